Source: an optimization exercise on an open RTL-to-GDS flow (aim: small area). Production flows keep margins and buffers that such runs may drop.
In this exercise RTL edits were held to simulation tests only and were not proved equivalent to the original.
Runs are listed by start time; runs that overlapped did not see each other's results, and the first one shown may already differ from the original design.
Some runs may be left out. An edit can pass the tests and still lose a function that they never use.
Power figures rest on the tool's default switching activity, not on a simulated workload.

## run.sh

```bash
#!/bin/bash
# synth_recipe.tcl (not shown) runs the flow's synth.tcl, then flattens the netlist and writes it again
# the make line also repeats each setting of config.mk as NAME=value (left out here)
make -C /OpenROAD-flow-scripts/flow DESIGN_CONFIG=/design/flow/config.mk WORK_HOME=/design/flow/orfs CLKGATE_MAP_FILE= SYNTH_SCRIPT=/design/flow/synth_recipe.tcl finish
```

## config.mk

```make
export PLATFORM = sky130hd
export DESIGN_NAME = regfile_mp_sb
export DESIGN_NICKNAME = regfile_mp_sb
export VERILOG_FILES = /design/flow/design.v
export SDC_FILE = /design/flow/constraint.sdc
export NUM_CORES = 8
export LEC_CHECK = 0
export CAP_MARGIN = 20
export CORE_MARGIN = 2
export CORE_UTILIZATION = 30
export SLEW_MARGIN = 20
```

## constraint.sdc

```tcl
create_clock -name core_clock -period 8.0 [get_ports {clk}]
set_input_delay 1.6000 -clock core_clock [delete_from_list [all_inputs] [get_ports {clk}]]
set_output_delay 1.6000 -clock core_clock [all_outputs]
set_load 0.01 [all_outputs]
```

## design.v

```verilog
module regfile_mp_sb_rd #(
  parameter int DATA_W   = 32,
  parameter int ADDR_W   = 5,
  parameter int ZERO_REG = 1
) (
  input  logic [ADDR_W-1:0] addr,
  input  logic [DATA_W-1:0] arr_data,
  input  logic              arr_pend,
  input  logic              wa_eff,
  input  logic [ADDR_W-1:0] wa_addr,
  input  logic [DATA_W-1:0] wa_data,
  input  logic              wb_eff,
  input  logic [ADDR_W-1:0] wb_addr,
  input  logic [DATA_W-1:0] wb_data,
  output logic [DATA_W-1:0] data,
  output logic              pending
);
  logic hit_a, hit_b;
  always_comb begin
    hit_a = wa_eff && (wa_addr == addr);
    hit_b = wb_eff && (wb_addr == addr);
    data  = arr_data;
    if ((ZERO_REG != 0) && (addr == '0)) data = '0;
    else if (hit_b)                      data = wb_data;
    else if (hit_a)                      data = wa_data;
    pending = arr_pend && !(hit_a || hit_b);
  end
endmodule
module regfile_mp_sb #(
  parameter int DATA_W   = 32,
  parameter int ADDR_W   = 5,
  parameter int NUM_RD   = 2,
  parameter int ZERO_REG = 1
) (
  input  logic                     clk,
  input  logic                     reset,
  input  logic [NUM_RD*ADDR_W-1:0] rd_addr,
  output logic [NUM_RD*DATA_W-1:0] rd_data,
  output logic [NUM_RD-1:0]        rd_pending,
  input  logic                     wa_we,
  input  logic [ADDR_W-1:0]        wa_addr,
  input  logic [DATA_W-1:0]        wa_data,
  input  logic                     wb_we,
  input  logic [ADDR_W-1:0]        wb_addr,
  input  logic [DATA_W-1:0]        wb_data,
  input  logic                     rsv_en,
  input  logic [ADDR_W-1:0]        rsv_addr,
  output logic [ADDR_W:0]          busy_cnt,
  output logic [1:0]               trace_valid,
  output logic [2*ADDR_W-1:0]      trace_addr,
  output logic [2*DATA_W-1:0]      trace_data
);
  localparam int DEPTH = 2**ADDR_W;
  logic [DEPTH-1:0][DATA_W-1:0] regs;
  logic [DEPTH-1:0]             pend, pend_nxt;
  logic                         wa_eff, wb_eff, wa_commit, rsv_eff;
  logic                         inc, dec_a, dec_b;
  logic [ADDR_W:0]              busy_nxt;
  always_comb begin
    wa_eff    = wa_we  && !((ZERO_REG != 0) && (wa_addr  == '0));
    wb_eff    = wb_we  && !((ZERO_REG != 0) && (wb_addr  == '0));
    rsv_eff   = rsv_en && !((ZERO_REG != 0) && (rsv_addr == '0));
    wa_commit = wa_eff && !(wb_eff && (wb_addr == wa_addr));
    for (int r = 0; r < DEPTH; r++) begin
      pend_nxt[r] = pend[r];
      if ((wa_commit && (wa_addr == ADDR_W'(r))) || (wb_eff && (wb_addr == ADDR_W'(r))))
        pend_nxt[r] = 1'b0;
      if (rsv_eff && (rsv_addr == ADDR_W'(r)))
        pend_nxt[r] = 1'b1;
    end
    inc      = rsv_eff && !pend[rsv_addr];
    dec_a    = wa_commit && pend[wa_addr] && !(rsv_eff && (rsv_addr == wa_addr));
    dec_b    = wb_eff    && pend[wb_addr] && !(rsv_eff && (rsv_addr == wb_addr));
    busy_nxt = busy_cnt + (ADDR_W+1)'(inc) - (ADDR_W+1)'(dec_a) - (ADDR_W+1)'(dec_b);
  end
  always_ff @(posedge clk) begin
    if (reset) begin
      regs     <= '0;
      pend     <= '0;
      busy_cnt <= '0;
    end else begin
      if (wa_commit) regs[wa_addr] <= wa_data;
      if (wb_eff)    regs[wb_addr] <= wb_data;
      pend     <= pend_nxt;
      busy_cnt <= busy_nxt;
    end
  end
  always_ff @(posedge clk) begin
    if (reset) begin
      trace_valid <= '0;
      trace_addr  <= '0;
      trace_data  <= '0;
    end else begin
      trace_valid <= {wb_eff, wa_commit};
      if (wa_commit) begin
        trace_addr[0 +: ADDR_W] <= wa_addr;
        trace_data[0 +: DATA_W] <= wa_data;
      end
      if (wb_eff) begin
        trace_addr[ADDR_W +: ADDR_W] <= wb_addr;
        trace_data[DATA_W +: DATA_W] <= wb_data;
      end
    end
  end
  for (genvar i = 0; i < NUM_RD; i++) begin : gen_rd
    regfile_mp_sb_rd #(
      .DATA_W(DATA_W), .ADDR_W(ADDR_W), .ZERO_REG(ZERO_REG)
    ) u_rd (
      .addr    (rd_addr[i*ADDR_W +: ADDR_W]),
      .arr_data(regs[rd_addr[i*ADDR_W +: ADDR_W]]),
      .arr_pend(pend[rd_addr[i*ADDR_W +: ADDR_W]]),
      .wa_eff  (wa_eff),
      .wa_addr (wa_addr),
      .wa_data (wa_data),
      .wb_eff  (wb_eff),
      .wb_addr (wb_addr),
      .wb_data (wb_data),
      .data    (rd_data[i*DATA_W +: DATA_W]),
      .pending (rd_pending[i])
    );
  end
endmodule
```

==> results.yml, run 1 <==
run_status:
  status: "timing/DRC/antenna clean"
floorplanning:
  fp.dieW_um: 481.3
  coreArea_sq_um: 227100
  dieArea_sq_um: 231700
  start_util_pct: 30.11
  rows: 175
  die_h_um: 481.3
  ios: 242
layout:
  multi_input_area_sq_um: 41840
  final_net_count: 7115
  stdcell_count: 10120
  drive_gt1_share_pct: 16.50
  nFillCells: 22570
  area_delta_synth_final_pct: 13.83
  fin_area_sq_um: 77810
  seq_area_sq_um: 22780
yosys:
  seq_area_frac_synth_pct: 33.33
  ys_ff_latch: 1138
  syn_inst: 7315
  synth_area_sq_um: 68360
  synth_ff_type: "dfxtp_1"
  avgSynthCellArea_sq_um: 9.345
  yosysWarnings: 2
  postSynth.asyncResetShare_pct: 0
  ys_types: 75
  synth_edf_count: 0
clock_network:
  post-cts-setup-buffers: 0
  hold_buffers: 0
  cts-resized-gates: 0
  max-clock-path-buffers: 3
  numCtsBuffers: 131
  cts_max_level: 4
  clkLatencyLatePin_ns: 0.81
  cts_tree: "done"
  cts_root_buf: "clkbuf_16"
  clk_pin_slew_ns: 0.06
  cts_sinks: 1138
critical_path:
  r2r_setup_slack_ns: 4.30
  cp_cell_sequence: "clkdlybuf4s50_1 > inv_1 > ha_1 > nor3b_1 > ha_1 > nand2b_2 > a221oi_1 > and4_2 > or3_1 > or3_1 > o22ai_1 > clkdlybuf4s50_1"
  rr_startpoint: "pend[15]$_SDFFE_PP0P_"
  start_kind: "primary input"
  cp.required_ns: 6.40
  worstSetupPathType: "in -> out"
  ff2ff_path_depth: 15
  crit_slowest_cell: "or3_1"
  slowest_delay_ns: 0.73
  worstPathArrival_ns: 6.07
  reg2reg_to: "busy_cnt[5]$_SDFF_PP0_"
  path_max_fanout: 7
  end_kind: "output pin"
  crit_path_start: "wb_addr[1]"
sta:
  setup_violations: 0
  clock.fmax_mhz: 130.3
  tns_ns: 0
  hold_viol: 0
  fin_crit_sh_pct: 95.91
  fin_ws_ns: 0.3271
  rsz0062_at_grt: "false"
  relSlewSlack_pct: 11.82
  worst_slew_pin_slew_ns: 1.323
  fin_skew_ns: 0.02350
  drv_slew: 0
  fin_crit_ns: 7.673
job:
  cap_violations: 0
global_routing:
  gr-usage-all-layers_pct: 27.72
  grt_pass1_wl_mm: 466.5
  antenna_found_initial: 20
  grt_pass1_vias: 60830
  grt_max_degree: 201
  grt_overflow: 0
placement:
  io_buffers: 241
  dp_cells: 9875
  gp_congestion: 0.9384
  hpwlAfterDp_mm: 199.7
  dpl_cell_area_sq_um: 73220
  pre_cts_slack_ns: 0.08378
detailed_routing:
  firstDrtPassIters: 9
  vias: 65680
  totalWireLength_mm: 335.4
  drc_errors: 0
  wl_per_cell_um: 33.15
  via_per_inst: 6.490
  initialDrtViolationCount: 11620
  drtAntennaViolNets: 0
worst_hold_path:
  min_from: "trace_data[20]$_SDFFE_PP0P_"
  min_path_cells: 2
  worstHoldEndpoint: "trace_data[20]$_SDFFE_PP0P_"
  worstHoldPathType: "reg -> reg"
pwr:
  ir_drop_v: 0.0001800
  power_density_nw_per_um2: 187.7
  p_leak_nw: 29.67
  totalPowerFinal_w: 0.01461
## critical path: cells and delay by family
kind | cells | cell delay (ns)
simple gates | 5 | 2.00
fa+ha+maj | 2 | 0.54
compound gates | 2 | 0.63
buf+inv | 3 | 1.29
## cells in the mapped netlist, types with 37 or more instances
library cell | number | share of area (%)
a31oi_1 | 75 | 0.69
buf_4 | 47 | 0.52
a221oi_1 | 74 | 0.95
o22ai_1 | 145 | 1.3
a21o_1 | 40 | 0.44
clkbuf_1 | 698 | 3.8
mux2i_1 | 957 | 14
nor2_1 | 827 | 4.5
nor3_1 | 81 | 0.59
buf_1 | 74 | 0.41
nor2b_1 | 52 | 0.48
o211ai_1 | 48 | 0.53
dfxtp_1 | 1138 | 33
a22o_1 | 37 | 0.47
nand2_1 | 484 | 2.7
mux4_2 | 451 | 15
a21oi_1 | 356 | 2.6
a22oi_1 | 66 | 0.72
o21ai_0 | 373 | 2.7
nand3_1 | 37 | 0.27
o221ai_1 | 61 | 0.78
mux2_2 | 91 | 1.5
buf_2 | 151 | 1.1
a211oi_1 | 593 | 6.5
## metal layers
layer | global-route usage, % | share of wire [%]
met5 | 0 | 0.083
met4 | 18.40 | 7.8
met3 | 10.21 | 15
met2 | 39.25 | 41
met1 | 35.02 | 37
## cell usage in the layout (no fill, tap or decap), types with 31 or more instances in the layout
| cell | instances |
|---|---|
| a211oi_1 | 593 |
| a21o_1 | 40 |
| a21oi_1 | 355 |
| a221oi_1 | 74 |
| a22o_1 | 37 |
| a22oi_1 | 66 |
| a311oi_1 | 31 |
| a31oi_1 | 74 |
| buf_4 | 284 |
| clkbuf_16 | 133 |
| clkdlybuf4s50_1 | 211 |
| dfxtp_1 | 1138 |
| mux2_2 | 91 |
| mux2i_1 | 957 |
| mux4_2 | 451 |
| nand2_1 | 452 |
| nor2_1 | 822 |
| nor2b_1 | 50 |
| nor3_1 | 78 |
| o211ai_1 | 48 |
| o21ai_0 | 373 |
| o221ai_1 | 61 |
| o22ai_1 | 145 |
## cell type report
type                            instances  share of cell area [%]
Multi-Input combinational cell       5171                   53.77
Sequential cell                      1138                   29.28
Timing Repair Buffer                  529                   6.119
Clock buffer                          187                   4.885
Tap cell                             3009                   4.839
Clock inverter                         48                  0.9294
Inverter                               30                  0.1544
Antenna cell                            7                 0.02251
## sequential cells by signal, summed over array words and instances (netlist names)
register,count
pend,32
trace_addr,10
regs,1024
trace_data,64
busy_cnt,6
trace_valid,2
## report_power, final
group / internal, W / leakage (nW) / switching (W)
registers: 0.00582 / 9.20 / 0.000112
clock network: 0.00373 / 2.22 / 0.00276
logic: 0.000745 / 18.2 / 0.00145
## worst max-delay path by stage
stage	endpoint	slack (ns)	cells after the start
after detailed placement	rd_data[61]	0.08	12
after floorplan	busy_cnt[5]$_SDFF_PP0_	1.99	24
after global routing	rd_data[61]	0.21	12
final	rd_data[23]	0.33	12
after CTS	rd_data[61]	0.06	12
after global placement	rd_data[61]	0.22	12
## kinds of logic after synthesis
| kind of cell | Yosys count | share of synthesized area (%) |
|---|---|---|
| flip-flops | 1138 | 33.33 |
| adder cells (fa/ha/maj) | 20 | 0.3880 |
| XOR/XNOR | 38 | 0.4869 |
| multiplexers | 1499 | 30.37 |
| AO/OA/AOI/OAI | 1968 | 19.02 |
| buffers and inverters | 1006 | 6.097 |
| AND/OR/NAND/NOR | 1646 | 10.31 |
## through the flow
| step | utilization, % | hold WS, ns |
|---|---|---|
| detailed placement | 32.25 | 0.4466 |
| global route | 34.26 | 0.4699 |
| CTS | 34.24 | 0.4548 |
| global placement | 32.21 | 0.4415 |
| floorplan | - | 0.4478 |
| finish | 34.27 | 0.4513 |
==> run 2: changes to the inputs <==
==> design.v (replaced) <==
module regfile_mp_sb_bitnext (
  input  logic q, h, a, sa, b, sb,
  output logic d
);
  assign d = (q & h) | (a & sa) | (b & sb);
endmodule
module regfile_mp_sb_bitload (
  input  logic q, h, a, s,
  output logic d
);
  assign d = (q & h) | (a & s);
endmodule
module regfile_mp_sb_rdbit #(
  parameter int N = 33
) (
  input  logic [N-1:0] v,
  input  logic [N-1:0] s,
  output logic         y
);
  assign y = |(v & s);
endmodule
module regfile_mp_sb #(
  parameter int DATA_W   = 32,
  parameter int ADDR_W   = 5,
  parameter int NUM_RD   = 2,
  parameter int ZERO_REG = 1
) (
  input  logic                     clk,
  input  logic                     reset,
  input  logic [NUM_RD*ADDR_W-1:0] rd_addr,
  output logic [NUM_RD*DATA_W-1:0] rd_data,
  output logic [NUM_RD-1:0]        rd_pending,
  input  logic                     wa_we,
  input  logic [ADDR_W-1:0]        wa_addr,
  input  logic [DATA_W-1:0]        wa_data,
  input  logic                     wb_we,
  input  logic [ADDR_W-1:0]        wb_addr,
  input  logic [DATA_W-1:0]        wb_data,
  input  logic                     rsv_en,
  input  logic [ADDR_W-1:0]        rsv_addr,
  output logic [ADDR_W:0]          busy_cnt,
  output logic [1:0]               trace_valid,
  output logic [2*ADDR_W-1:0]      trace_addr,
  output logic [2*DATA_W-1:0]      trace_data
);
  localparam int DEPTH = 2**ADDR_W;
  localparam int R0    = (ZERO_REG != 0) ? 1 : 0;    
  logic [DEPTH-1:R0][DATA_W-1:0] regs;
  logic [DEPTH-1:R0]             pend;
  logic [DEPTH-1:0]             hit_a, hit_b, hit_r;     
  logic [DEPTH-1:0]             sel_a, sel_b, sel_h;     
  logic                         wa_eff, wb_eff, wa_commit, rsv_eff;
  always_comb begin
    wa_eff    = wa_we  && !((ZERO_REG != 0) && (wa_addr  == '0));
    wb_eff    = wb_we  && !((ZERO_REG != 0) && (wb_addr  == '0));
    rsv_eff   = rsv_en && !((ZERO_REG != 0) && (rsv_addr == '0));
    wa_commit = wa_eff && !(wb_eff && (wb_addr == wa_addr));
    for (int r = 0; r < DEPTH; r++) begin
      hit_b[r] = wb_we  && (wb_addr  == ADDR_W'(r));
      hit_a[r] = wa_we  && (wa_addr  == ADDR_W'(r)) && !hit_b[r];
      hit_r[r] = rsv_en && (rsv_addr == ADDR_W'(r));
      sel_b[r] = !reset && hit_b[r];
      sel_a[r] = !reset && hit_a[r];
      sel_h[r] = !reset && !hit_a[r] && !hit_b[r];
    end
  end
  for (genvar r = R0; r < DEPTH; r++) begin : gen_reg
    logic [DATA_W-1:0] d;
    for (genvar b = 0; b < DATA_W; b++) begin : gen_bit
      regfile_mp_sb_bitnext u_n (
        .q(regs[r][b]), .h(sel_h[r]), .a(wa_data[b]), .sa(sel_a[r]),
        .b(wb_data[b]), .sb(sel_b[r]), .d(d[b]));
    end
    always_ff @(posedge clk) begin
      regs[r] <= d;
      pend[r] <= !reset && (hit_r[r] || (pend[r] && !hit_a[r] && !hit_b[r]));
    end
  end
  always_comb begin
    busy_cnt = '0;
    for (int r = R0; r < DEPTH; r++) busy_cnt = busy_cnt + (ADDR_W+1)'(pend[r]);
  end
  logic tr_ha, tr_sa, tr_hb, tr_sb;
  always_comb begin
    tr_sa = !reset && wa_commit;
    tr_ha = !reset && !wa_commit;
    tr_sb = !reset && wb_eff;
    tr_hb = !reset && !wb_eff;
  end
  logic [2*ADDR_W-1:0] ta_d;
  logic [2*DATA_W-1:0] td_d;
  for (genvar b = 0; b < ADDR_W; b++) begin : gen_ta
    regfile_mp_sb_bitload u_a (.q(trace_addr[b]), .h(tr_ha), .a(wa_addr[b]), .s(tr_sa), .d(ta_d[b]));
    regfile_mp_sb_bitload u_b (.q(trace_addr[ADDR_W + b]), .h(tr_hb), .a(wb_addr[b]), .s(tr_sb),
                               .d(ta_d[ADDR_W + b]));
  end
  for (genvar b = 0; b < DATA_W; b++) begin : gen_td
    regfile_mp_sb_bitload u_a (.q(trace_data[b]), .h(tr_ha), .a(wa_data[b]), .s(tr_sa), .d(td_d[b]));
    regfile_mp_sb_bitload u_b (.q(trace_data[DATA_W + b]), .h(tr_hb), .a(wb_data[b]), .s(tr_sb),
                               .d(td_d[DATA_W + b]));
  end
  always_ff @(posedge clk) begin
    trace_valid <= {tr_sb, tr_sa};
    trace_addr  <= ta_d;
    trace_data  <= td_d;
  end
  localparam int NS = DEPTH - R0 + 2;
  for (genvar i = 0; i < NUM_RD; i++) begin : gen_rd
    logic [ADDR_W-1:0] a;
    logic              fb, fa, fw;
    logic [NS-1:0]     sel;
    assign a  = rd_addr[i*ADDR_W +: ADDR_W];
    assign fb = wb_eff && (wb_addr == a);
    assign fw = wa_eff && (wa_addr == a);
    assign fa = fw && !fb;
    assign sel[NS-1] = fb;
    assign sel[NS-2] = fa;
    for (genvar r = R0; r < DEPTH; r++) begin : gen_sel
      assign sel[r-R0] = (a == ADDR_W'(r)) && !fw && !fb;
    end
    for (genvar b = 0; b < DATA_W; b++) begin : gen_bit
      logic [NS-1:0] v;
      assign v[NS-1] = wb_data[b];
      assign v[NS-2] = wa_data[b];
      for (genvar r = R0; r < DEPTH; r++) begin : gen_v
        assign v[r-R0] = regs[r][b];
      end
      regfile_mp_sb_rdbit #(.N(NS)) u_m (.v(v), .s(sel), .y(rd_data[i*DATA_W + b]));
    end
    regfile_mp_sb_rdbit #(.N(NS-2)) u_p (.v(pend), .s(sel[NS-3:0]), .y(rd_pending[i]));
  end
endmodule
--- a/config.mk
+++ b/config.mk
@@ -9,3 +9,4 @@
 export CORE_MARGIN = 2
 export CORE_UTILIZATION = 30
 export SLEW_MARGIN = 20
+export SYNTH_HIERARCHICAL = 1
==> run 2 against run 1 <==
  * Now fails the layout checks on negative setup slack
  * Sequential power decreased by 4.2%
  * Non-clock buffer count increased by 71
  * Wire length down 2.3%
  * First-iteration DRC count is 55% higher
  * Core utilization up 3.7 points
  * Final cell count decreased by 19%
  * Power shrank 10%
  * Critical path depth up 1
  * Flip-flop and latch count is 39 lower
  * Critical endpoint is now rd_data[47]
  * Largest cell class unchanged
==> results.yml, run 2 <==
clock_network:
  cts_max_level: 4
  cts_sinks: 1099
  numCtsBuffers: 131
  clkLatencyLatePin_ns: 0.78
  clk_pin_slew_ns: 0.05
  cts_tree: "done"
  hold_buffers: 0
  max-clock-path-buffers: 3
  cts_root_buf: "clkbuf_16"
sta:
  rsz0062_at_grt: "false"
  hold_viol: 0
  fin_crit_ns: 8.119
  clock.fmax_mhz: 123.2
  drv_slew: 0
  fin_skew_ns: 0
  relSlewSlack_pct: 15.34
  worst_slew_pin_slew_ns: 1.266
  fin_ws_ns: -0.1186
  setup_violations: 2
  fin_crit_sh_pct: 101.5
run_status:
  status: "complete, but fails checks"
  check-failures: "negative setup slack"
detailed_routing:
  wl_met3_mm: 55.38
  drc_errors: 0
  m1WireLength_mm: 106.3
  wl_per_cell_um: 39.87
  initialDrtViolationCount: 18010
  route.met2.wl_mm: 128.7
  drtAntennaViolNets: 0
  vias: 61620
  firstDrtPassIters: 17
  via_per_inst: 7.497
  top_layer: "met5"
  totalWireLength_mm: 327.7
critical_path:
  rr_startpoint: "trace_data[37]$_DFF_P_"
  worstPathArrival_ns: 6.52
  worstSetupPathType: "in -> out"
  start_kind: "primary input"
  path_max_fanout: 28
  cp_cell_sequence: "clkdlybuf4s50_1 > buf_4 > xnor2_1 > nand3_1 > nor4_4 > buf_12 > buf_4 > nor2b_4 > a22oi_1 > nand4_1 > nor4_1 > nand2_1 > clkdlybuf4s50_1"
  cp.required_ns: 6.40
  r2r_setup_slack_ns: 6.84
  end_kind: "output pin"
  slowest_delay_ns: 0.95
  reg2reg_to: "trace_data[37]$_DFF_P_"
  ff2ff_path_depth: 1
  crit_slowest_cell: "nor4_1"
worst_hold_path:
  worstHoldPathType: "reg -> reg"
  worstHoldEndpoint: "trace_data[51]$_DFF_P_"
  min_path_cells: 1
  min_from: "trace_data[51]$_DFF_P_"
job:
  cap_violations: 0
floorplanning:
  dieArea_sq_um: 173500
  ios: 242
  fp.dieW_um: 416.6
  start_util_pct: 30.17
  rows: 151
  die_h_um: 416.6
  coreArea_sq_um: 169300
placement:
  hpwlAfterDp_mm: 198.5
  pre_cts_slack_ns: 0.1260
  gp_congestion: 1.056
  io_buffers: 241
  dp_cells: 7950
layout:
  area_delta_synth_final_pct: 26.02
  nFillCells: 16700
  final_common_cell: "dfxtp_1"
  final_net_count: 5999
  largest_reg_flops: 992
  fin_util_pct: 38.02
  seq_area_sq_um: 22000
  stdcell_count: 8219
  final_cell_mix: "1097 x dfxtp_1, 1058 x a222oi_1, 1043 x inv_1"
  top_regs: "regs (992), trace_data (64), pend (31)"
  multi_input_area_sq_um: 26020
  top_register: "regs"
  drive_gt1_share_pct: 14.17
pwr:
  p_seq_share_pct: 43.3
  p_sw_share_pct: 27.62
  intPower_w: 0.009480
  power_density_nw_per_um2: 203.5
  power_switching_w: 0.003617
  p_comb_share_pct: 9.5
  p_leak_nw: 29.30
  p_clk_share_pct: 47.2
  ir_drop_v: 0.0002024
global_routing:
  gr-usage-all-layers_pct: 35.87
  grt_pass1_wl_mm: 444.4
  grt_max_degree: 46
  grt_overflow: 0
  antenna_found_initial: 39
  grt_pass1_vias: 56640
yosys:
  avgSynthCellArea_sq_um: 9.808
  yosysWarnings: 7
  synth_area_sq_um: 51070
  yosys-top-cells-area: "dfxtp_1 43%, a222oi_1 21%, a22oi_1 14%"
  synthMostInstantiatedCell: "dfxtp_1"
  syn_inst: 5207
  synth_ff_type: "dfxtp_1"
  netlist.area_leader.share_pct: 43.08
  ys_ff_latch: 1099
  synthTopCellsByCount: "1099 x dfxtp_1, 1058 x a222oi_1, 1043 x inv_1"
  synth_edf_count: 0
  synth.largest_area_cell: "dfxtp_1"
  seq_area_frac_synth_pct: 43.08
  postSynth.asyncResetShare_pct: 0
  ys_types: 62
[run 2: cell count changes after synthesis, sizes merged, moves of 677 or more]
cell    previous run  this run
a222oi             1      1058
inv               29      1043
mux2i            957         0
a22oi             66       984
nor2             828        51
clkbuf           701        24
[run 2: power by group through the flow]
stage / clock (W) / sequential [W] / combinational (W)
4_1_cts: 0.00620 / 0.00566 / 0.00116
2_1_floorplan: 0 / 0.00576 / 0.000359
3_5_place_dp: 0 / 0.00578 / 0.00115
5_1_grt: 0.00639 / 0.00568 / 0.00123
6_report: 0.00618 / 0.00568 / 0.00124
3_3_place_gp: 0 / 0.00578 / 0.00114
[run 2: cell families after synthesis]
group / synth area share (%)
adder cells (fa/ha/maj): 1.073
AND/OR/NAND/NOR: 8.749
XOR/XNOR: 0.4630
AO/OA/AOI/OAI: 38.29
flip-flops: 43.08
buffers and inverters: 8.347
[run 2: modules after synthesis, one instance, submodules excluded, a selection]
module,cells,cell area [sq um]
regfile_mp_sb_bitload,1,8.758
regfile_mp_sb_bitnext,2,13.76
regfile_mp_sb,1701,26130
[run 2: worst max path at each step]
stage               slack [ns]        startpoint            end
finish                   -0.12        wb_addr[3]    rd_data[47]
global route              0.01  pend[28]$_DFF_P_    busy_cnt[4]
CTS                       0.11  pend[24]$_DFF_P_    busy_cnt[4]
detailed placement        0.13        wa_addr[0]    rd_data[49]
global placement          0.08        rd_addr[9]    rd_data[45]
floorplan                 1.34        wb_addr[1]  rd_pending[0]
[run 2: what timing repair did]
item | 4_1_cts | 5_1_grt
setup buffers | 0 | 6
endpoints found under the setup margin | 0 | 3
gates resized for setup | 0 | 3
[run 2: metal layers]
layer / vias up / GRT usage [%]
li1: 23490 / -
met1: 29280 / 40.57
met2: 6697 / 50.18
met3: 2111 / 16.67
met4: 34 / 31.92
met5: - / 0.2779
[run 2: final cells by class]
| class | count | area share [%] |
|---|---|---|
| multi-input cells | 3000 | 40.43 |
| flip-flops and latches | 1099 | 34.19 |
| repair buffers | 600 | 8.117 |
| inverters | 1043 | 6.083 |
| clock buffers | 190 | 5.957 |
| well taps | 2218 | 4.312 |
| clock inverters | 44 | 0.8127 |
| diodes | 25 | 0.09721 |
[run 2: metrics by stage]
step                      hold slack [ns]  total power [W]  area, sq um  TNS [ns]
after floorplan                    0.4652         0.006116        51070         0
after global placement             0.4668         0.006925        59820         0
after detailed placement           0.4696         0.006939        59820         0
after CTS                          0.4841          0.01302        64170         0
after global routing               0.5021          0.01330        64300         0
final                              0.4804          0.01310        64360   -0.1257
[run 2: critical path, delay by kind of cell]
family	cells	cell delay (ns)
and+or+nand+nor	6	2.23
buffers and inverters	5	2.22
xor gates and xnor gates	1	0.16
AOI/OAI and AO/OA	1	0.23
==> run 3: changes to the inputs <==
--- a/design.v
+++ b/design.v
@@ -10,6 +10,13 @@
 );
   assign d = (q & h) | (a & s);
 endmodule
+module regfile_mp_sb_aoi3 (
+  input  logic [2:0] v,
+  input  logic [2:0] s,
+  output logic       yn
+);
+  assign yn = !(|(v & s));
+endmodule
 module regfile_mp_sb_rdbit #(
   parameter int N = 33
 ) (
@@ -17,7 +24,15 @@
   input  logic [N-1:0] s,
   output logic         y
 );
-  assign y = |(v & s);
+  localparam int G = (N + 2) / 3;
+  logic [3*G-1:0] vp, sp;
+  logic [G-1:0]   yn;
+  assign vp = (3*G)'(v);
+  assign sp = (3*G)'(s);
+  for (genvar g = 0; g < G; g++) begin : gen_g
+    regfile_mp_sb_aoi3 u_g (.v(vp[3*g +: 3]), .s(sp[3*g +: 3]), .yn(yn[g]));
+  end
+  assign y = !(&yn);
 endmodule
 module regfile_mp_sb #(
   parameter int DATA_W   = 32,
==> flow/run.sh (new file) <==
#!/bin/bash
# The standard ORFS layout (standard.sh), with two changes:
#  - the port buffers are buf_2 cells instead of the delay cells buffer_ports picks by default;
#  - clock tree synthesis uses small clkbuf_4 sink clusters sized for the flop clock-pin slew limit,
#    without dummy loads.
set -euo pipefail
CTS="-sink_clustering_enable -repair_clock_nets -buf_list sky130_fd_sc_hd__clkbuf_4"
CTS="$CTS -sink_clustering_size 8 -sink_clustering_max_diameter 50 -dont_use_dummy_load"
bash standard.sh "BUFFER_PORTS_ARGS=-buffer_cell sky130_fd_sc_hd__buf_2" "CTS_ARGS=$CTS" finish \
  > orfs_make.log 2>&1
==> standard.sh (new file) <==
#!/bin/bash
# synth_recipe.tcl (not shown) runs the flow's synth.tcl, then flattens the netlist and writes it again
# the make line also repeats each setting of config.mk as NAME=value (left out here)
make -C /OpenROAD-flow-scripts/flow DESIGN_CONFIG=/design/flow/config.mk WORK_HOME=/design/flow/orfs CLKGATE_MAP_FILE= SYNTH_SCRIPT=/design/flow/synth_recipe.tcl "${@:-finish}"
--- a/config.mk
+++ b/config.mk
@@ -6,7 +6,12 @@
 export NUM_CORES = 8
 export LEC_CHECK = 0
 export CAP_MARGIN = 20
+export CELL_PAD_IN_SITES_DETAIL_PLACEMENT = 1
+export CELL_PAD_IN_SITES_GLOBAL_PLACEMENT = 1
 export CORE_MARGIN = 2
-export CORE_UTILIZATION = 30
+export CORE_UTILIZATION = 40
+export CTS_BUF_LIST = sky130_fd_sc_hd__clkbuf_4 sky130_fd_sc_hd__clkbuf_8
+export CTS_CLUSTER_DIAMETER = 80
+export CTS_CLUSTER_SIZE = 30
 export SLEW_MARGIN = 20
 export SYNTH_HIERARCHICAL = 1
removed: run.sh
==> run 3 against run 2 <==
  * The run now finishes clean
  * Die area fell by 28%
  * Global-route usage rose by 8.9 points
  * Area after synthesis fell by 3.7%
  * Clock skew did not move
  * Register-to-register slack improved by 0.18 ns
  * Non-clock buffer count fell by 123
  * Combinational power fell by 12%
  * Core utilization rose by 8.4 points
  * Final area fell by 12%
  * Sequential power fell by 0.7%
  * Critical endpoint is now busy_cnt[4]
  * Largest power group is now registers
==> results.yml, run 3 <==
detailed_routing:
  via_per_inst: 8.149
  firstDrtPassIters: 22
  wl_per_cell_um: 42.34
  totalWireLength_mm: 295.6
  drc_errors: 0
  initialDrtViolationCount: 17180
  drtAntennaViolNets: 0
  vias: 56900
floorplanning:
  ios: 242
  die_h_um: 354.6
  fp.dieW_um: 354.6
  rows: 128
  dieArea_sq_um: 125700
  start_util_pct: 40.34
  coreArea_sq_um: 121900
layout:
  multi_input_area_sq_um: 24250
  seq_area_sq_um: 22010
  drive_gt1_share_pct: 15.44
  area_delta_synth_final_pct: 15.16
  largest_reg_flops: 992
  top_register: "regs"
  final_common_cell: "a222oi_1"
  final_cell_mix: "1718 x a222oi_1, 1092 x dfxtp_1, 1045 x inv_1"
  final_net_count: 5462
  top_regs: "regs (992), trace_data (64), pend (31)"
  nFillCells: 13620
critical_path:
  reg2reg_to: "pend[17]$_DFF_P_"
  ff2ff_path_depth: 1
  cp_cell_sequence: "inv_1 > fa_1 > fa_1 > fa_1 > fa_1 > fa_1 > fa_1 > fa_1 > fa_1 > o21ai_0 > a21oi_1 > xnor2_1 > buf_2"
  path_common_cell: "fa_1"
  crit_family: "adder cells"
  worstSetupPathType: "reg -> out"
  path_max_fanout: 4
  slowest_delay_ns: 0.58
  worstPathArrival_ns: 6.25
  end_kind: "output pin"
  r2r_setup_slack_ns: 7.02
  crit_slowest_cell: "dfxtp_1"
  crit_buf_inv: 2
  start_kind: "flip-flop"
  cp.required_ns: 6.40
  rr_startpoint: "pend[17]$_DFF_P_"
yosys:
  synth.largest_area_cell: "dfxtp_1"
  synth_ff_type: "dfxtp_1"
  synth_fa_ha_area_share_pct: 1.115
  synth_simple_gate_area_share_pct: 7.615
  synth_area_sq_um: 49160
  synth-compound-area-share_pct: 37.50
  synth_xor_area_share_pct: 0.4810
  avgSynthCellArea_sq_um: 10.36
  postSynth.asyncResetShare_pct: 0
  synth.area.mux_share_pct: 0
  synth_comb_area_leader: "compound AO/OA/AOI/OAI gates"
  synthMostInstantiatedCell: "a222oi_1"
  seq_area_frac_synth_pct: 44.75
  ys_ff_latch: 1099
  syn_inst: 4744
  synth_edf_count: 0
  yosys-top-cells-area: "dfxtp_1 45%, a222oi_1 35%, inv_1 8.0%"
  ys_types: 56
  netlist.area_leader.share_pct: 44.75
  yosysWarnings: 7
  synthTopCellsByCount: "1718 x a222oi_1, 1099 x dfxtp_1, 1045 x inv_1"
global_routing:
  use_met2_pct: 64.68
  grtUsageMet3_pct: 13.87
  grt_max_degree: 55
  use_met1_pct: 57.30
  gr-usage-all-layers_pct: 44.81
  grt.busiest_layer: "met2"
  antenna_found_initial: 10
  grt_pass1_vias: 54380
  grt_pass1_wl_mm: 409.8
  grt_overflow: 0
clock_network:
  numCtsBuffers: 167
  clk_pin_slew_ns: 0.08
  max-clock-path-buffers: 3
  hold_buffers: 0
  cts_max_level: 4
  cts_root_buf: "clkbuf_4"
  clkLatencyLatePin_ns: 1.24
  cts_sinks: 1099
  cts_tree: "done"
sta:
  worst_slew_pin_slew_ns: 1.178
  setup_violations: 0
  fin_crit_ns: 7.849
  drv_slew: 0
  hold_viol: 0
  fin_crit_sh_pct: 98.12
  fin_ws_ns: 0.1507
  rsz0062_at_grt: "false"
  clock.fmax_mhz: 127.4
  fin_skew_ns: 0
  tns_ns: 0
  relSlewSlack_pct: 21.20
placement:
  io_buffers: 241
  hpwlAfterDp_mm: 168.3
  gp_congestion: 1.016
  pre_cts_slack_ns: 0.8135
worst_hold_path:
  worstHoldEndpoint: "trace_addr[7]$_DFF_P_"
  min_from: "trace_addr[7]$_DFF_P_"
  worstHoldPathType: "reg -> reg"
  min_path_cells: 1
run_status:
  status: "timing/DRC/antenna clean"
pwr:
  totalPowerFinal_w: 0.009751
  power_density_nw_per_um2: 172.2
  p_leak_nw: 27.14
  ir_drop_v: 0.0001639
job:
  cap_violations: 0
run 3: cell count changes in the layout (fill, tap and decap cells not counted), sizes merged, moves of 15 or more:
| cell | previous run | this run |
|---|---|---|
| nand2 | 153 | 93 |
| a222oi | 1058 | 1718 |
| nor4b | 1 | 16 |
| buf | 393 | 477 |
| a22oi | 984 | 0 |
| clkbuf | 191 | 167 |
| clkdlybuf4s50 | 206 | 0 |
| nor4 | 76 | 12 |
| or3 | 2 | 68 |
| nor3 | 114 | 78 |
| clkinv | 21 | 0 |
| nand4 | 198 | 134 |
| nor2 | 51 | 67 |
run 3: layer usage:
layer	wire, um	share of wire [%]
met2	123100	42
met5	94	0.032
met1	105800	36
met3	44090	15
met4	22540	7.6
run 3: how the worst max path moves through the flow:
stage / startpoint / to / slack (ns) / cells after the start
CTS: pend[24]$_DFF_P_ / busy_cnt[4] / 0.03 / 15
detailed placement: wa_addr[2] / rd_data[59] / 0.81 / 11
finish: pend[4]$_DFF_P_ / busy_cnt[4] / 0.15 / 13
global placement: wa_addr[2] / rd_data[25] / 0.80 / 11
floorplan: wb_addr[1] / rd_data[0] / 0.83 / 7
global route: pend[4]$_DFF_P_ / busy_cnt[4] / 0.009 / 13
run 3: through the flow:
step	cell area [sq um]	std cells	util (%)	hold slack, ns
2_1_floorplan	49180	4750	-	0.4544
3_3_place_gp	55200	6790	45.29	0.4601
3_5_place_dp	55220	6791	45.31	0.4674
4_1_cts	56480	6958	46.34	0.4839
5_1_grt	56580	6969	46.42	0.4950
6_report	56610	6983	46.45	0.4777
run 3: power by group:
group,internal [W],switching [W],total (W)
Clock,0.000953,0.00207,0.00302
Combinational,0.000234,0.000856,0.00109
Sequential,0.00556,0.0000782,0.00564
Total,0.00675,0.00300,0.00975
run 3: logic make-up (layout without fill, tap and decap cells):
kind of cell               Yosys count  count (layout)
and+or+nand+nor                    622             622
other                                2              30
xor gates and xnor gates            27              27
DFF                               1099            1099
adders and majority gates           30              30
AOI/OAI and AO/OA                 1861            1861
buffers and inverters             1103            1689
run 3: Yosys stat by module, one instance, submodules excluded, a selection:
module / flip-flops and latches / cells
regfile_mp_sb: 1099 / 1694
regfile_mp_sb_bitnext: 0 / 2
regfile_mp_sb_bitload: 0 / 1
regfile_mp_sb_aoi3: 0 / 1
run 3: cell type report:
cell class	instances	area share, %
Multi-Input combinational cell	2548	42.84
Sequential cell	1099	38.88
Inverter	1045	6.929
Timing Repair Buffer	477	5.452
Tap cell	1625	3.591
Clock buffer	167	2.215
Antenna cell	22	0.09725
run 3: repair_timing:
action	in CTS	in global routing
endpoints found under the setup margin	1	2
gates resized for setup	1	6
setup buffers	0	0
==> run 4: changes to the inputs <==
==> run.sh (new file) <==
#!/bin/bash
# synth_recipe.tcl (not shown) runs the flow's synth.tcl, then flattens the netlist and writes it again
# the make line also repeats each setting of config.mk as NAME=value (left out here)
make -C /OpenROAD-flow-scripts/flow DESIGN_CONFIG=/design/flow/config.mk WORK_HOME=/design/flow/orfs CLKGATE_MAP_FILE= SYNTH_SCRIPT=/design/flow/synth_recipe.tcl finish
--- a/config.mk
+++ b/config.mk
@@ -10,8 +10,8 @@
 export CELL_PAD_IN_SITES_GLOBAL_PLACEMENT = 1
 export CORE_MARGIN = 2
 export CORE_UTILIZATION = 40
-export CTS_BUF_LIST = sky130_fd_sc_hd__clkbuf_4 sky130_fd_sc_hd__clkbuf_8
-export CTS_CLUSTER_DIAMETER = 80
-export CTS_CLUSTER_SIZE = 30
+export CTS_BUF_LIST = sky130_fd_sc_hd__clkbuf_4
+export CTS_CLUSTER_DIAMETER = 50
+export CTS_CLUSTER_SIZE = 8
 export SLEW_MARGIN = 20
 export SYNTH_HIERARCHICAL = 1
removed: flow/run.sh
removed: standard.sh
==> run 4 against run 3 <==
  * The layout now fails its checks (negative setup slack)
  * Power is 6.4% higher
  * Highest routed layer unchanged
  * Core utilization up 2.0 points
  * Wire length grew 0.80%
  * Largest cell class unchanged
  * Setup slack worse by 0.30 ns
  * Largest power group unchanged
  * Clock-buffer cell count up 25
  * Non-clock buffer count rose by 73
  * Clock skew unchanged
  * Register-to-register slack hardly changed
  * Die area unchanged
  * Critical endpoint is now rd_data[59]
  * Sequential power hardly changed
  * Via count rose by 1.7%
==> results.yml, run 4 <==
yosys:
  netlist.area_leader.share_pct: 44.75
  yosys-top-cells-area: "dfxtp_1 45%, a222oi_1 35%, inv_1 8.0%"
  yosysWarnings: 7
  ys_ff_latch: 1099
  synth_comb_area_leader: "compound AO/OA/AOI/OAI gates"
  synthTopCellsByCount: "1718 x a222oi_1, 1099 x dfxtp_1, 1045 x inv_1"
  synth_simple_gate_area_share_pct: 7.615
  synth.largest_area_cell: "dfxtp_1"
  synth.area.mux_share_pct: 0
  synth_edf_count: 0
  avgSynthCellArea_sq_um: 10.36
  synthMostInstantiatedCell: "a222oi_1"
  synth_ff_type: "dfxtp_1"
  ys_types: 56
  postSynth.asyncResetShare_pct: 0
  synth_area_sq_um: 49160
  seq_area_frac_synth_pct: 44.75
  synth_xor_area_share_pct: 0.4810
  synth_fa_ha_area_share_pct: 1.115
  synth-compound-area-share_pct: 37.50
  syn_inst: 4744
global_routing:
  antenna_found_initial: 9
  gr-usage-all-layers_pct: 45.18
  grt_pass1_wl_mm: 414.7
  grt_overflow: 0
  grt_max_degree: 45
  grt_pass1_vias: 56330
pwr:
  ir_drop_v: 0.0001656
  power_density_nw_per_um2: 175.6
  p_leak_nw: 27.63
layout:
  final_common_cell: "a222oi_1"
  area_delta_synth_final_pct: 20.21
  top_regs: "regs (992), trace_data (64), pend (31)"
  drive_gt1_share_pct: 13.18
  final_cell_mix: "1718 x a222oi_1, 1087 x dfxtp_1, 1045 x inv_1"
  stdcell_count: 7117
  largest_reg_flops: 992
  final_net_count: 5538
  top_register: "regs"
worst_hold_path:
  worstHoldPathType: "reg -> reg"
floorplanning:
  start_util_pct: 40.34
  fp.dieW_um: 354.6
  dieArea_sq_um: 125700
  rows: 128
  die_h_um: 354.6
  coreArea_sq_um: 121900
  ios: 242
detailed_routing:
  totalWireLength_mm: 298.0
  via_per_inst: 8.130
  drtAntennaViolNets: 0
  firstDrtPassIters: 17
  drc_errors: 0
  initialDrtViolationCount: 16930
  wl_per_cell_um: 41.87
  vias: 57860
clock_network:
  max-clock-path-buffers: 3
  cts_root_buf: "clkbuf_4"
  cts_max_level: 4
  numCtsBuffers: 170
  cts_tree: "done"
  hold_buffers: 0
  cts_sinks: 1099
  clkLatencyLatePin_ns: 1.23
  clk_pin_slew_ns: 0.07
sta:
  relSlewSlack_pct: 16.89
  fin_crit_sh_pct: 101.9
  fin_crit_ns: 8.154
  worst_slew_pin_slew_ns: 1.244
  hold_viol: 0
  drv_slew: 0
  fin_ws_ns: -0.1541
  setup_violations: 1
  clock.fmax_mhz: 122.6
  fin_skew_ns: 0
critical_path:
  worstSetupPathType: "in -> out"
  path_max_fanout: 14
  end_kind: "output pin"
  start_kind: "primary input"
  worstPathArrival_ns: 6.55
  cp.required_ns: 6.40
placement:
  hpwlAfterDp_mm: 179.1
  pre_cts_slack_ns: 0.2875
  gp_congestion: 1.046
  io_buffers: 241
  dp_cells: 6866
job:
  cap_violations: 0
run_status:
  check-failures: "negative setup slack"
  status: "complete, but fails checks"
==> run 4: report_power, final <==
| part | leakage [nW] | switching, W | internal [W] |
|---|---|---|---|
| Clock | 1.06 | 0.00220 | 0.00135 |
| Combinational | 17.7 | 0.000863 | 0.000314 |
| Sequential | 8.89 | 0.0000804 | 0.00556 |
==> run 4: final timing paths <==
kind                                       startpoint                    end  slack (ns)  cells past startpoint
worst max-delay path                       wa_addr[2]            rd_data[59]       -0.15                     11
worst min-delay path            trace_addr[5]$_DFF_P_  trace_addr[5]$_DFF_P_        0.49                      1
worst max register to register       pend[17]$_DFF_P_       pend[17]$_DFF_P_        7.02                      1
worst min register to register  trace_addr[5]$_DFF_P_  trace_addr[5]$_DFF_P_        0.49                      1
==> run 4: Yosys stat by module (local to each module, per instance), a selection <==
module	copies in the design	flip-flops and latches	area, sq um
regfile_mp_sb	1	1099	26010
regfile_mp_sb_bitload	74	0	8.758
regfile_mp_sb_bitnext	992	0	13.76
regfile_mp_sb_aoi3	726	0	10.01
==> run 4: area by class of cell <==
class                           instances  area [sq um]
Clock inverter                         38         376.6
Sequential cell                      1099         22030
Antenna cell                           20         50.05
Timing Repair Buffer                  550          4990
Multi-Input combinational cell       2548         24250
Inverter                             1045          3923
Tap cell                             1625          2033
Fill cell                           13400         62780
Clock buffer                          192          1441
==> run 4: repair_timing <==
action                     in CTS  in global routing
setup endpoints to repair       5                  4
pin swaps                       1                  3
cloned                          0                  0
gates resized for setup        20                 11
setup buffers                   0                  1
hold endpoints to repair        0                  0
==> run 4: logic make-up after synthesis <==
| family | after synthesis |
|---|---|
| buffers and inverters | 1103 |
| xor gates and xnor gates | 27 |
| DFF | 1099 |
| adders and majority gates | 30 |
| and+or+nand+nor | 622 |
| other | 2 |
| AOI/OAI and AO/OA | 1861 |
==> run 4: per-stage QoR <==
| stage | TNS [ns] | instance area [sq um] | total power (W) | util [%] | hold WS (ns) |
|---|---|---|---|---|---|
| CTS | 0 | 59020 | 0.01033 | 48.42 | 0.4927 |
| global route | -0.2789 | 59060 | 0.01065 | 48.46 | 0.5036 |
| floorplan | 0 | 49180 | 0.006108 | - | 0.4544 |
| global placement | 0 | 57130 | 0.006868 | 46.88 | 0.4645 |
| detailed placement | 0 | 57170 | 0.006882 | 46.91 | 0.4700 |
| finish | -0.1541 | 59090 | 0.01037 | 48.49 | 0.4873 |
==> run 4: routing by layer <==
metal / global-route usage [%] / share of wire, % / vias to the layer above
met2: 66.00 / 42 / 5295
met5: 0 / 0.0074 / -
met1: 56.41 / 35 / 28810
met3: 13.21 / 15 / 1208
li1: - / - / 22540
met4: 33.42 / 8.5 / 4
==> run 4: critical path: stages <==
cell and delay [ns]:
clkdlybuf4s50_1 0.61, or2_1 0.21, o41ai_4 0.11, nor3_4 0.90
buf_4 0.38, nor3_4 0.17, buf_4 0.27, a222oi_1 0.33
nand4_1 0.76, or3_1 0.67, clkdlybuf4s50_1 0.51
==> run 5: changes to the inputs <==
--- a/design.v
+++ b/design.v
@@ -17,22 +17,39 @@
 );
   assign yn = !(|(v & s));
 endmodule
-module regfile_mp_sb_rdbit #(
-  parameter int N = 33
+module regfile_mp_sb_rdbit (
+  input  logic [30:0] v,
+  input  logic [30:0] s,
+  input  logic        nf,
+  input  logic        a, sa,    
+  input  logic        b, sb,    
+  output logic        y
+);
+  logic [10:0] yn;
+  for (genvar g = 0; g < 10; g++) begin : gen_g
+    regfile_mp_sb_aoi3 u_g (.v(v[3*g +: 3]), .s(s[3*g +: 3]), .yn(yn[g]));
+  end
+  regfile_mp_sb_aoi3 u_l (.v({v[30], a, b}), .s({s[30], sa, sb}), .yn(yn[10]));
+  logic [2:0] p;
+  regfile_mp_sb_nand #(.N(4)) u_p0 (.x(yn[3:0]), .y(p[0]));
+  regfile_mp_sb_nand #(.N(4)) u_p1 (.x(yn[7:4]), .y(p[1]));
+  regfile_mp_sb_nand #(.N(2)) u_p2 (.x(yn[9:8]), .y(p[2]));
+  regfile_mp_sb_rdout u_o (.p(p), .nf(nf), .fn(yn[10]), .y(y));
+endmodule
+module regfile_mp_sb_nand #(
+  parameter int N = 4
 ) (
-  input  logic [N-1:0] v,
-  input  logic [N-1:0] s,
+  input  logic [N-1:0] x,
   output logic         y
 );
-  localparam int G = (N + 2) / 3;
-  logic [3*G-1:0] vp, sp;
-  logic [G-1:0]   yn;
-  assign vp = (3*G)'(v);
-  assign sp = (3*G)'(s);
-  for (genvar g = 0; g < G; g++) begin : gen_g
-    regfile_mp_sb_aoi3 u_g (.v(vp[3*g +: 3]), .s(sp[3*g +: 3]), .yn(yn[g]));
-  end
-  assign y = !(&yn);
+  assign y = !(&x);
+endmodule
+module regfile_mp_sb_rdout (
+  input  logic [2:0] p,
+  input  logic       nf, fn,
+  output logic       y
+);
+  assign y = !(fn && !(nf && (|p)));
 endmodule
 module regfile_mp_sb #(
   parameter int DATA_W   = 32,
@@ -59,7 +76,7 @@
   output logic [2*DATA_W-1:0]      trace_data
 );
   localparam int DEPTH = 2**ADDR_W;
-  localparam int R0    = (ZERO_REG != 0) ? 1 : 0;    
+  localparam int R0    = 1;    
   logic [DEPTH-1:R0][DATA_W-1:0] regs;
   logic [DEPTH-1:R0]             pend;
   logic [DEPTH-1:0]             hit_a, hit_b, hit_r;     
@@ -119,29 +136,28 @@
     trace_addr  <= ta_d;
     trace_data  <= td_d;
   end
-  localparam int NS = DEPTH - R0 + 2;
   for (genvar i = 0; i < NUM_RD; i++) begin : gen_rd
     logic [ADDR_W-1:0] a;
-    logic              fb, fa, fw;
-    logic [NS-1:0]     sel;
+    logic              fb, fa, fw, nf;
+    logic [30:0]       sel;
     assign a  = rd_addr[i*ADDR_W +: ADDR_W];
     assign fb = wb_eff && (wb_addr == a);
     assign fw = wa_eff && (wa_addr == a);
     assign fa = fw && !fb;
-    assign sel[NS-1] = fb;
-    assign sel[NS-2] = fa;
-    for (genvar r = R0; r < DEPTH; r++) begin : gen_sel
-      assign sel[r-R0] = (a == ADDR_W'(r)) && !fw && !fb;
+    assign nf = !fw && !fb;
+    for (genvar r = 1; r < 31; r++) begin : gen_sel
+      assign sel[r-1] = (a == ADDR_W'(r));
     end
+    assign sel[30] = (a == ADDR_W'(31)) && nf;
     for (genvar b = 0; b < DATA_W; b++) begin : gen_bit
-      logic [NS-1:0] v;
-      assign v[NS-1] = wb_data[b];
-      assign v[NS-2] = wa_data[b];
-      for (genvar r = R0; r < DEPTH; r++) begin : gen_v
-        assign v[r-R0] = regs[r][b];
+      logic [30:0] v;
+      for (genvar r = 1; r < DEPTH; r++) begin : gen_v
+        assign v[r-1] = regs[r][b];
       end
-      regfile_mp_sb_rdbit #(.N(NS)) u_m (.v(v), .s(sel), .y(rd_data[i*DATA_W + b]));
+      regfile_mp_sb_rdbit u_m (.v(v), .s(sel), .nf(nf), .a(wa_data[b]), .sa(fa), .b(wb_data[b]),
+                               .sb(fb), .y(rd_data[i*DATA_W + b]));
     end
-    regfile_mp_sb_rdbit #(.N(NS-2)) u_p (.v(pend), .s(sel[NS-3:0]), .y(rd_pending[i]));
+    regfile_mp_sb_rdbit u_p (.v(pend), .s(sel), .nf(nf), .a(1'b0), .sa(1'b0), .b(1'b0), .sb(1'b0),
+                             .y(rd_pending[i]));
   end
 endmodule
==> flow/run.sh (new file) <==
#!/bin/bash
# The standard ORFS layout (standard.sh), with two changes:
#  - the port buffers are buf_2 cells instead of the delay cells buffer_ports picks by default;
#  - clock tree synthesis uses small clkbuf_4 sink clusters sized for the flop clock-pin slew limit,
#    without dummy loads.
set -euo pipefail
CTS="-sink_clustering_enable -repair_clock_nets -buf_list sky130_fd_sc_hd__clkbuf_4"
CTS="$CTS -sink_clustering_size 8 -sink_clustering_max_diameter 50 -dont_use_dummy_load"
bash standard.sh "BUFFER_PORTS_ARGS=-buffer_cell sky130_fd_sc_hd__buf_2" "CTS_ARGS=$CTS" finish \
  > orfs_make.log 2>&1
==> standard.sh (new file) <==
#!/bin/bash
# synth_recipe.tcl (not shown) runs the flow's synth.tcl, then flattens the netlist and writes it again
# the make line also repeats each setting of config.mk as NAME=value (left out here)
make -C /OpenROAD-flow-scripts/flow DESIGN_CONFIG=/design/flow/config.mk WORK_HOME=/design/flow/orfs CLKGATE_MAP_FILE= SYNTH_SCRIPT=/design/flow/synth_recipe.tcl "${@:-finish}"
--- a/config.mk
+++ b/config.mk
@@ -10,8 +10,8 @@
 export CELL_PAD_IN_SITES_GLOBAL_PLACEMENT = 1
 export CORE_MARGIN = 2
 export CORE_UTILIZATION = 40
-export CTS_BUF_LIST = sky130_fd_sc_hd__clkbuf_4
-export CTS_CLUSTER_DIAMETER = 50
-export CTS_CLUSTER_SIZE = 8
+export CTS_BUF_LIST = sky130_fd_sc_hd__clkbuf_4 sky130_fd_sc_hd__clkbuf_8
+export CTS_CLUSTER_DIAMETER = 80
+export CTS_CLUSTER_SIZE = 30
 export SLEW_MARGIN = 20
 export SYNTH_HIERARCHICAL = 1
removed: run.sh
==> run 5 against run 4 <==
  * Now clean on timing, DRC and antenna
  * Sequential power about the same
  * Die area down 0.51%
  * Combinational power decreased by 8%
  * Register-to-register slack better by 0.04 ns
  * Sequential share of layout area rose by 1.9 points
  * Global-route usage grew 1.4 points
  * Clock power fell by 15%
  * Fmax rose by 6.2%
  * Area after synthesis decreased by 0.51%
  * Flip-flop and latch count unchanged
  * Worst hold slack got worse by 0.0042 ns
  * Non-clock buffer count is 91 lower
  * Largest power group unchanged
==> results.yml, run 5 <==
pwr:
  p_leak_nw: 27.11
  power_density_nw_per_um2: 173.6
  ir_drop_v: 0.0001479
  p_clk_share_pct: 30.9
  intPower_w: 0.006728
  p_sw_share_pct: 30.94
  p_seq_share_pct: 57.9
  p_comb_share_pct: 11.2
  power_switching_w: 0.003014
global_routing:
  grt_max_degree: 68
  grt_pass1_wl_mm: 421.1
  gr-usage-all-layers_pct: 46.58
  grt_pass1_vias: 55150
  antenna_found_initial: 9
  grt_overflow: 0
yosys:
  synthMostInstantiatedCell: "a222oi_1"
  synth_ff_type: "dfxtp_1"
  yosysWarnings: 7
  yosys-top-cells-area: "dfxtp_1 45%, a222oi_1 35%, inv_1 8.0%"
  syn_inst: 4808
  ys_ff_latch: 1099
  avgSynthCellArea_sq_um: 10.17
  synth_edf_count: 0
  synth_area_sq_um: 48910
  netlist.area_leader.share_pct: 44.98
  synth.largest_area_cell: "dfxtp_1"
  synthTopCellsByCount: "1718 x a222oi_1, 1099 x dfxtp_1, 1041 x inv_1"
  postSynth.asyncResetShare_pct: 0
  seq_area_frac_synth_pct: 44.98
  ys_types: 46
sta:
  fin_skew_ns: 0
  whs_ns: 0.4831
  clock.fmax_mhz: 130.2
  fin_crit_sh_pct: 96.00
  rsz0062_at_grt: "false"
  drv_slew: 0
  worst_slew_pin_slew_ns: 1.279
  tns_ns: 0
  setup_violations: 0
  hold_viol: 0
  fin_crit_ns: 7.680
  relSlewSlack_pct: 14.50
critical_path:
  path_common_cell: "fa_1"
  reg2reg_to: "regs[125]$_DFF_P_"
  crit_buf_inv: 5
  cp_cell_sequence: "inv_1 > fa_1 > fa_1 > fa_1 > fa_1 > fa_1 > fa_1 > inv_1 > fa_1 > inv_1 > fa_1 > inv_1 > a21o_1 > a21oi_1 > xnor2_1 > buf_2"
  r2r_setup_slack_ns: 7.06
  cp.required_ns: 6.40
  start_kind: "flip-flop"
  end_kind: "output pin"
  slowest_delay_ns: 0.58
  ff2ff_path_depth: 2
  crit_slowest_cell: "fa_1"
  worstSetupPathType: "reg -> out"
  crit_family: "adder cells"
  worstPathArrival_ns: 6.08
  rr_startpoint: "regs[125]$_DFF_P_"
  path_max_fanout: 4
  crit_path_start: "pend[6]$_DFF_P_"
detailed_routing:
  drc_errors: 0
  vias: 57690
  wl_per_cell_um: 43.70
  drtAntennaViolNets: 0
  initialDrtViolationCount: 16870
  firstDrtPassIters: 15
  totalWireLength_mm: 306.7
  via_per_inst: 8.220
layout:
  final_common_cell: "a222oi_1"
  drive_gt1_share_pct: 14.81
  seq_area_sq_um: 22000
  top_regs: "regs (992), trace_data (64), pend (31)"
  area_delta_synth_final_pct: 14.75
  multi_input_area_sq_um: 23980
  final_net_count: 5506
  largest_reg_flops: 992
  fin_util_pct: 46.17
  nFillCells: 13690
  final_cell_mix: "1718 x a222oi_1, 1099 x dfxtp_1, 1041 x inv_1"
  top_register: "regs"
  stdcell_count: 7018
placement:
  hpwlAfterDp_mm: 171.3
  gp_congestion: 0.9660
  io_buffers: 241
  dp_cells: 6839
floorplanning:
  start_util_pct: 40.23
  ios: 242
  coreArea_sq_um: 121600
  dieArea_sq_um: 125100
  rows: 128
  die_h_um: 353.7
  fp.dieW_um: 353.7
worst_hold_path:
  worstHoldPathType: "reg -> reg"
  worstHoldEndpoint: "trace_data[25]$_DFF_P_"
  min_from: "trace_data[25]$_DFF_P_"
  min_path_cells: 1
clock_network:
  cts_tree: "done"
  hold_buffers: 0
  cts_sinks: 1099
  cts_max_level: 4
  numCtsBuffers: 165
  post-cts-setup-buffers: 0
  cts_root_buf: "clkbuf_4"
  clkLatencyLatePin_ns: 1.23
  clk_pin_slew_ns: 0.09
  max-clock-path-buffers: 3
  cts-resized-gates: 0
job:
  cap_violations: 0
run_status:
  status: "timing/DRC/antenna clean"
[run 5: cell types whose count changed after synthesis, moves of 13 or more]
cell	previous run	this run
nor3_2	40	0
nor2_1	67	150
nor3_1	38	57
a211oi_1	3	21
a22o_1	87	74
a221oi_1	14	0
nand2_1	93	201
nand3_1	73	18
clkbuf_1	23	43
or3_1	68	4
a32oi_1	0	31
o31ai_1	0	66
[run 5: worst max path at each step]
stage	to	slack (ns)	cells after the start
detailed placement	rd_data[27]	1.50	9
floorplan	rd_data[0]	1.58	8
global placement	busy_cnt[4]	1.47	18
global route	busy_cnt[4]	0.08	18
finish	busy_cnt[4]	0.32	16
CTS	busy_cnt[4]	0.25	16
[run 5: stage by stage]
stage                     worst slack [ns]  power, W  cell area, sq um
after floorplan                      1.577  0.006098             48930
after global placement               1.469  0.006771             54780
after detailed placement             1.495  0.006785             54840
after CTS                           0.2490  0.009685             56080
after global routing               0.08271  0.009993             56110
final                               0.3201  0.009742             56120
[run 5: Yosys stat by module (local to each module, per instance), a selection]
module	cell area, sq um	cells inside	copies in the design	flops+latches
regfile_mp_sb_bitnext	13.76	2	992	0
regfile_mp_sb_rdout	11.26	2	66	0
regfile_mp_sb	25520	1694	1	1099
regfile_mp_sb_aoi3	10.01	1	726	0
regfile_mp_sb_bitload	8.758	1	74	0
[run 5: routing by layer]
metal  share of wire, %  up-vias  global-route usage, %
met1                 35    28720                  56.83
li1                   -    22340                      -
met5              0.079        -                  1.019
met3                 15     1358                  16.19
met4                8.8       12                  35.59
met2                 41     5262                  67.08
[run 5: cell type report]
| class | count | share of cell area (%) |
|---|---|---|
| multi-input combinational | 2616 | 42.72 |
| sequential | 1099 | 39.20 |
| inverter | 1041 | 6.963 |
| timing repair buffer | 459 | 5.226 |
| tap | 1625 | 3.623 |
| clock buffer | 165 | 2.207 |
| antenna | 13 | 0.05797 |
[run 5: logic make-up (layout without fill, tap and decap cells)]
group / count (synthesis) / in the layout / synth area share (%)
xor gates and xnor gates: 28 / 28 / 0.5014
adders and majority gates: 30 / 30 / 1.121
buffers and inverters: 1100 / 1665 / 8.511
AOI/OAI and AO/OA: 1919 / 1919 / 38.55
DFF: 1099 / 1099 / 44.98
other: 1 / 21 / 0.007667
and+or+nand+nor: 631 / 631 / 6.324
[run 5: power groups by stage]
stage | combinational [W] | clock (W) | sequential, W
floorplan | 0.000343 | 0 | 0.00576
global placement | 0.00101 | 0 | 0.00576
detailed placement | 0.00102 | 0 | 0.00576
CTS | 0.00102 | 0.00303 | 0.00564
global route | 0.00109 | 0.00325 | 0.00565
finish | 0.00109 | 0.00301 | 0.00564
==> run 6: changes to the inputs <==
==> design.v (replaced) <==
module regfile_mp_sb_fwd (
  input  logic q, h, a, sa, b, sb,
  output logic fn
);
  assign fn = !((q & h) | (a & sa) | (b & sb));
endmodule
module regfile_mp_sb_nxt (
  input  logic fn, reset,
  output logic d
);
  assign d = !(fn | reset);
endmodule
module regfile_mp_sb_bitload (
  input  logic q, h, a, s,
  output logic d
);
  assign d = (q & h) | (a & s);
endmodule
module regfile_mp_sb_aoi3 (
  input  logic [2:0] v,
  input  logic [2:0] s,
  output logic       yn
);
  assign yn = !(|(v & s));
endmodule
module regfile_mp_sb_nand #(
  parameter int N = 4
) (
  input  logic [N-1:0] x,
  output logic         y
);
  assign y = !(&x);
endmodule
module regfile_mp_sb_nor3 (
  input  logic [2:0] x,
  output logic       y
);
  assign y = !(|x);
endmodule
module regfile_mp_sb_rdbit (
  input  logic [30:0] vn,
  input  logic [31:1] s,
  input  logic        s0n,
  output logic        y
);
  logic [10:0] yn;
  for (genvar g = 0; g < 10; g++) begin : gen_g
    regfile_mp_sb_aoi3 u_g (.v(vn[3*g +: 3]), .s(s[3*g+1 +: 3]), .yn(yn[g]));
  end
  regfile_mp_sb_nand #(.N(2)) u_l (.x({vn[30], s[31]}), .y(yn[10]));
  logic [2:0] p;
  regfile_mp_sb_nand #(.N(4)) u_p0 (.x(yn[3:0]), .y(p[0]));
  regfile_mp_sb_nand #(.N(4)) u_p1 (.x(yn[7:4]), .y(p[1]));
  regfile_mp_sb_nand #(.N(4)) u_p2 (.x({yn[10:8], s0n}), .y(p[2]));
  regfile_mp_sb_nor3 u_o (.x(p), .y(y));
endmodule
module regfile_mp_sb #(
  parameter int DATA_W   = 32,
  parameter int ADDR_W   = 5,
  parameter int NUM_RD   = 2,
  parameter int ZERO_REG = 1
) (
  input  logic                     clk,
  input  logic                     reset,
  input  logic [NUM_RD*ADDR_W-1:0] rd_addr,
  output logic [NUM_RD*DATA_W-1:0] rd_data,
  output logic [NUM_RD-1:0]        rd_pending,
  input  logic                     wa_we,
  input  logic [ADDR_W-1:0]        wa_addr,
  input  logic [DATA_W-1:0]        wa_data,
  input  logic                     wb_we,
  input  logic [ADDR_W-1:0]        wb_addr,
  input  logic [DATA_W-1:0]        wb_data,
  input  logic                     rsv_en,
  input  logic [ADDR_W-1:0]        rsv_addr,
  output logic [ADDR_W:0]          busy_cnt,
  output logic [1:0]               trace_valid,
  output logic [2*ADDR_W-1:0]      trace_addr,
  output logic [2*DATA_W-1:0]      trace_data
);
  localparam int DEPTH = 2**ADDR_W;
  logic [DEPTH-1:1][DATA_W-1:0] regs, fn;
  logic [DEPTH-1:1]             pend, pfn;
  logic [DEPTH-1:1]             hit_r, sel_a, sel_b, sel_h;
  logic                         wa_eff, wb_eff, wa_commit;
  always_comb begin
    wa_eff    = wa_we && (wa_addr != '0);
    wb_eff    = wb_we && (wb_addr != '0);
    wa_commit = wa_eff && !(wb_eff && (wb_addr == wa_addr));
    for (int r = 1; r < DEPTH; r++) begin
      sel_b[r] = wb_we  && (wb_addr  == ADDR_W'(r));
      sel_a[r] = wa_we  && (wa_addr  == ADDR_W'(r)) && !sel_b[r];
      sel_h[r] = !(wa_we && (wa_addr == ADDR_W'(r))) && !sel_b[r];
      hit_r[r] = rsv_en && (rsv_addr == ADDR_W'(r));
    end
  end
  for (genvar r = 1; r < DEPTH; r++) begin : gen_reg
    logic [DATA_W-1:0] d;
    for (genvar b = 0; b < DATA_W; b++) begin : gen_bit
      regfile_mp_sb_fwd u_f (
        .q(regs[r][b]), .h(sel_h[r]), .a(wa_data[b]), .sa(sel_a[r]),
        .b(wb_data[b]), .sb(sel_b[r]), .fn(fn[r][b]));
      regfile_mp_sb_nxt u_d (.fn(fn[r][b]), .reset(reset), .d(d[b]));
    end
    assign pfn[r] = !(pend[r] && sel_h[r]);
    always_ff @(posedge clk) begin
      regs[r] <= d;
      pend[r] <= !reset && (hit_r[r] || !pfn[r]);
    end
  end
  always_comb begin
    busy_cnt = '0;
    for (int r = 1; r < DEPTH; r++) busy_cnt = busy_cnt + (ADDR_W+1)'(pend[r]);
  end
  logic tr_ha, tr_sa, tr_hb, tr_sb;
  always_comb begin
    tr_sa = !reset && wa_commit;
    tr_ha = !reset && !wa_commit;
    tr_sb = !reset && wb_eff;
    tr_hb = !reset && !wb_eff;
  end
  logic [2*ADDR_W-1:0] ta_d;
  logic [2*DATA_W-1:0] td_d;
  for (genvar b = 0; b < ADDR_W; b++) begin : gen_ta
    regfile_mp_sb_bitload u_a (.q(trace_addr[b]), .h(tr_ha), .a(wa_addr[b]), .s(tr_sa), .d(ta_d[b]));
    regfile_mp_sb_bitload u_b (.q(trace_addr[ADDR_W + b]), .h(tr_hb), .a(wb_addr[b]), .s(tr_sb),
                               .d(ta_d[ADDR_W + b]));
  end
  for (genvar b = 0; b < DATA_W; b++) begin : gen_td
    regfile_mp_sb_bitload u_a (.q(trace_data[b]), .h(tr_ha), .a(wa_data[b]), .s(tr_sa), .d(td_d[b]));
    regfile_mp_sb_bitload u_b (.q(trace_data[DATA_W + b]), .h(tr_hb), .a(wb_data[b]), .s(tr_sb),
                               .d(td_d[DATA_W + b]));
  end
  always_ff @(posedge clk) begin
    trace_valid <= {tr_sb, tr_sa};
    trace_addr  <= ta_d;
    trace_data  <= td_d;
  end
  for (genvar i = 0; i < NUM_RD; i++) begin : gen_rd
    logic [ADDR_W-1:0] a;
    logic [DEPTH-1:1]  sel;
    logic              s0n;
    assign a   = rd_addr[i*ADDR_W +: ADDR_W];
    assign s0n = (a != '0);
    for (genvar r = 1; r < DEPTH; r++) begin : gen_sel
      assign sel[r] = (a == ADDR_W'(r));
    end
    for (genvar b = 0; b < DATA_W; b++) begin : gen_bit
      logic [DEPTH-2:0] vn;
      for (genvar r = 1; r < DEPTH; r++) begin : gen_v
        assign vn[r-1] = fn[r][b];
      end
      regfile_mp_sb_rdbit u_m (.vn(vn), .s(sel), .s0n(s0n), .y(rd_data[i*DATA_W + b]));
    end
    regfile_mp_sb_rdbit u_p (.vn(pfn), .s(sel), .s0n(s0n), .y(rd_pending[i]));
  end
endmodule
--- a/config.mk
+++ b/config.mk
@@ -10,8 +10,5 @@
 export CELL_PAD_IN_SITES_GLOBAL_PLACEMENT = 1
 export CORE_MARGIN = 2
 export CORE_UTILIZATION = 40
-export CTS_BUF_LIST = sky130_fd_sc_hd__clkbuf_4 sky130_fd_sc_hd__clkbuf_8
-export CTS_CLUSTER_DIAMETER = 80
-export CTS_CLUSTER_SIZE = 30
 export SLEW_MARGIN = 20
 export SYNTH_HIERARCHICAL = 1
==> run 6 against run 5 <==
  * Clock power barely moved
  * Area after synthesis shrank 2.0%
  * Worst hold slack is essentially flat
  * Critical path depth decreased by 1
  * Final cell count decreased by 1.6%
  * Register-to-register slack lost 0.35 ns
  * Largest cell class unchanged
==> results.yml, run 6 <==
floorplanning:
  dieArea_sq_um: 122600
  die_h_um: 350.2
  rows: 127
  coreArea_sq_um: 119300
  start_util_pct: 40.17
  fp.dieW_um: 350.2
  ios: 242
critical_path:
  cp.required_ns: 6.40
  path_max_fanout: 2
  worstPathArrival_ns: 6.13
  end_kind: "output pin"
  start_kind: "flip-flop"
  worstSetupPathType: "reg -> out"
detailed_routing:
  vias: 59900
  drtAntennaViolNets: 0
  wl_per_cell_um: 45.61
  drc_errors: 0
  initialDrtViolationCount: 18670
  via_per_inst: 8.672
  totalWireLength_mm: 315.1
  firstDrtPassIters: 17
layout:
  top_register: "regs"
  final_net_count: 5396
  largest_reg_flops: 992
  nFillCells: 13380
  seq_area_sq_um: 22000
  area_delta_synth_final_pct: 16.00
  multi_input_area_sq_um: 26670
  final_cell_mix: "1652 x a222oi_1, 1099 x dfxtp_1, 1002 x nor2_1"
  drive_gt1_share_pct: 16.93
  final_common_cell: "a222oi_1"
  stdcell_count: 6908
  top_regs: "regs (992), trace_data (64), pend (31)"
yosys:
  synthTopCellsByCount: "1652 x a222oi_1, 1128 x nor2_1, 1099 x dfxtp_1"
  synth_ff_type: "dfxtp_1"
  seq_area_frac_synth_pct: 45.90
  synth.largest_area_cell: "dfxtp_1"
  syn_inst: 4660
  netlist.area_leader.share_pct: 45.90
  postSynth.asyncResetShare_pct: 0
  yosysWarnings: 7
  synth_edf_count: 0
  synth_area_sq_um: 47930
  synthMostInstantiatedCell: "a222oi_1"
  yosys-top-cells-area: "dfxtp_1 46%, a222oi_1 34%, nor2_1 8.8%"
  avgSynthCellArea_sq_um: 10.29
  ys_types: 40
  ys_ff_latch: 1099
global_routing:
  gr-usage-all-layers_pct: 49.10
  grt_pass1_wl_mm: 432.2
  grt_max_degree: 160
  grt_pass1_vias: 57050
  antenna_found_initial: 20
  grt_overflow: 0
run_status:
  status: "timing/DRC/antenna clean"
pwr:
  power_density_nw_per_um2: 185.0
  p_leak_nw: 19.75
  p_clk_share_pct: 29.2
  p_sw_share_pct: 32.64
  ir_drop_v: 0.0001494
  intPower_w: 0.006929
  p_seq_share_pct: 54.4
  p_comb_share_pct: 16.4
  power_switching_w: 0.003358
sta:
  fin_crit_ns: 7.726
  fin_crit_sh_pct: 96.58
  worst_slew_pin_slew_ns: 1.317
  fin_skew_ns: 0
  drv_slew: 0
  hold_viol: 0
  rsz0062_at_grt: "false"
  setup_violations: 0
  relSlewSlack_pct: 11.97
  clock.fmax_mhz: 129.4
  tns_ns: 0
clock_network:
  cts_root_buf: "clkbuf_4"
  post-cts-setup-buffers: 0
  max-clock-path-buffers: 3
  hold_buffers: 0
  cts_max_level: 4
  cts_sinks: 1099
  numCtsBuffers: 164
  cts-resized-gates: 0
  clk_pin_slew_ns: 0.10
  cts_tree: "done"
  clkLatencyLatePin_ns: 1.17
placement:
  io_buffers: 241
  hpwlAfterDp_mm: 181.8
  dp_cells: 6714
  gp_congestion: 0.9994
job:
  cap_violations: 0
worst_hold_path:
  worstHoldPathType: "reg -> reg"
## run 6: cell types whose count changed in the layout (fill, tap and decap cells not counted), moves of 15 or more
cell / previous run / this run
inv_1: 1041 / 51
nor3_2: 51 / 66
a211oi_4: 21 / 0
nor2_1: 73 / 1002
a222oi_1: 1718 / 1652
a22oi_2: 0 / 31
nor2_4: 76 / 126
nand2_1: 201 / 161
nand4_1: 133 / 199
o31ai_1: 66 / 0
a32oi_1: 31 / 0
a21oi_1: 2 / 32
## run 6: metrics by stage
stage	util, %	total power, W	hold WS, ns	area, sq um	setup slack [ns]
after floorplan	-	0.006363	0.4744	47930	1.614
after global routing	46.56	0.01054	0.4948	55560	0.07638
after CTS	46.45	0.01018	0.4883	55430	0.2135
after detailed placement	45.42	0.007305	0.4671	54200	1.073
final	46.59	0.01029	0.4831	55600	0.2738
after global placement	45.28	0.007285	0.4608	54030	1.046
## run 6: per-layer routing
metal | vias to the layer above | track usage, % | wire length (um)
li1 | 22790 | - | -
met1 | 29770 | 60.92 | 109900
met2 | 5825 | 68.60 | 126800
met3 | 1509 | 17.01 | 49260
met4 | 8 | 39.37 | 29010
met5 | - | 1.138 | 53
## run 6: logic make-up after synthesis
| logic type | after synthesis | synth area share (%) |
|---|---|---|
| AND/OR/NAND/NOR | 1634 | 15.27 |
| flip-flops | 1099 | 45.90 |
| XOR/XNOR | 7 | 0.1279 |
| adder cells (fa/ha/maj) | 30 | 1.143 |
| buffers and inverters | 94 | 0.7935 |
| AO/OA/AOI/OAI | 1796 | 36.77 |
## run 6: final cells by class
| type | instances | share of cell area, % |
|---|---|---|
| Multi-Input combinational cell | 3467 | 47.97 |
| Sequential cell | 1099 | 39.57 |
| Timing Repair Buffer | 489 | 6.152 |
| Tap cell | 1612 | 3.628 |
| Clock buffer | 164 | 2.214 |
| Inverter | 51 | 0.3443 |
| Antenna cell | 26 | 0.1170 |
## run 6: worst paths after layout
path                                              from                      to  slack (ns)  depth (start not counted)
worst max-delay path                  pend[24]$_DFF_P_             busy_cnt[4]        0.27                         15
worst min-delay path            trace_data[47]$_DFF_P_  trace_data[47]$_DFF_P_        0.48                          1
worst max register to register       regs[500]$_DFF_P_       regs[500]$_DFF_P_        6.71                          2
worst min register to register  trace_data[47]$_DFF_P_  trace_data[47]$_DFF_P_        0.48                          1
## run 6: Yosys stat by module, one instance, submodules excluded, excerpt
module | copies in the design | flip-flops and latches
regfile_mp_sb_nxt | 992 | 0
regfile_mp_sb_nor3 | 66 | 0
regfile_mp_sb_aoi3 | 660 | 0
regfile_mp_sb | 1 | 1099
regfile_mp_sb_fwd | 992 | 0
regfile_mp_sb_bitload | 74 | 0
## run 6: power groups by stage
stage	clock [W]	combinational (W)	sequential (W)
3_5_place_dp	0	0.00158	0.00572
4_1_cts	0.00300	0.00159	0.00560
6_report	0.00300	0.00169	0.00560
2_1_floorplan	0	0.000638	0.00573
5_1_grt	0.00323	0.00170	0.00561
3_3_place_gp	0	0.00157	0.00572
## run 6: worst max-delay path, stage by stage, from the launching register on
cell	delay [ns]
dfxtp_1	0.35
inv_1	0.06
fa_1	0.50
fa_1	0.52
inv_1	0.05
fa_1	0.47
inv_1	0.05
fa_1	0.49
fa_1	0.56
fa_1	0.43
fa_1	0.42
fa_1	0.43
o21ai_0	0.20
a21oi_1	0.10
xnor2_1	0.14
buf_2	0.15
==> run 7: changes to the inputs <==
==> flow/run.sh (replaced) <==
#!/bin/bash
# The standard ORFS layout (standard.sh), with these changes:
#  - the port buffers are buf_2 cells instead of the delay cells buffer_ports picks by default;
#  - clock tree synthesis uses small clkbuf_4 sink clusters sized for the flop clock-pin slew
#    limit, without dummy loads;
#  - after global routing, ORFS's power recovery downsizes gates off the critical paths.
set -euo pipefail
CTS="-sink_clustering_enable -repair_clock_nets -buf_list sky130_fd_sc_hd__clkbuf_4"
CTS="$CTS -sink_clustering_size 8 -sink_clustering_max_diameter 50 -dont_use_dummy_load"
bash standard.sh "BUFFER_PORTS_ARGS=-buffer_cell sky130_fd_sc_hd__buf_2" "CTS_ARGS=$CTS" \
  RECOVER_POWER=100 finish > orfs_make.log 2>&1
--- a/config.mk
+++ b/config.mk
@@ -9,6 +9,6 @@
 export CELL_PAD_IN_SITES_DETAIL_PLACEMENT = 1
 export CELL_PAD_IN_SITES_GLOBAL_PLACEMENT = 1
 export CORE_MARGIN = 2
-export CORE_UTILIZATION = 40
+export CORE_UTILIZATION = 45
 export SLEW_MARGIN = 20
 export SYNTH_HIERARCHICAL = 1
==> run 7 against run 6 <==
  * Now fails the layout checks on max-capacitance violations, max-slew violations, negative setup slack
  * Power is 1.2% lower
  * Final area is 2.2% lower
  * Combinational power is 5% lower
  * Wire length is 4.2% lower
  * Worst hold slack better by 0.0033 ns
  * Via count is 0.13% lower
  * Sequential share of layout area is 0.89 points higher
  * Die area is 11% lower
  * Clock-buffer cell count is 3 lower
  * Synthesized cell count stayed put
  * Non-clock buffer count is 28 lower
  * Highest routed layer unchanged
==> results.yml, run 7 <==
run_status:
  status: "complete, but fails checks"
  check-failures: "max-capacitance violations, max-slew violations, negative setup slack"
yosys:
  synthTopCellsByCount: "1652 x a222oi_1, 1128 x nor2_1, 1099 x dfxtp_1"
  netlist.area_leader.share_pct: 45.90
  ys_ff_latch: 1099
  synthMostInstantiatedCell: "a222oi_1"
  synth.largest_area_cell: "dfxtp_1"
  postSynth.asyncResetShare_pct: 0
  syn_inst: 4660
  synth_edf_count: 0
  ys_types: 40
  seq_area_frac_synth_pct: 45.90
  yosys-top-cells-area: "dfxtp_1 46%, a222oi_1 34%, nor2_1 8.8%"
  yosysWarnings: 7
  synth_ff_type: "dfxtp_1"
  synth_area_sq_um: 47930
  avgSynthCellArea_sq_um: 10.29
clock_network:
  cts_max_level: 4
  hold_buffers: 0
  max-clock-path-buffers: 3
  cts_tree: "done"
  post-cts-setup-buffers: 0
  numCtsBuffers: 161
  clk_pin_slew_ns: 0.08
  clkLatencyLatePin_ns: 1.16
  cts-resized-gates: 0
  cts_root_buf: "clkbuf_4"
  cts_sinks: 1099
worst_hold_path:
  worstHoldPathType: "reg -> reg"
global_routing:
  antenna_found_initial: 20
  grt_max_degree: 184
  grt_pass1_vias: 57220
  grt_pass1_wl_mm: 414.5
  gr-usage-all-layers_pct: 52.68
  grt_overflow: 0
sta:
  hold_viol: 0
  worst_slew_pin_slew_ns: 4.361
  fin_skew_ns: 0
  tns_ns: -0.04443
  drv_slew: 1022
  clock.fmax_mhz: 124.5
  setup_violations: 2
  fin_crit_sh_pct: 100.4
  relSlewSlack_pct: -190.7
  fin_ws_ns: -0.02962
  fin_crit_ns: 8.030
  rsz0062_at_grt: "false"
layout:
  multi_input_area_sq_um: 26330
  drive_gt1_share_pct: 13.25
  final_cell_mix: "1652 x a222oi_1, 1099 x dfxtp_1, 1007 x nor2_1"
  top_register: "regs"
  top_regs: "regs (992), trace_data (64), pend (31)"
  stdcell_count: 6650
  largest_reg_flops: 992
  seq_area_sq_um: 22000
  fin_util_pct: 51.58
  final_common_cell: "a222oi_1"
  nFillCells: 11850
  area_delta_synth_final_pct: 13.44
  final_net_count: 5365
placement:
  pre_cts_slack_ns: 1.143
  hpwlAfterDp_mm: 171.3
  gp_congestion: 0.9859
  io_buffers: 241
  dp_cells: 6463
job:
  cap_violations: 13
critical_path:
  start_kind: "primary input"
  worstPathArrival_ns: 6.43
  end_kind: "output pin"
  path_max_fanout: 18
  worstSetupPathType: "in -> out"
  cp.required_ns: 6.40
floorplanning:
  rows: 119
  coreArea_sq_um: 105400
  dieArea_sq_um: 109100
  start_util_pct: 45.47
  die_h_um: 330.4
  ios: 242
  fp.dieW_um: 330.4
detailed_routing:
  drtAntennaViolNets: 0
  wl_per_cell_um: 45.37
  firstDrtPassIters: 31
  drc_errors: 0
  initialDrtViolationCount: 20080
  vias: 59830
  via_per_inst: 8.996
  totalWireLength_mm: 301.7
pwr:
  power_density_nw_per_um2: 187.0
  ir_drop_v: 0.0001263
  totalPowerFinal_w: 0.01017
  p_leak_nw: 19.06
[run 7: cell counts after synthesis]
No cell type changed its count.
[run 7: path summary, 6_finish.rpt]
check / startpoint / endpoint / slack (ns) / cells past startpoint
hold reg to reg: trace_data[39]$_DFF_P_ / trace_data[39]$_DFF_P_ / 0.49 / 1
setup / recovery: wb_addr[0] / rd_data[56] / -0.03 / 10
setup reg to reg: regs[106]$_DFF_P_ / regs[106]$_DFF_P_ / 6.66 / 2
hold / removal: trace_data[39]$_DFF_P_ / trace_data[39]$_DFF_P_ / 0.49 / 1
[run 7: logic make-up after synthesis]
group           synth area share (%)
flops                          45.90
simple gates                   15.27
xor+xnor                      0.1279
buf+inv                       0.7935
compound gates                 36.77
fa+ha+maj                      1.143
[run 7: area by class of cell]
class                           instances  area share [%]
Multi-Input combinational cell       3467           48.43
Tap cell                             1391           3.201
Clock buffer                          161           2.223
Antenna cell                           20         0.09205
Timing Repair Buffer                  461           5.242
Inverter                               51          0.3521
Sequential cell                      1099           40.46
[run 7: per-module statistics from Yosys (local to each module, per instance), excerpt]
module | times used | cells
regfile_mp_sb_nor3 | 66 | 1
regfile_mp_sb | 1 | 1612
regfile_mp_sb_aoi3 | 660 | 1
regfile_mp_sb_fwd | 992 | 1
regfile_mp_sb_bitload | 74 | 1
regfile_mp_sb_nxt | 992 | 1
[run 7: metal layers]
layer	track usage, %	up-vias	part of all wire, %
met3	21.69	1686	17
li1	-	22680	-
met5	1.609	-	0.086
met4	42.48	20	9.6
met1	64.19	29270	34
met2	72.43	6168	39
[run 7: worst max-delay path, cell delays in order]
cell and delay [ns]:
clkbuf_1 0.39, or2_0 0.89, nor2_4 0.08, nor2_2 1.49
clkbuf_2 0.55, a222oi_1 0.19, a222oi_1 0.40, nand4_1 0.13
nor3_1 0.46, buf_2 0.23
[run 7: per-stage QoR]
step / hold WS, ns / cell area, sq um
after CTS: 0.4882 / 54750
after global placement: 0.4602 / 53520
after detailed placement: 0.4660 / 53540
after floorplan: 0.4744 / 47930
after global routing: 0.5061 / 54340
final: 0.4864 / 54370
[run 7: power by group]
| group | total, W | switching, W | internal [W] | leakage [nW] |
|---|---|---|---|---|
| logic | 0.00161 | 0.00122 | 0.000392 | 9.44 |
| registers | 0.00560 | 0.0000356 | 0.00556 | 8.88 |
| clock network | 0.00296 | 0.00204 | 0.000921 | 0.741 |
| total | 0.0102 | 0.00329 | 0.00688 | 19.1 |
==> run 8: changes to the inputs <==
--- a/design.v
+++ b/design.v
@@ -1,14 +1,14 @@
 module regfile_mp_sb_fwd (
   input  logic q, h, a, sa, b, sb,
-  output logic fn
-);
-  assign fn = !((q & h) | (a & sa) | (b & sb));
-endmodule
-module regfile_mp_sb_nxt (
-  input  logic fn, reset,
   output logic d
 );
-  assign d = !(fn | reset);
+  assign d = !((q & h) | (a & sa) | (b & sb));
+endmodule
+module regfile_mp_sb_xor (
+  input  logic a, b,
+  output logic y
+);
+  assign y = a ^ b;
 endmodule
 module regfile_mp_sb_bitload (
   input  logic q, h, a, s,
@@ -79,10 +79,16 @@
   output logic [2*DATA_W-1:0]      trace_data
 );
   localparam int DEPTH = 2**ADDR_W;
-  logic [DEPTH-1:1][DATA_W-1:0] regs, fn;
+  logic [DEPTH-1:1][DATA_W-1:0] regs, dn;
   logic [DEPTH-1:1]             pend, pfn;
   logic [DEPTH-1:1]             hit_r, sel_a, sel_b, sel_h;
   logic                         wa_eff, wb_eff, wa_commit;
+  logic                         p, rst_q;
+  logic [DATA_W-1:0]            wa_x, wb_x;
+  always_ff @(posedge clk) begin
+    p     <= !reset && !p;
+    rst_q <= reset;
+  end
   always_comb begin
     wa_eff    = wa_we && (wa_addr != '0);
     wb_eff    = wb_we && (wb_addr != '0);
@@ -90,21 +96,23 @@
     for (int r = 1; r < DEPTH; r++) begin
       sel_b[r] = wb_we  && (wb_addr  == ADDR_W'(r));
       sel_a[r] = wa_we  && (wa_addr  == ADDR_W'(r)) && !sel_b[r];
-      sel_h[r] = !(wa_we && (wa_addr == ADDR_W'(r))) && !sel_b[r];
+      sel_h[r] = !(wa_we && (wa_addr == ADDR_W'(r))) && !sel_b[r] && !rst_q;
       hit_r[r] = rsv_en && (rsv_addr == ADDR_W'(r));
     end
   end
+  for (genvar b = 0; b < DATA_W; b++) begin : gen_wx
+    regfile_mp_sb_xor u_a (.a(wa_data[b]), .b(p), .y(wa_x[b]));
+    regfile_mp_sb_xor u_b (.a(wb_data[b]), .b(p), .y(wb_x[b]));
+  end
   for (genvar r = 1; r < DEPTH; r++) begin : gen_reg
-    logic [DATA_W-1:0] d;
     for (genvar b = 0; b < DATA_W; b++) begin : gen_bit
       regfile_mp_sb_fwd u_f (
-        .q(regs[r][b]), .h(sel_h[r]), .a(wa_data[b]), .sa(sel_a[r]),
-        .b(wb_data[b]), .sb(sel_b[r]), .fn(fn[r][b]));
-      regfile_mp_sb_nxt u_d (.fn(fn[r][b]), .reset(reset), .d(d[b]));
+        .q(regs[r][b]), .h(sel_h[r]), .a(wa_x[b]), .sa(sel_a[r]),
+        .b(wb_x[b]), .sb(sel_b[r]), .d(dn[r][b]));
     end
     assign pfn[r] = !(pend[r] && sel_h[r]);
     always_ff @(posedge clk) begin
-      regs[r] <= d;
+      regs[r] <= dn[r];
       pend[r] <= !reset && (hit_r[r] || !pfn[r]);
     end
   end
@@ -139,18 +147,21 @@
   for (genvar i = 0; i < NUM_RD; i++) begin : gen_rd
     logic [ADDR_W-1:0] a;
     logic [DEPTH-1:1]  sel;
-    logic              s0n;
+    logic              s0n, ps;
     assign a   = rd_addr[i*ADDR_W +: ADDR_W];
     assign s0n = (a != '0);
+    assign ps  = p && s0n;
     for (genvar r = 1; r < DEPTH; r++) begin : gen_sel
       assign sel[r] = (a == ADDR_W'(r));
     end
     for (genvar b = 0; b < DATA_W; b++) begin : gen_bit
       logic [DEPTH-2:0] vn;
+      logic             y;
       for (genvar r = 1; r < DEPTH; r++) begin : gen_v
-        assign vn[r-1] = fn[r][b];
+        assign vn[r-1] = dn[r][b];
       end
-      regfile_mp_sb_rdbit u_m (.vn(vn), .s(sel), .s0n(s0n), .y(rd_data[i*DATA_W + b]));
+      regfile_mp_sb_rdbit u_m (.vn(vn), .s(sel), .s0n(s0n), .y(y));
+      regfile_mp_sb_xor u_x (.a(y), .b(ps), .y(rd_data[i*DATA_W + b]));
     end
     regfile_mp_sb_rdbit u_p (.vn(pfn), .s(sel), .s0n(s0n), .y(rd_pending[i]));
   end
==> flow/run.sh (replaced) <==
#!/bin/bash
# The standard ORFS layout (standard.sh), with two changes:
#  - the port buffers are buf_2 cells instead of the delay cells buffer_ports picks by default;
#  - clock tree synthesis uses small clkbuf_4 sink clusters sized for the flop clock-pin slew limit,
#    without dummy loads.
set -euo pipefail
CTS="-sink_clustering_enable -repair_clock_nets -buf_list sky130_fd_sc_hd__clkbuf_4"
CTS="$CTS -sink_clustering_size 8 -sink_clustering_max_diameter 50 -dont_use_dummy_load"
bash standard.sh "BUFFER_PORTS_ARGS=-buffer_cell sky130_fd_sc_hd__buf_2" "CTS_ARGS=$CTS" finish \
  > orfs_make.log 2>&1
==> run 8 against run 7 <==
  * Now clean on timing, DRC and antenna
  * Combinational power grew 76%
  * Largest cell class unchanged
  * Worst hold slack lost 0.0034 ns
  * Via count shrank 10%
  * Fmax grew 2.9%
==> results.yml, run 8 <==
run_status:
  status: "timing/DRC/antenna clean"
yosys:
  synth_edf_count: 0
  ys_ff_latch: 1101
  ys_types: 49
  synth_ff_type: "dfxtp_1"
  postSynth.asyncResetShare_pct: 0
  synth.largest_area_cell: "dfxtp_1"
  syn_inst: 3801
  yosys-top-cells-area: "dfxtp_1 48%, a222oi_1 36%, nand4_1 2.7%"
  synthTopCellsByCount: "1652 x a222oi_1, 1101 x dfxtp_1, 199 x nand4_1"
  synth_area_sq_um: 45640
  avgSynthCellArea_sq_um: 12.01
  netlist.area_leader.share_pct: 48.30
  seq_area_frac_synth_pct: 48.30
  yosysWarnings: 7
  synthMostInstantiatedCell: "a222oi_1"
sta:
  fin_skew_ns: 0.1080
  drv_slew: 0
  relSlewSlack_pct: 15.32
  worst_slew_pin_slew_ns: 1.270
  fin_crit_sh_pct: 97.57
  fin_ws_ns: 0.1941
  rsz0062_at_grt: "false"
  setup_violations: 0
  hold_viol: 0
  clock.fmax_mhz: 128.1
  fin_crit_ns: 7.806
  tns_ns: 0
layout:
  fin_util_pct: 54.53
  top_register: "regs"
  drive_gt1_share_pct: 23.34
  final_common_cell: "a222oi_1"
  final_net_count: 4625
  final_cell_mix: "1652 x a222oi_1, 1099 x dfxtp_1, 298 x buf_4"
  top_regs: "regs (992), trace_data (64), pend (31)"
  largest_reg_flops: 992
  area_delta_synth_final_pct: 19.83
  fin_area_sq_um: 54680
placement:
  dpl_cell_area_sq_um: 53110
  gp_congestion: 0.9628
  pre_cts_slack_ns: 0.8319
  io_buffers: 241
  hpwlAfterDp_mm: 167.2
floorplanning:
  die_h_um: 322.5
  fp.dieW_um: 322.5
  rows: 116
  ios: 242
  dieArea_sq_um: 104000
  coreArea_sq_um: 100300
  start_util_pct: 45.50
global_routing:
  grt_pass1_wl_mm: 380.4
  antenna_found_initial: 23
  gr-usage-all-layers_pct: 50.55
  grt_overflow: 0
  grt_max_degree: 38
  grt_pass1_vias: 51470
clock_network:
  cts_root_buf: "clkbuf_4"
  hold_buffers: 0
  cts_tree: "done"
  cts_sinks: 1101
  clk_pin_slew_ns: 0.10
  numCtsBuffers: 162
  clkLatencyLatePin_ns: 1.17
  max-clock-path-buffers: 3
  cts_max_level: 4
job:
  cap_violations: 0
critical_path:
  worstPathArrival_ns: 6.21
  crit_path_start: "pend[24]$_DFF_P_"
  rr_startpoint: "p$_DFF_P_"
  r2r_setup_slack_ns: 4.94
  path_max_fanout: 2
  end_kind: "output pin"
  start_kind: "flip-flop"
  worstSetupPathType: "reg -> out"
  cp.required_ns: 6.40
detailed_routing:
  initialDrtViolationCount: 17920
  drtAntennaViolNets: 0
  totalWireLength_mm: 274.7
  wl_per_cell_um: 46.77
  via_per_inst: 9.162
  vias: 53800
  drc_errors: 0
  firstDrtPassIters: 17
pwr:
  ir_drop_v: 0.0001547
  power_density_nw_per_um2: 218.1
  p_leak_nw: 19.26
  totalPowerFinal_w: 0.01192
worst_hold_path:
  min_from: "trace_data[25]$_DFF_P_"
  worstHoldPathType: "reg -> reg"
-- run 8: per-stage QoR --
step	std cells	hold WS, ns
finish	5872	0.4830
global route	5864	0.5019
CTS	5848	0.4875
detailed placement	5686	0.4660
global placement	5683	0.4609
floorplan	3801	0.4658
-- run 8: critical path: stages, from the launching register on --
cell and delay (ns):
dfxtp_1 0.35, inv_1 0.06, fa_1 0.51, fa_1 0.57, inv_1 0.07, fa_1 0.49
inv_1 0.06, fa_1 0.46, fa_1 0.58, fa_1 0.46, fa_2 0.41, fa_1 0.43
o21ai_0 0.18, a21oi_1 0.10, xnor2_1 0.14, buf_2 0.15
-- run 8: timing repair --
item / 4_1_cts / 5_1_grt
gates resized for setup: 1 / 0
setup buffers: 0 / 0
setup endpoints to repair: 1 / 1
pin swaps: 0 / 1
-- run 8: where the power goes --
group | switching, W | internal (W)
logic | 0.00199 | 0.000851
registers | 0.000145 | 0.00598
clock network | 0.00204 | 0.000927
total | 0.00417 | 0.00775
-- run 8: cells by family after synthesis --
logic type	count (synthesis)	synth area share, %
and+or+nand+nor	646	7.992
xor gates and xnor gates	135	2.591
adders and majority gates	30	1.201
DFF	1101	48.30
AOI/OAI and AO/OA	1796	39.05
buffers and inverters	93	0.8637
-- run 8: Yosys stat by module (local to each module, per instance), excerpt --
module,flops+latches,area [sq um],cells
regfile_mp_sb,1101,25180,1617
regfile_mp_sb_aoi3,0,10.01,1
regfile_mp_sb_bitload,0,8.758,1
regfile_mp_sb_fwd,0,10.01,1
regfile_mp_sb_nor3,0,10.01,1
regfile_mp_sb_xor,0,8.758,1
-- run 8: path summary, 6_finish.rpt --
path,endpoint,depth (start not counted)
worst max-delay path,busy_cnt[4],15
worst min-delay path,trace_data[25]$_DFF_P_,1
worst max register to register,regs[128]$_DFF_P_,4
worst min register to register,trace_data[25]$_DFF_P_,1
-- run 8: final cells by class --
type                            count  area [sq um]
Clock buffer                      162          1216
Multi-Input combinational cell   2607         25230
Tap cell                         1357          1698
Inverter                           52         195.2
Timing Repair Buffer              577          4263
Antenna cell                       16         40.04
Fill cell                       10420         45610
Sequential cell                  1101         22050
-- run 8: metal layers --
metal / global-route usage, % / vias to the layer above / part of all wire (%)
met5: 0.04630 / - / 0.040
met4: 30.77 / 16 / 7.8
met3: 22.13 / 1438 / 18
met2: 70.53 / 5571 / 39
met1: 63.81 / 26430 / 35
li1: - / 20350 / -
==> run 9: changes to the inputs <==
--- a/config.mk
+++ b/config.mk
@@ -6,8 +6,6 @@
 export NUM_CORES = 8
 export LEC_CHECK = 0
 export CAP_MARGIN = 20
-export CELL_PAD_IN_SITES_DETAIL_PLACEMENT = 1
-export CELL_PAD_IN_SITES_GLOBAL_PLACEMENT = 1
 export CORE_MARGIN = 2
 export CORE_UTILIZATION = 45
 export SLEW_MARGIN = 20
==> run 9 against run 8 <==
  * Still clean
  * Sequential power about the same
  * Combinational power down 6%
  * Wire length down 10%
  * Critical path depth down 2
  * Final area down 1.6%
  * Via count down 2.2%
  * Clock power about the same
  * Worst hold slack worse by 0.0052 ns
  * Non-clock buffer count down 52
  * Critical endpoint unchanged
==> results.yml, run 9 <==
yosys:
  seq_area_frac_synth_pct: 48.30
  postSynth.asyncResetShare_pct: 0
  yosys-top-cells-area: "dfxtp_1 48%, a222oi_1 36%, nand4_1 2.7%"
  synthTopCellsByCount: "1652 x a222oi_1, 1101 x dfxtp_1, 199 x nand4_1"
  synth_ff_type: "dfxtp_1"
  syn_inst: 3801
  ys_ff_latch: 1101
  yosysWarnings: 7
  ys_types: 49
  synthMostInstantiatedCell: "a222oi_1"
  synth_edf_count: 0
  synth_area_sq_um: 45640
  synth.largest_area_cell: "dfxtp_1"
  netlist.area_leader.share_pct: 48.30
  avgSynthCellArea_sq_um: 12.01
placement:
  dpl_cell_area_sq_um: 52330
  gp_congestion: 0.9858
  dp_cells: 5632
  hpwlAfterDp_mm: 148.2
  io_buffers: 241
clock_network:
  numCtsBuffers: 163
  cts_root_buf: "clkbuf_4"
  cts_max_level: 4
  cts_tree: "done"
  hold_buffers: 0
  post-cts-setup-buffers: 0
  cts-resized-gates: 0
  clkLatencyLatePin_ns: 1.20
  clk_pin_slew_ns: 0.08
  cts_sinks: 1101
  max-clock-path-buffers: 3
critical_path:
  crit_buf_inv: 2
  worstSetupPathType: "reg -> out"
  path_max_fanout: 2
  r2r_setup_slack_ns: 5.22
  ff2ff_path_depth: 4
  start_kind: "flip-flop"
  end_kind: "output pin"
  rr_startpoint: "rst_q$_DFF_P_"
  path_common_cell: "fa_1"
  cp_cell_sequence: "inv_1 > fa_1 > fa_1 > fa_1 > fa_1 > fa_1 > fa_1 > fa_1 > fa_1 > o21ai_0 > a21oi_1 > xnor2_1 > buf_2"
  crit_slowest_cell: "fa_1"
  crit_family: "adder cells"
  cp.required_ns: 6.40
  worstPathArrival_ns: 6.10
  slowest_delay_ns: 0.62
  reg2reg_to: "regs[109]$_DFF_P_"
layout:
  largest_reg_flops: 992
  seq_area_sq_um: 22050
  drive_gt1_share_pct: 22.44
  multi_input_area_sq_um: 25040
  top_regs: "regs (992), trace_data (64), pend (31)"
  fin_area_sq_um: 53810
  top_register: "regs"
  fin_util_pct: 53.66
  final_common_cell: "a222oi_1"
  final_net_count: 4574
  final_cell_mix: "1652 x a222oi_1, 1099 x dfxtp_1, 265 x buf_4"
  area_delta_synth_final_pct: 17.92
  stdcell_count: 5816
  nFillCells: 8946
sta:
  hold_viol: 0
  clock.fmax_mhz: 129.9
  rsz0062_at_grt: "false"
  setup_violations: 0
  fin_crit_ns: 7.698
  fin_skew_ns: 0.1125
  relSlewSlack_pct: 16.40
  tns_ns: 0
  drv_slew: 0
  fin_crit_sh_pct: 96.22
  worst_slew_pin_slew_ns: 1.251
global_routing:
  gr-usage-all-layers_pct: 44.94
  grt_overflow: 0
  grt_max_degree: 39
  antenna_found_initial: 10
  grt_pass1_vias: 48900
  grt_pass1_wl_mm: 344.4
floorplanning:
  ios: 242
  fp.dieW_um: 322.5
  die_h_um: 322.5
  rows: 116
  dieArea_sq_um: 104000
  start_util_pct: 45.50
  coreArea_sq_um: 100300
detailed_routing:
  totalWireLength_mm: 245.8
  initialDrtViolationCount: 18770
  drc_errors: 0
  via_per_inst: 9.047
  vias: 52620
  wl_per_cell_um: 42.27
  firstDrtPassIters: 17
  drtAntennaViolNets: 0
pwr:
  totalPowerFinal_w: 0.01173
  power_density_nw_per_um2: 217.9
  p_leak_nw: 18.86
  ir_drop_v: 0.0001241
run_status:
  status: "timing/DRC/antenna clean"
worst_hold_path:
  worstHoldEndpoint: "trace_data[55]$_DFF_P_"
  min_from: "trace_data[55]$_DFF_P_"
  worstHoldPathType: "reg -> reg"
  min_path_cells: 1
job:
  cap_violations: 0
run 9: cell counts after synthesis:
Identical to the previous run, type by type.
run 9: cell type report:
cell class / instances / area share (%)
multi-input combinational: 2607 / 46.53
sequential: 1101 / 40.97
timing repair buffer: 525 / 6.655
tap: 1357 / 3.155
clock buffer: 163 / 2.274
antenna: 11 / 0.05115
inverter: 52 / 0.3627
run 9: cells by family after synthesis:
family                   count (synthesis)  synth area share (%)
AND/OR/NAND/NOR                        646                 7.992
flip-flops                            1101                 48.30
XOR/XNOR                               135                 2.591
buffers and inverters                   93                0.8637
AO/OA/AOI/OAI                         1796                 39.05
adder cells (fa/ha/maj)                 30                 1.201
run 9: how the worst max path moves through the flow:
stage	start	end	depth (start not counted)
final	pend[6]$_DFF_P_	busy_cnt[4]	13
after detailed placement	wa_addr[2]	rd_data[21]	11
after floorplan	wb_addr[0]	rd_data[0]	10
after CTS	pend[6]$_DFF_P_	busy_cnt[4]	13
after global routing	pend[6]$_DFF_P_	busy_cnt[4]	13
after global placement	wa_addr[2]	rd_data[30]	11
run 9: modules after synthesis, one instance, submodules excluded, excerpt:
| module | cell area (sq um) | times used | flops+latches | cells |
|---|---|---|---|---|
| regfile_mp_sb_nor3 | 10.01 | 66 | 0 | 1 |
| regfile_mp_sb | 25180 | 1 | 1101 | 1617 |
| regfile_mp_sb_xor | 8.758 | 128 | 0 | 1 |
| regfile_mp_sb_aoi3 | 10.01 | 660 | 0 | 1 |
| regfile_mp_sb_fwd | 10.01 | 992 | 0 | 1 |
| regfile_mp_sb_bitload | 8.758 | 74 | 0 | 1 |
run 9: power by group:
part	total (W)	leakage (nW)	internal, W	switching [W]
Sequential	0.00612	9.23	0.00598	0.000142
Clock	0.00293	0.750	0.000932	0.00200
Combinational	0.00268	8.88	0.000811	0.00187
Total	0.0117	18.9	0.00772	0.00401
run 9: layer usage:
layer | up-vias | global-route usage (%) | wire length [um]
met1 | 25400 | 55.84 | 83390
met4 | 4 | 28.16 | 18150
met3 | 1386 | 19.80 | 45530
li1 | 20240 | - | -
met5 | - | 0 | 23
met2 | 5581 | 63.31 | 98750
run 9: metrics by stage:
step	hold slack (ns)	setup WS, ns
floorplan	0.4658	0.7880
global placement	0.4602	0.9295
detailed placement	0.4649	0.8917
CTS	0.4810	0.2748
global route	0.4875	0.1048
finish	0.4778	0.3022
==> run 10: changes to the inputs <==
--- a/design.v
+++ b/design.v
@@ -3,6 +3,12 @@
   output logic d
 );
   assign d = !((q & h) | (a & sa) | (b & sb));
+endmodule
+module regfile_mp_sb_hold (
+  input  logic wa_hit, wb_hit, rst_q,
+  output logic h
+);
+  assign h = !(wa_hit || wb_hit || rst_q);
 endmodule
 module regfile_mp_sb_xor (
   input  logic a, b,
@@ -54,6 +60,25 @@
   regfile_mp_sb_nand #(.N(4)) u_p2 (.x({yn[10:8], s0n}), .y(p[2]));
   regfile_mp_sb_nor3 u_o (.x(p), .y(y));
 endmodule
+module regfile_mp_sb_rddat (
+  input  logic [30:0] vn,
+  input  logic [31:1] s,
+  input  logic        ps,
+  output logic        y
+);
+  logic [10:0] yn;
+  for (genvar g = 0; g < 10; g++) begin : gen_g
+    regfile_mp_sb_aoi3 u_g (.v(vn[3*g +: 3]), .s(s[3*g+1 +: 3]), .yn(yn[g]));
+  end
+  regfile_mp_sb_nand #(.N(2)) u_l (.x({vn[30], s[31]}), .y(yn[10]));
+  logic [2:0] p;
+  logic       z;
+  regfile_mp_sb_nand #(.N(4)) u_p0 (.x(yn[3:0]), .y(p[0]));
+  regfile_mp_sb_nand #(.N(4)) u_p1 (.x(yn[7:4]), .y(p[1]));
+  regfile_mp_sb_nand #(.N(3)) u_p2 (.x(yn[10:8]), .y(p[2]));
+  regfile_mp_sb_nor3 u_o (.x(p), .y(z));
+  regfile_mp_sb_xor u_x (.a(z), .b(ps), .y(y));
+endmodule
 module regfile_mp_sb #(
   parameter int DATA_W   = 32,
   parameter int ADDR_W   = 5,
@@ -81,7 +106,7 @@
   localparam int DEPTH = 2**ADDR_W;
   logic [DEPTH-1:1][DATA_W-1:0] regs, dn;
   logic [DEPTH-1:1]             pend, pfn;
-  logic [DEPTH-1:1]             hit_r, sel_a, sel_b, sel_h;
+  logic [DEPTH-1:1]             hit_r, hit_a, sel_a, sel_b, sel_h;
   logic                         wa_eff, wb_eff, wa_commit;
   logic                         p, rst_q;
   logic [DATA_W-1:0]            wa_x, wb_x;
@@ -95,10 +120,13 @@
     wa_commit = wa_eff && !(wb_eff && (wb_addr == wa_addr));
     for (int r = 1; r < DEPTH; r++) begin
       sel_b[r] = wb_we  && (wb_addr  == ADDR_W'(r));
-      sel_a[r] = wa_we  && (wa_addr  == ADDR_W'(r)) && !sel_b[r];
-      sel_h[r] = !(wa_we && (wa_addr == ADDR_W'(r))) && !sel_b[r] && !rst_q;
+      hit_a[r] = wa_we  && (wa_addr  == ADDR_W'(r));
+      sel_a[r] = hit_a[r] && !sel_b[r];
       hit_r[r] = rsv_en && (rsv_addr == ADDR_W'(r));
     end
+  end
+  for (genvar r = 1; r < DEPTH; r++) begin : gen_hold
+    regfile_mp_sb_hold u_h (.wa_hit(hit_a[r]), .wb_hit(sel_b[r]), .rst_q(rst_q), .h(sel_h[r]));
   end
   for (genvar b = 0; b < DATA_W; b++) begin : gen_wx
     regfile_mp_sb_xor u_a (.a(wa_data[b]), .b(p), .y(wa_x[b]));
@@ -150,18 +178,16 @@
     logic              s0n, ps;
     assign a   = rd_addr[i*ADDR_W +: ADDR_W];
     assign s0n = (a != '0);
-    assign ps  = p && s0n;
+    assign ps  = p || !s0n;
     for (genvar r = 1; r < DEPTH; r++) begin : gen_sel
       assign sel[r] = (a == ADDR_W'(r));
     end
     for (genvar b = 0; b < DATA_W; b++) begin : gen_bit
       logic [DEPTH-2:0] vn;
-      logic             y;
       for (genvar r = 1; r < DEPTH; r++) begin : gen_v
         assign vn[r-1] = dn[r][b];
       end
-      regfile_mp_sb_rdbit u_m (.vn(vn), .s(sel), .s0n(s0n), .y(y));
-      regfile_mp_sb_xor u_x (.a(y), .b(ps), .y(rd_data[i*DATA_W + b]));
+      regfile_mp_sb_rddat u_m (.vn(vn), .s(sel), .ps(ps), .y(rd_data[i*DATA_W + b]));
     end
     regfile_mp_sb_rdbit u_p (.vn(pfn), .s(sel), .s0n(s0n), .y(rd_pending[i]));
   end
==> flow/run.sh (replaced) <==
#!/bin/bash
# The standard ORFS layout (standard.sh), with these changes:
#  - the port buffers are buf_2 cells instead of the delay cells buffer_ports picks by default;
#  - clock tree synthesis uses small clkbuf_4 sink clusters sized for the flop clock-pin slew
#    limit, without dummy loads;
#  - before the resize step's repair_design, flow/pre_resize.tcl gives sized-up logic gates
#    their smallest drive strength where the estimated slew and load allow it (repairs size
#    them up again where needed).
set -euo pipefail
CTS="-sink_clustering_enable -repair_clock_nets -buf_list sky130_fd_sc_hd__clkbuf_4"
CTS="$CTS -sink_clustering_size 8 -sink_clustering_max_diameter 50 -dont_use_dummy_load"
bash standard.sh "BUFFER_PORTS_ARGS=-buffer_cell sky130_fd_sc_hd__buf_2" "CTS_ARGS=$CTS" \
  "PRE_RESIZE_TCL=$(pwd)/flow/pre_resize.tcl" finish > orfs_make.log 2>&1
==> flow/pre_resize.tcl (new file) <==
# Before the standard repair_design of the resize step: every logic gate that was
# sized up gets its smallest drive strength, unless that leaves a slew over 80% of
# the library limit on its output net (estimated from placement), in which case
# its size is restored, as it is when its output exceeds the capacitance limit. repair_design and the later timing repairs size gates up
# again where needed.
set block [ord::get_db_block]
set orig [dict create]
foreach inst [$block getInsts] {
  set master [[$inst getMaster] getName]
  if {![regexp {^(sky130_fd_sc_hd__[a-z0-9]+)_([0-9]+)$} $master -> base size]} continue
  if {$size <= 1 || [regexp {__(buf|clkbuf|inv|clkinv|df|sdf|edf|dl|tap|fill|decap|diode|conb)} $base]} continue
  if {[$inst isFixed]} continue
  set target "${base}_1"
  if {[get_lib_cells -quiet $target] eq ""} continue
  dict set orig [$inst getName] $master
  replace_cell [$inst getName] $target
}
estimate_parasitics -placement
set back 0
dict for {name master} $orig {
  set bad 0
  foreach pin [get_pins -of_objects [get_cells $name] -filter "direction==output"] {
    foreach lp [get_pins -quiet -of_objects [get_nets -of_objects $pin]] {
      if {[get_property $lp slew_max] > 1.2} { set bad 1 }
    }
  }
  if {$bad} { replace_cell $name $master; incr back }
}
# any remaining capacitance violation on a downsized gate's output restores it too
with_output_to_variable rep { report_check_types -max_capacitance -violators }
foreach {- pinname} [regexp -all -inline -line {^(\S+)/\S+\s+[0-9.]+\s+[0-9.]+\s+-[0-9.]+ \(VIOLATED\)} $rep] {
  if {[dict exists $orig $pinname] && [[[$block findInst $pinname] getMaster] getName] ne [dict get $orig $pinname]} {
    replace_cell $pinname [dict get $orig $pinname]; incr back
  }
}
puts "pre_resize hook: downsized [expr {[dict size $orig] - $back}] of [dict size $orig] sized-up gates"
--- a/config.mk
+++ b/config.mk
@@ -8,5 +8,6 @@
 export CAP_MARGIN = 20
 export CORE_MARGIN = 2
 export CORE_UTILIZATION = 45
+export SETUP_SLACK_MARGIN = 0.15
 export SLEW_MARGIN = 20
 export SYNTH_HIERARCHICAL = 1
==> run 10 against run 9 <==
  * Setup slack improved by 0.016 ns
  * Sequential share of layout area rose by 1.1 points
  * Final area decreased by 2.6%
  * Sequential power barely moved
  * Synthesized cell count fell by 0.63%
  * Area after synthesis is 0.84% lower
  * Non-clock buffer count fell by 9
  * Clock power about the same
  * Critical path depth decreased by 1
  * Via count is 2.1% higher
  * Critical path type is now in -> out
==> results.yml, run 10 <==
critical_path:
  slowest_delay_ns: 0.98
  worstPathArrival_ns: 6.08
  worstSetupPathType: "in -> out"
  r2r_setup_slack_ns: 4.80
  path_max_fanout: 13
  reg2reg_to: "regs[753]$_DFF_P_"
  cp_num_cells: 12
  crit_family: "simple AND/OR/NAND/NOR gates"
  rr_startpoint: "p$_DFF_P_"
  cp.required_ns: 6.40
  crit_slowest_cell: "nor3_2"
  crit_buf_inv: 4
  start_kind: "primary input"
  end_kind: "output pin"
  ff2ff_path_depth: 4
  cp_cell_sequence: "buf_2 > nor2b_1 > nand3b_1 > nor3_2 > buf_4 > buf_4 > a222oi_1 > a222oi_1 > nand4_1 > nor3_1 > xor2_1 > buf_2"
detailed_routing:
  drc_errors: 0
  totalWireLength_mm: 266.2
  wl_per_cell_um: 46.36
  firstDrtPassIters: 22
  vias: 53700
  via_per_inst: 9.351
  initialDrtViolationCount: 18840
  drtAntennaViolNets: 0
placement:
  gp_congestion: 1.020
  dpl_cell_area_sq_um: 51010
  hpwlAfterDp_mm: 160.3
  io_buffers: 241
worst_hold_path:
  min_from: "trace_data[15]$_DFF_P_"
  min_path_cells: 1
  worstHoldEndpoint: "trace_data[15]$_DFF_P_"
  worstHoldPathType: "reg -> reg"
yosys:
  ys_ff_latch: 1101
  synthMostInstantiatedCell: "a222oi_1"
  ys_types: 34
  synth.largest_area_cell: "dfxtp_1"
  seq_area_frac_synth_pct: 48.71
  synth_edf_count: 0
  synth_area_sq_um: 45250
  synthTopCellsByCount: "1652 x a222oi_1, 1101 x dfxtp_1, 136 x nand4_1"
  avgSynthCellArea_sq_um: 11.98
  netlist.area_leader.share_pct: 48.71
  synth_ff_type: "dfxtp_1"
  yosysWarnings: 7
  yosys-top-cells-area: "dfxtp_1 49%, a222oi_1 37%, xor2_1 2.6%"
  syn_inst: 3777
  postSynth.asyncResetShare_pct: 0
sta:
  setup_violations: 0
  tns_ns: 0
  worst_slew_pin_slew_ns: 1.307
  whs_ns: 0.4818
  rsz0062_at_grt: "false"
  hold_viol: 0
  relSlewSlack_pct: 12.66
  clock.fmax_mhz: 130.2
  fin_crit_ns: 7.682
  drv_slew: 0
  fin_skew_ns: 0.1609
  fin_crit_sh_pct: 96.02
layout:
  largest_reg_flops: 992
  top_register: "regs"
  top_regs: "regs (992), trace_data (64), pend (31)"
  fin_util_pct: 52.51
  fin_area_sq_um: 52440
  final_common_cell: "a222oi_1"
  drive_gt1_share_pct: 18.73
  final_cell_mix: "1652 x a222oi_1, 1097 x dfxtp_1, 255 x buf_4"
  nFillCells: 9100
  seq_area_sq_um: 22050
  final_net_count: 4552
  area_delta_synth_final_pct: 15.87
  multi_input_area_sq_um: 23840
floorplanning:
  start_util_pct: 45.32
  ios: 242
  rows: 116
  die_h_um: 321.1
  dieArea_sq_um: 103100
  coreArea_sq_um: 99860
  fp.dieW_um: 321.1
clock_network:
  cts_sinks: 1101
  max-clock-path-buffers: 3
  clkLatencyLatePin_ns: 1.19
  cts_max_level: 4
  clk_pin_slew_ns: 0.07
  cts_root_buf: "clkbuf_4"
  cts_tree: "done"
  hold_buffers: 0
  post-cts-setup-buffers: 0
  numCtsBuffers: 161
global_routing:
  grt_pass1_wl_mm: 364.8
  grt_overflow: 0
  gr-usage-all-layers_pct: 49.00
  grt_pass1_vias: 49010
  grt_max_degree: 39
  antenna_found_initial: 19
run_status:
  status: "timing/DRC/antenna clean"
pwr:
  p_leak_nw: 18.60
  power_density_nw_per_um2: 223.8
  ir_drop_v: 0.0001020
job:
  cap_violations: 0
run 10: cells by family after synthesis:
group,count (synthesis),synth area share [%]
AOI/OAI and AO/OA,1765,38.44
DFF,1101,48.71
and+or+nand+nor,671,8.355
xor gates and xnor gates,136,2.632
buffers and inverters,74,0.6525
adders and majority gates,30,1.211
run 10: worst max-delay path by stage:
stage                startpoint          end
2_1_floorplan        wb_addr[1]   rd_data[0]
3_5_place_dp              wb_we  rd_data[45]
5_1_grt        pend[18]$_DFF_P_  busy_cnt[4]
4_1_cts        pend[18]$_DFF_P_  busy_cnt[4]
6_report             wa_addr[4]   rd_data[3]
3_3_place_gp              wb_we  rd_data[10]
run 10: through the flow:
stage	total power, W	setup WS, ns	std cells
6_report	0.01174	0.3182	5742
5_1_grt	0.01199	0.1558	5728
4_1_cts	0.01148	0.1773	5717
3_5_place_dp	0.008727	0.7949	5556
2_1_floorplan	0.007604	0.4762	3777
3_3_place_gp	0.008742	0.9542	5553
run 10: worst reg2reg max path, stage by stage, from the launching register on:
cell and delay, ns:
dfxtp_4 0.89, buf_4 0.56, xor2_2 0.93, buf_4 0.45, a222oi_1 0.17
run 10: final cells by class:
cell class                 instances  share of cell area, %
antenna                           18                0.08590
clock buffer                     161                  2.305
inverter                          46                 0.3293
multi-input combinational       2602                  45.47
sequential                      1101                  42.05
tap                             1298                  3.097
timing repair buffer             516                  6.662
run 10: Yosys stat by module, one instance, submodules excluded, excerpt:
module,cell area (sq um),cells inside,flops+latches,copies in the design
regfile_mp_sb,24570,1562,1101,1
regfile_mp_sb_aoi3,10.01,1,0,660
regfile_mp_sb_fwd,10.01,1,0,992
regfile_mp_sb_hold,10.01,1,0,31
regfile_mp_sb_nor3,10.01,1,0,66
regfile_mp_sb_bitload,8.758,1,0,74
regfile_mp_sb_xor,8.758,1,0,128
run 10: routing by layer:
layer,part of all wire [%],routed length [um],vias to the layer above,GRT usage [%]
li1,-,-,20090,-
met1,33,86680,25990,56.89
met2,38,102200,5937,65.88
met3,20,52130,1674,28.63
met4,9.4,24960,6,36.02
met5,0.087,231,-,1.466
run 10: timing repair:
action                                  CTS  global route
hold endpoints to repair                  0             0
endpoints found under the setup margin    1             1
resized for setup                         2             3
run 10: where the power goes:
group          leakage (nW)  internal [W]  total, W  switching, W
Clock                 0.741      0.000921   0.00291       0.00199
Combinational          8.63      0.000788   0.00271       0.00192
Sequential             9.23       0.00598   0.00612      0.000142
Total                  18.6       0.00769    0.0117       0.00405
==> run 11: changes to the inputs <==
==> flow/run.sh (replaced) <==
#!/bin/bash
# The standard ORFS layout (standard.sh), with these changes:
#  - the port buffers are buf_2 cells instead of the delay cells buffer_ports picks by default;
#  - clock tree synthesis uses small clkbuf_4 sink clusters sized for the flop clock-pin slew
#    limit, without dummy loads;
#  - before the resize step's repair_design, flow/pre_resize.tcl gives sized-up logic gates and
#    the buffers (port buffers included) the smallest drive strength that the estimated slews and loads
#    allow (the repairs that follow size them up again where timing needs it).
set -euo pipefail
CTS="-sink_clustering_enable -repair_clock_nets -buf_list sky130_fd_sc_hd__clkbuf_4"
CTS="$CTS -sink_clustering_size 8 -sink_clustering_max_diameter 50 -dont_use_dummy_load"
bash standard.sh "BUFFER_PORTS_ARGS=-buffer_cell sky130_fd_sc_hd__buf_2" "CTS_ARGS=$CTS" \
  "PRE_RESIZE_TCL=$(pwd)/flow/pre_resize.tcl" finish > orfs_make.log 2>&1
==> flow/pre_resize.tcl (replaced) <==
# Before the standard repair_design of the resize step: sized-up logic gates (and
# the buffers placement and its repairs inserted) get the smallest drive strength
# that keeps every slew on their output net within 0.7 ns (under half the library limit) and
# the net's load within the capacitance limit (estimated from placement).
# repair_design and the later timing repairs size gates up again where needed.
set block [ord::get_db_block]
proc sizes_of {base} {
  set s {}
  foreach c [get_lib_cells -quiet ${base}_*] {
    if {[regexp "^${base}_(\[0-9\]+)\$" [get_name $c] -> n]} { lappend s $n }
  }
  return [lsort -integer $s]
}
set todo [dict create]
foreach inst [$block getInsts] {
  set master [[$inst getMaster] getName]
  if {![regexp {^(sky130_fd_sc_hd__[a-z0-9]+)_([0-9]+)$} $master -> base size]} continue
  if {[$inst isFixed]} continue
  if {[regexp {__(clkbuf|inv|clkinv|df|sdf|edf|dl|tap|fill|decap|diode|conb)} $base]} continue
  set name [$inst getName]
  # port buffers may go down to buf_1, other buffers to buf_2
  set port [expr {[string match "input*" $name] || [string match "output*" $name]}]
  set cand {}
  foreach n [sizes_of $base] {
    if {$n < $size && (![regexp {__buf$} $base] || $n >= 2 || $port)} { lappend cand $n }
  }
  if {[llength $cand] == 0} continue
  dict set todo $name [list $base $size $cand]
}
# each pending gate tries its smallest remaining size; the ones that break a limit
# step up, until every gate passes or is back at its own size
set pending [dict keys $todo]
set idx [dict create]
foreach name $pending { dict set idx $name 0 }
set round 0
while {[llength $pending] > 0 && $round < 8} {
  incr round
  foreach name $pending {
    lassign [dict get $todo $name] base size cand
    set i [dict get $idx $name]
    set n [expr {$i < [llength $cand] ? [lindex $cand $i] : $size}]
    replace_cell $name ${base}_$n
  }
  estimate_parasitics -placement
  with_output_to_variable rep { report_check_types -max_capacitance -violators }
  set capbad [dict create]
  foreach {- p} [regexp -all -inline -line {^(\S+)/\S+\s+[0-9.]+\s+[0-9.]+\s+-[0-9.]+ \(VIOLATED\)} $rep] { dict set capbad $p 1 }
  set next {}
  foreach name $pending {
    lassign [dict get $todo $name] base size cand
    if {[dict get $idx $name] >= [llength $cand]} continue
    set bad [dict exists $capbad $name]
    foreach pin [get_pins -of_objects [get_cells $name] -filter "direction==output"] {
      foreach lp [get_pins -quiet -of_objects [get_nets -of_objects $pin]] {
        if {[get_property $lp slew_max] > 0.7} { set bad 1 }
      }
    }
    if {$bad} { dict incr idx $name; lappend next $name }
  }
  set pending $next
}
set down 0
dict for {name v} $todo {
  if {[dict get $idx $name] < [llength [lindex $v 2]]} { incr down }
}
puts "pre_resize hook: downsized $down of [dict size $todo] candidates in $round rounds"
--- a/config.mk
+++ b/config.mk
@@ -8,6 +8,6 @@
 export CAP_MARGIN = 20
 export CORE_MARGIN = 2
 export CORE_UTILIZATION = 45
-export SETUP_SLACK_MARGIN = 0.15
+export SETUP_SLACK_MARGIN = 0.25
 export SLEW_MARGIN = 20
 export SYNTH_HIERARCHICAL = 1
==> run 11 against run 10 <==
  * Still clean
  * Clock power about the same
  * Core utilization down 0.78 points
  * Worst hold slack worse by 0.0012 ns
  * Clock-buffer cell count did not move
  * Combinational power is 3% lower
  * Clock skew fell by 0.049 ns
  * Via count is essentially flat
  * Setup slack got worse by 0.13 ns
  * Critical endpoint is now rd_data[58]
  * Largest cell class unchanged
==> results.yml, run 11 <==
critical_path:
  cp_cell_sequence: "buf_1 > nand2b_1 > nand2b_1 > nor3_1 > buf_2 > nor3_1 > clkbuf_4 > a222oi_1 > a222oi_1 > nand4_1 > nor3_1 > xor2_1 > buf_1"
  crit_family: "simple AND/OR/NAND/NOR gates"
  slowest_delay_ns: 0.76
  start_kind: "primary input"
  cp.required_ns: 6.40
  crit_buf_inv: 4
  worstPathArrival_ns: 6.22
  path_common_cell: "nor3_1"
  crit_slowest_cell: "nor3_1"
  end_kind: "output pin"
  path_max_fanout: 22
  r2r_setup_slack_ns: 4.23
  worstSetupPathType: "in -> out"
placement:
  io_buffers: 241
  hpwlAfterDp_mm: 160.1
  dpl_cell_area_sq_um: 50140
  gp_congestion: 1.020
  dp_cells: 5555
clock_network:
  cts_max_level: 4
  clk_pin_slew_ns: 0.05
  numCtsBuffers: 161
  cts_tree: "done"
  cts_root_buf: "clkbuf_4"
  hold_buffers: 0
  max-clock-path-buffers: 3
  cts_sinks: 1101
  clkLatencyLatePin_ns: 1.18
floorplanning:
  ios: 242
  coreArea_sq_um: 99860
  fp.dieW_um: 321.1
  rows: 116
  start_util_pct: 45.32
  die_h_um: 321.1
  dieArea_sq_um: 103100
detailed_routing:
  wl_per_cell_um: 46.24
  via_per_inst: 9.351
  firstDrtPassIters: 22
  drtAntennaViolNets: 0
  initialDrtViolationCount: 19590
  vias: 53730
  drc_errors: 0
  totalWireLength_mm: 265.7
layout:
  final_cell_mix: "1652 x a222oi_1, 1097 x dfxtp_1, 239 x buf_1"
  final_net_count: 4554
  area_delta_synth_final_pct: 14.14
  multi_input_area_sq_um: 23930
  top_register: "regs"
  stdcell_count: 5746
  largest_reg_flops: 992
  final_common_cell: "a222oi_1"
  nFillCells: 9218
  top_regs: "regs (992), trace_data (64), pend (31)"
  seq_area_sq_um: 22050
  drive_gt1_share_pct: 13.71
  fin_area_sq_um: 51650
sta:
  clock.fmax_mhz: 128.0
  whs_ns: 0.4805
  fin_crit_ns: 7.815
  drv_slew: 0
  tns_ns: 0
  setup_violations: 0
  relSlewSlack_pct: 12.23
  fin_skew_ns: 0.1119
  hold_viol: 0
  rsz0062_at_grt: "true"
  worst_slew_pin_slew_ns: 1.312
  fin_crit_sh_pct: 97.69
global_routing:
  grt_pass1_wl_mm: 364.1
  grt_pass1_vias: 49100
  grt_max_degree: 39
  grt_overflow: 0
  gr-usage-all-layers_pct: 48.90
  antenna_found_initial: 25
yosys:
  synth_edf_count: 0
  syn_inst: 3777
  synthMostInstantiatedCell: "a222oi_1"
  synth_ff_type: "dfxtp_1"
  ys_ff_latch: 1101
  synthTopCellsByCount: "1652 x a222oi_1, 1101 x dfxtp_1, 136 x nand4_1"
  netlist.area_leader.share_pct: 48.71
  postSynth.asyncResetShare_pct: 0
  ys_types: 34
  synth_area_sq_um: 45250
  avgSynthCellArea_sq_um: 11.98
  yosysWarnings: 7
  seq_area_frac_synth_pct: 48.71
  synth.largest_area_cell: "dfxtp_1"
  yosys-top-cells-area: "dfxtp_1 49%, a222oi_1 37%, xor2_1 2.6%"
run_status:
  status: "timing/DRC/antenna clean"
pwr:
  ir_drop_v: 0.0001178
  p_leak_nw: 17.76
  totalPowerFinal_w: 0.01166
  power_density_nw_per_um2: 225.7
job:
  cap_violations: 0
worst_hold_path:
  worstHoldPathType: "reg -> reg"
-- run 11: layout make-up --
class,count,area share [%]
clock buffer,161,2.340
inverter,46,0.3343
antenna,20,0.09689
timing repair buffer,518,5.060
tap,1298,3.144
sequential,1101,42.69
multi-input combinational,2602,46.33
-- run 11: kinds of logic after synthesis --
| group | Yosys count | share of synthesized area (%) |
|---|---|---|
| AND/OR/NAND/NOR | 671 | 8.355 |
| XOR/XNOR | 136 | 2.632 |
| buffers and inverters | 74 | 0.6525 |
| adder cells (fa/ha/maj) | 30 | 1.211 |
| AO/OA/AOI/OAI | 1765 | 38.44 |
| flip-flops | 1101 | 48.71 |
-- run 11: worst paths after layout --
path	start	end	cells past startpoint
worst max-delay path	wb_addr[1]	rd_data[58]	13
worst min-delay path	trace_data[41]$_DFF_P_	trace_data[41]$_DFF_P_	1
worst max register to register	p$_DFF_P_	regs[930]$_DFF_P_	4
worst min register to register	trace_data[41]$_DFF_P_	trace_data[41]$_DFF_P_	1
-- run 11: metal layers --
| layer | part of all wire, % | global-route usage, % | vias up | routed length [um] |
|---|---|---|---|---|
| met5 | 0.19 | 2.790 | - | 496 |
| met4 | 9.4 | 35.65 | 18 | 24860 |
| met3 | 19 | 27.29 | 1663 | 50750 |
| met2 | 38 | 65.95 | 5936 | 102200 |
| li1 | - | - | 20120 | - |
| met1 | 33 | 57.43 | 25990 | 87350 |
-- run 11: Yosys stat by module, one instance, submodules excluded, excerpt --
module | area [sq um] | flip-flops and latches | cells | copies in the design
regfile_mp_sb | 24570 | 1101 | 1562 | 1
regfile_mp_sb_aoi3 | 10.01 | 0 | 1 | 660
regfile_mp_sb_bitload | 8.758 | 0 | 1 | 74
regfile_mp_sb_fwd | 10.01 | 0 | 1 | 992
regfile_mp_sb_hold | 10.01 | 0 | 1 | 31
regfile_mp_sb_nor3 | 10.01 | 0 | 1 | 66
regfile_mp_sb_xor | 8.758 | 0 | 1 | 128
-- run 11: worst reg2reg max path: cells and delay by family (launching register included) --
family | cells | cell delay (ns)
buffers and inverters | 2 | 1.40
XOR/XNOR | 1 | 1.10
flip-flops | 1 | 0.88
AO/OA/AOI/OAI | 1 | 0.20
-- run 11: where the power goes --
part | switching [W] | total [W] | internal [W]
sequential | 0.000143 | 0.00612 | 0.00598
clock | 0.00199 | 0.00291 | 0.000921
combinational | 0.00191 | 0.00262 | 0.000713
-- run 11: per-stage QoR --
| stage | setup slack, ns | util (%) |
|---|---|---|
| final | 0.1848 | 51.73 |
| after global placement | 0.9542 | 51.99 |
| after CTS | 0.3048 | 51.44 |
| after detailed placement | 0.3931 | 50.22 |
| after global routing | 0.1553 | 51.68 |
| after floorplan | 0.4762 | - |
-- run 11: what timing repair did --
action / CTS / global route
endpoints found under the setup margin: 1 / 20
resized for setup: 5 / 9
gates cloned: 0 / 0
setup buffers: 0 / 7
pin swaps: 1 / 5
==> run 12: changes to the inputs <==
--- a/design.v
+++ b/design.v
@@ -78,6 +78,55 @@
   regfile_mp_sb_nand #(.N(3)) u_p2 (.x(yn[10:8]), .y(p[2]));
   regfile_mp_sb_nor3 u_o (.x(p), .y(z));
   regfile_mp_sb_xor u_x (.a(z), .b(ps), .y(y));
+endmodule
+module regfile_mp_sb_fa (
+  input  logic a, b, ci,
+  output logic s, co
+);
+  assign {co, s} = a + b + ci;
+endmodule
+module regfile_mp_sb_ha (
+  input  logic a, b,
+  output logic s, co
+);
+  assign {co, s} = a + b;
+endmodule
+module regfile_mp_sb_popcnt (
+  input  logic [30:0] x,
+  output logic [4:0] y
+);
+  logic s0, c0, s1, c1, s2, c2, s3, c3, s4, c4, s5, c5, s6, c6, s7, c7, s8, c8, s9, c9, s10, c10, s11, c11, s12, c12, s13, c13, s14, c14, s15, c15, s16, c16, s17, c17, s18, c18, s19, c19, s20, c20, s21, c21, s22, c22, s23, c23, s24, c24, s25, c25;
+  regfile_mp_sb_fa u_fa0 (.a(x[0]), .b(x[1]), .ci(x[2]), .s(s0), .co(c0));
+  regfile_mp_sb_fa u_fa1 (.a(x[3]), .b(x[4]), .ci(x[5]), .s(s1), .co(c1));
+  regfile_mp_sb_fa u_fa2 (.a(x[6]), .b(x[7]), .ci(x[8]), .s(s2), .co(c2));
+  regfile_mp_sb_fa u_fa3 (.a(x[9]), .b(x[10]), .ci(x[11]), .s(s3), .co(c3));
+  regfile_mp_sb_fa u_fa4 (.a(x[12]), .b(x[13]), .ci(x[14]), .s(s4), .co(c4));
+  regfile_mp_sb_fa u_fa5 (.a(x[15]), .b(x[16]), .ci(x[17]), .s(s5), .co(c5));
+  regfile_mp_sb_fa u_fa6 (.a(x[18]), .b(x[19]), .ci(x[20]), .s(s6), .co(c6));
+  regfile_mp_sb_fa u_fa7 (.a(x[21]), .b(x[22]), .ci(x[23]), .s(s7), .co(c7));
+  regfile_mp_sb_fa u_fa8 (.a(x[24]), .b(x[25]), .ci(x[26]), .s(s8), .co(c8));
+  regfile_mp_sb_fa u_fa9 (.a(x[27]), .b(x[28]), .ci(x[29]), .s(s9), .co(c9));
+  regfile_mp_sb_fa u_fa10 (.a(s0), .b(s1), .ci(s2), .s(s10), .co(c10));
+  regfile_mp_sb_fa u_fa11 (.a(s3), .b(s4), .ci(s5), .s(s11), .co(c11));
+  regfile_mp_sb_fa u_fa12 (.a(s6), .b(s7), .ci(s8), .s(s12), .co(c12));
+  regfile_mp_sb_fa u_fa13 (.a(c0), .b(c1), .ci(c2), .s(s13), .co(c13));
+  regfile_mp_sb_fa u_fa14 (.a(c3), .b(c4), .ci(c5), .s(s14), .co(c14));
+  regfile_mp_sb_fa u_fa15 (.a(c6), .b(c7), .ci(c8), .s(s15), .co(c15));
+  regfile_mp_sb_fa u_fa16 (.a(s10), .b(s11), .ci(s12), .s(s16), .co(c16));
+  regfile_mp_sb_fa u_fa17 (.a(c10), .b(c11), .ci(c12), .s(s17), .co(c17));
+  regfile_mp_sb_fa u_fa18 (.a(s13), .b(s14), .ci(s15), .s(s18), .co(c18));
+  regfile_mp_sb_fa u_fa19 (.a(c13), .b(c14), .ci(c15), .s(s19), .co(c19));
+  regfile_mp_sb_fa u_fa20 (.a(s16), .b(s9), .ci(x[30]), .s(s20), .co(c20));
+  regfile_mp_sb_fa u_fa21 (.a(c16), .b(s17), .ci(s18), .s(s21), .co(c21));
+  regfile_mp_sb_fa u_fa22 (.a(c17), .b(c18), .ci(s19), .s(s22), .co(c22));
+  regfile_mp_sb_fa u_fa23 (.a(c20), .b(s21), .ci(c9), .s(s23), .co(c23));
+  regfile_mp_sb_fa u_fa24 (.a(c23), .b(c21), .ci(s22), .s(s24), .co(c24));
+  regfile_mp_sb_fa u_fa25 (.a(c24), .b(c22), .ci(c19), .s(s25), .co(c25));
+  assign y[0] = s20;
+  assign y[1] = s23;
+  assign y[2] = s24;
+  assign y[3] = s25;
+  assign y[4] = c25;
 endmodule
 module regfile_mp_sb #(
   parameter int DATA_W   = 32,
@@ -144,10 +193,9 @@
       pend[r] <= !reset && (hit_r[r] || !pfn[r]);
     end
   end
-  always_comb begin
-    busy_cnt = '0;
-    for (int r = 1; r < DEPTH; r++) busy_cnt = busy_cnt + (ADDR_W+1)'(pend[r]);
-  end
+  logic [ADDR_W-1:0] npend;
+  regfile_mp_sb_popcnt u_cnt (.x(pend), .y(npend));
+  assign busy_cnt = {1'b0, npend};
   logic tr_ha, tr_sa, tr_hb, tr_sb;
   always_comb begin
     tr_sa = !reset && wa_commit;
==> run 12 against run 11 <==
  * Critical path depth decreased by 2
  * Combinational power about the same
  * Core utilization decreased by 0.54 points
  * Area after synthesis decreased by 0.48%
  * Power decreased by 0.34%
  * Wire length decreased by 1.8%
==> results.yml, run 12 <==
floorplanning:
  rows: 116
  die_h_um: 320.4
  coreArea_sq_um: 99710
  dieArea_sq_um: 102600
  start_util_pct: 45.17
  fp.dieW_um: 320.4
  ios: 242
yosys:
  ys_types: 31
  ys_ff_latch: 1101
  synth_edf_count: 0
  avgSynthCellArea_sq_um: 12.09
  yosysWarnings: 7
  synth_ff_type: "dfxtp_1"
  netlist.area_leader.share_pct: 48.94
  synthTopCellsByCount: "1652 x a222oi_1, 1101 x dfxtp_1, 136 x nand4_1"
  yosys-top-cells-area: "dfxtp_1 49%, a222oi_1 37%, xor2_1 2.6%"
  syn_inst: 3724
  synthMostInstantiatedCell: "a222oi_1"
  synth_area_sq_um: 45040
  postSynth.asyncResetShare_pct: 0
  synth.largest_area_cell: "dfxtp_1"
  seq_area_frac_synth_pct: 48.94
placement:
  dp_cells: 5479
  io_buffers: 240
  hpwlAfterDp_mm: 154.5
  pre_cts_slack_ns: 0.5042
  gp_congestion: 0.9684
critical_path:
  crit_slowest_cell: "nor3_4"
  start_kind: "primary input"
  crit_family: "simple AND/OR/NAND/NOR gates"
  reg2reg_to: "regs[860]$_DFF_P_"
  end_kind: "output pin"
  path_max_fanout: 17
  cp.required_ns: 6.40
  ff2ff_path_depth: 4
  rr_startpoint: "p$_DFF_P_"
  r2r_setup_slack_ns: 4.85
  cp_num_cells: 11
  cp_cell_sequence: "buf_1 > or2_0 > nor2_1 > nor3_4 > buf_2 > a222oi_1 > a222oi_1 > nand4_1 > nor3_1 > xor2_1 > buf_1"
  slowest_delay_ns: 0.67
  crit_buf_inv: 3
  worstSetupPathType: "in -> out"
  worstPathArrival_ns: 6.12
detailed_routing:
  totalWireLength_mm: 260.8
  vias: 52760
  initialDrtViolationCount: 19880
  via_per_inst: 9.314
  firstDrtPassIters: 22
  drc_errors: 0
  drtAntennaViolNets: 0
  wl_per_cell_um: 46.03
pwr:
  ir_drop_v: 0.0001425
  totalPowerFinal_w: 0.01162
  p_leak_nw: 17.56
  power_density_nw_per_um2: 227.6
layout:
  drive_gt1_share_pct: 12.22
  final_common_cell: "a222oi_1"
  final_net_count: 4475
  final_cell_mix: "1652 x a222oi_1, 1099 x dfxtp_1, 239 x buf_1"
  top_register: "regs"
  stdcell_count: 5665
  nFillCells: 9216
  area_delta_synth_final_pct: 13.32
  largest_reg_flops: 992
  top_regs: "regs (992), trace_data (64), pend (31)"
  multi_input_area_sq_um: 23320
  seq_area_sq_um: 22050
global_routing:
  antenna_found_initial: 15
  grt_pass1_vias: 48850
  gr-usage-all-layers_pct: 48.20
  grt_pass1_wl_mm: 359.7
  grt_overflow: 0
  grt_max_degree: 39
run_status:
  status: "timing/DRC/antenna clean"
sta:
  rsz0062_at_grt: "false"
  clock.fmax_mhz: 129.6
  tns_ns: 0
  worst_slew_pin_slew_ns: 1.369
  fin_ws_ns: 0.2810
  setup_violations: 0
  relSlewSlack_pct: 8.497
  fin_skew_ns: 0.07999
  drv_slew: 0
  fin_crit_ns: 7.719
  fin_crit_sh_pct: 96.49
  hold_viol: 0
worst_hold_path:
  worstHoldEndpoint: "trace_data[53]$_DFF_P_"
  min_path_cells: 1
  min_from: "trace_data[53]$_DFF_P_"
  worstHoldPathType: "reg -> reg"
clock_network:
  max-clock-path-buffers: 3
  clkLatencyLatePin_ns: 1.15
  cts_max_level: 4
  numCtsBuffers: 162
  cts_root_buf: "clkbuf_4"
  clk_pin_slew_ns: 0.06
  cts_sinks: 1101
  cts_tree: "done"
job:
  cap_violations: 0
==> run 12: cell count changes in the layout (fill, tap and decap cells not counted), moves of 11 or more <==
cell / delta
inv_1: -46
nor2_4: -17
xor2_2: -17
nor2_1: +17
buf_4: +51
nor3_1: +11
buf_2: -75
xor2_1: +23
==> run 12: per-module statistics from Yosys, one instance, submodules excluded, a selection <==
module / times used / cell area (sq um)
regfile_mp_sb_fa: 26 / 20.02
regfile_mp_sb_bitload: 74 / 8.758
regfile_mp_sb_hold: 31 / 10.01
regfile_mp_sb_xor: 128 / 8.758
regfile_mp_sb_popcnt: 1 / 37.54
regfile_mp_sb_nor3: 66 / 10.01
regfile_mp_sb_aoi3: 660 / 10.01
==> run 12: final cells by class <==
class | instances | area share (%)
well taps | 1298 | 3.182
clock buffers | 162 | 2.383
diodes | 14 | 0.06864
multi-input cells | 2589 | 45.70
repair buffers | 501 | 5.469
flip-flops and latches | 1101 | 43.20
==> run 12: worst max-delay path by stage <==
| stage | from | end | slack [ns] |
|---|---|---|---|
| 2_1_floorplan | wb_addr[1] | rd_data[0] | 0.48 |
| 3_3_place_gp | wb_addr[1] | rd_data[8] | 0.94 |
| 3_5_place_dp | wa_addr[1] | rd_data[40] | 0.50 |
| 4_1_cts | p$_DFF_P_ | rd_data[0] | 0.38 |
| 5_1_grt | wa_addr[3] | rd_data[39] | 0.31 |
| 6_report | wa_addr[3] | rd_data[39] | 0.28 |
==> run 12: cell families (layout without fill, tap and decap cells) <==
kind of cell	after synthesis	after routing	share of synthesized area [%]
adder cells (fa/ha/maj)	26	26	1.156
AO/OA/AOI/OAI	1760	1760	38.55
flip-flops	1101	1101	48.94
other	1	15	0.008326
XOR/XNOR	133	133	2.586
AND/OR/NAND/NOR	669	669	8.384
buffers and inverters	34	663	0.3723
==> run 12: timing repair <==
| item | in CTS | in global routing |
|---|---|---|
| setup endpoints to repair | 0 | 8 |
| setup buffers | 0 | 1 |
| gates resized for setup | 0 | 3 |
| hold buffers | 0 | 0 |
==> run 12: report_power, final <==
part	total (W)	internal (W)	switching, W
registers	0.00611	0.00598	0.000138
logic	0.00259	0.000706	0.00189
clock network	0.00291	0.000926	0.00198
==> run 12: per-layer routing <==
metal / vias up / wire length (um) / global-route usage [%]
li1: 19910 / - / -
met1: 25530 / 89480 / 60.03
met2: 5921 / 96890 / 62.23
met3: 1367 / 51620 / 25.79
met4: 30 / 22330 / 34.18
met5: - / 450 / 2.553
==> run 12: stage by stage <==
step	util, %	instance area, sq um	hold WS (ns)
finish	51.19	51040	0.4855
global route	51.17	51020	0.4999
CTS	50.83	50680	0.4893
detailed placement	49.61	49470	0.4701
global placement	51.54	51390	0.4599
floorplan	-	45040	0.4658
